From an optimization exercise on the open Yosys and OpenROAD flow, aimed at small area, a short achievable clock period and few clock cycles per item; shortcuts taken in it are not production practice. Only simulation tests tie the RTL to the original design; equivalence was not proved. Order is by start time. A run may have started before the one above it ended, and the first run may already hold edits. The series may have gaps, and a smaller design here may also do less where the tests do not look. Power figures rest on the tool's default switching activity, not on a simulated workload.

**design/flow/run.sh**
```bash
#!/bin/bash
# synth_recipe.tcl (not shown) runs the flow's synth.tcl, then flattens the netlist and writes it again
# the make line also repeats each setting of config.mk as NAME=value (left out here)
make -C /OpenROAD-flow-scripts/flow DESIGN_CONFIG=/design/flow/config.mk WORK_HOME=/design/flow/orfs CLKGATE_MAP_FILE= SYNTH_SCRIPT=/design/flow/synth_recipe.tcl finish
```
**design/flow/config.mk**
```make
export PLATFORM = sky130hd
export DESIGN_NAME = nway_cache
export DESIGN_NICKNAME = nway_cache
export VERILOG_FILES = /design/flow/design.v
export SDC_FILE = /design/flow/constraint.sdc
export NUM_CORES = 4
export LEC_CHECK = 0
export CAP_MARGIN = 20
export CORE_MARGIN = 2
export CORE_UTILIZATION = 30
export PLACE_DENSITY = 0.42
export SETUP_SLACK_MARGIN = 0.5
export SLEW_MARGIN = 20
```
**design/flow/constraint.sdc**
```tcl
create_clock -name core_clock -period 10.0 [get_ports {clk}]
set_input_delay 2.0000 -clock core_clock [delete_from_list [all_inputs] [get_ports {clk}]]
set_output_delay 2.0000 -clock core_clock [all_outputs]
set_load 0.01 [all_outputs]
```
**design/flow/design.v**
```verilog
module nway_cache #(
  parameter int LINE_SIZE = 16,
  parameter int NUM_SETS  = 8,
  parameter int NUM_WAYS  = 4
) (
  input  logic                   clk,
  input  logic                   reset,
  input  logic                   is_input_valid,
  input  logic [31:0]            addr,
  input  logic                   mem_read,
  input  logic                   mem_write,
  input  logic [31:0]            din,
  output logic                   is_ready,
  output logic                   is_output_valid,
  output logic [31:0]            dout,
  output logic                   is_hit,
  output logic [31:0]            hit_count,
  output logic [31:0]            miss_count,
  output logic                   dm_is_input_valid,
  output logic [31:0]            dm_addr,
  output logic                   dm_mem_read,
  output logic                   dm_mem_write,
  output logic [8*LINE_SIZE-1:0] dm_din,
  input  logic                   dm_mem_ready,
  input  logic                   dm_is_output_valid,
  input  logic [8*LINE_SIZE-1:0] dm_dout
);
  localparam int OFF_W  = $clog2(LINE_SIZE);
  localparam int IDX_W  = $clog2(NUM_SETS);
  localparam int TAG_W  = 32 - OFF_W - IDX_W;
  localparam int WORDS  = LINE_SIZE / 4;
  localparam int WSEL_W = OFF_W - 2;
  localparam int LINE_W = 8 * LINE_SIZE;
  localparam int WAY_W  = (NUM_WAYS > 1) ? $clog2(NUM_WAYS) : 1;
  localparam logic [WAY_W-1:0] AGE_MAX = WAY_W'(NUM_WAYS - 1);
  localparam logic [31:0]      CNT_MAX = '1;
  typedef enum logic [2:0] {S_IDLE, S_LOOKUP, S_WB_REQ, S_FILL_REQ, S_FILL_WAIT} state_t;
  state_t            state_q, state_d;
  logic [31:2]       addr_q, addr_d;
  logic [31:0]       din_q, din_d;
  logic              is_store_q, is_store_d;
  logic              refill_q, refill_d;
  logic [WAY_W-1:0]  victim_q, victim_d;
  logic [31:0]       hit_count_q, hit_count_d;
  logic [31:0]       miss_count_q, miss_count_d;
  logic              valid_q [NUM_SETS][NUM_WAYS];
  logic              dirty_q [NUM_SETS][NUM_WAYS];
  logic [WAY_W-1:0]  age_q   [NUM_SETS][NUM_WAYS];
  logic [TAG_W-1:0]  tag_q   [NUM_SETS][NUM_WAYS];
  logic [LINE_W-1:0] data_q  [NUM_SETS][NUM_WAYS];
  logic [TAG_W-1:0]  req_tag;
  logic [IDX_W-1:0]  req_idx;
  logic [WSEL_W-1:0] word_sel;
  logic              hit_any, inv_found;
  logic [WAY_W-1:0]  hit_way, vic_way;
  logic [31:0]       hit_word;
  logic              accept, lookup_hit, wb_take, fill_take;
  logic              unused_addr_bits;
  assign unused_addr_bits = ^addr[1:0];
  assign req_tag  = addr_q[31 -: TAG_W];
  assign req_idx  = addr_q[OFF_W +: IDX_W];
  assign word_sel = addr_q[2 +: WSEL_W];
  assign accept     = (state_q == S_IDLE) && is_input_valid && (mem_read || mem_write);
  assign lookup_hit = (state_q == S_LOOKUP) && hit_any;
  assign wb_take    = (state_q == S_WB_REQ) && dm_mem_ready;
  assign fill_take  = (state_q == S_FILL_WAIT) && dm_is_output_valid;
  always_comb begin
    hit_any   = 1'b0;
    hit_way   = '0;
    inv_found = 1'b0;
    vic_way   = '0;
    for (int w = 0; w < NUM_WAYS; w++) begin
      if (valid_q[req_idx][w] && (tag_q[req_idx][w] == req_tag)) begin
        hit_any = 1'b1;
        hit_way = WAY_W'(w);
      end
    end
    for (int w = NUM_WAYS - 1; w >= 0; w--) begin
      if (!valid_q[req_idx][w]) begin
        inv_found = 1'b1;
        vic_way   = WAY_W'(w);
      end
    end
    if (!inv_found) begin
      for (int w = 0; w < NUM_WAYS; w++) begin
        if (age_q[req_idx][w] == AGE_MAX) vic_way = WAY_W'(w);
      end
    end
  end
  always_comb begin
    hit_word = '0;
    for (int i = 0; i < WORDS; i++) begin
      if (word_sel == WSEL_W'(i)) hit_word = data_q[req_idx][hit_way][32*i +: 32];
    end
  end
  always_comb begin
    state_d      = state_q;
    addr_d       = addr_q;
    din_d        = din_q;
    is_store_d   = is_store_q;
    refill_d     = refill_q;
    victim_d     = victim_q;
    hit_count_d  = hit_count_q;
    miss_count_d = miss_count_q;
    case (state_q)
      S_IDLE: begin
        if (accept) begin
          addr_d     = addr[31:2];
          din_d      = din;
          is_store_d = mem_write;
          refill_d   = 1'b0;
          state_d    = S_LOOKUP;
        end
      end
      S_LOOKUP: begin
        if (hit_any) begin
          state_d = S_IDLE;
          if (!refill_q && (hit_count_q != CNT_MAX)) hit_count_d = hit_count_q + 32'd1;
        end else begin
          if (miss_count_q != CNT_MAX) miss_count_d = miss_count_q + 32'd1;
          victim_d = vic_way;
          state_d  = (valid_q[req_idx][vic_way] && dirty_q[req_idx][vic_way]) ? S_WB_REQ : S_FILL_REQ;
        end
      end
      S_WB_REQ:    if (dm_mem_ready) state_d = S_FILL_REQ;
      S_FILL_REQ:  if (dm_mem_ready) state_d = S_FILL_WAIT;
      S_FILL_WAIT: begin
        if (dm_is_output_valid) begin
          refill_d = 1'b1;
          state_d  = S_LOOKUP;
        end
      end
      default: state_d = S_IDLE;
    endcase
  end
  always_ff @(posedge clk or posedge reset) begin
    if (reset) begin
      state_q      <= S_IDLE;
      addr_q       <= '0;
      din_q        <= '0;
      is_store_q   <= 1'b0;
      refill_q     <= 1'b0;
      victim_q     <= '0;
      hit_count_q  <= '0;
      miss_count_q <= '0;
    end else begin
      state_q      <= state_d;
      addr_q       <= addr_d;
      din_q        <= din_d;
      is_store_q   <= is_store_d;
      refill_q     <= refill_d;
      victim_q     <= victim_d;
      hit_count_q  <= hit_count_d;
      miss_count_q <= miss_count_d;
    end
  end
  always_ff @(posedge clk or posedge reset) begin
    if (reset) begin
      for (int s = 0; s < NUM_SETS; s++) begin
        for (int w = 0; w < NUM_WAYS; w++) begin
          valid_q[s][w] <= 1'b0;
          dirty_q[s][w] <= 1'b0;
          age_q[s][w]   <= '0;
        end
      end
    end else if (lookup_hit) begin
      for (int w = 0; w < NUM_WAYS; w++) begin
        if (WAY_W'(w) == hit_way) age_q[req_idx][w] <= '0;
        else if (age_q[req_idx][w] < age_q[req_idx][hit_way])
          age_q[req_idx][w] <= age_q[req_idx][w] + WAY_W'(1);
      end
      if (is_store_q) dirty_q[req_idx][hit_way] <= 1'b1;
    end else if (wb_take) begin
      dirty_q[req_idx][victim_q] <= 1'b0;
    end else if (fill_take) begin
      valid_q[req_idx][victim_q] <= 1'b1;
      dirty_q[req_idx][victim_q] <= 1'b0;
      age_q[req_idx][victim_q]   <= AGE_MAX;
    end
  end
  always_ff @(posedge clk) begin
    if (fill_take) begin
      data_q[req_idx][victim_q] <= dm_dout;
      tag_q[req_idx][victim_q]  <= req_tag;
    end else if (lookup_hit && is_store_q) begin
      for (int i = 0; i < WORDS; i++) begin
        if (word_sel == WSEL_W'(i)) data_q[req_idx][hit_way][32*i +: 32] <= din_q;
      end
    end
  end
  assign is_ready          = (state_q == S_IDLE);
  assign is_output_valid   = lookup_hit;
  assign is_hit            = lookup_hit && !refill_q;
  assign dout              = (lookup_hit && !is_store_q) ? hit_word : 32'd0;
  assign hit_count         = hit_count_q;
  assign miss_count        = miss_count_q;
  assign dm_is_input_valid = (state_q == S_WB_REQ) || (state_q == S_FILL_REQ);
  assign dm_mem_write      = (state_q == S_WB_REQ);
  assign dm_mem_read       = (state_q == S_FILL_REQ);
  always_comb begin
    dm_addr = '0;
    dm_din  = '0;
    case (state_q)
      S_WB_REQ: begin
        dm_addr = {tag_q[req_idx][victim_q], req_idx, {OFF_W{1'b0}}};
        dm_din  = data_q[req_idx][victim_q];
      end
      S_FILL_REQ: dm_addr = {req_tag, req_idx, {OFF_W{1'b0}}};
      default: ;
    endcase
  end
endmodule
```
==> impl_metrics.csv, run 1 <==
group,metric,value,unit
run_status,status,"no timing/DRC/antenna violations",
placement,dp.cells,26700,
synth,synth.most_common_cell,"edfxtp_1",
floorplan,core-area,793000,um2
global_route,grt_util_all_layers,0.292,
synth,synth_warnings,4,
detailed_routing,drtPass1Iterations,8,
clocking,clock_latency,1.15,ns
sta,max_slew_margin,0.113,
power,total_power,72.5,mW
synth,yosys-top-cells-count,"4896 x edfxtp_1, 1644 x nand2_1, 1410 x mux4_2, 965 x a21oi_1, 938 x nor2_1",
placement,gp_congestion,0.868,
sta,skew,0.0861,ns
synth,synth_top_area_share,0.615,
synth,synthCells,15900,
global_route,overflow,0,
sta,rsz0062_at_grt,"true",
sta,fin_ws,0.341,ns
synth,synthTopCellsByArea,"edfxtp_1 62%, mux4_2 13%, mux2i_1 2.9%, dfrtp_1 2.7%, nand2_1 2.6%",
power,power_frac_comb,0.352,
synth,ys_seq_area_frac,0.642,
setup_path,slowest_stage,"or4b_4",
setup_path,cp_max_fo,21,
setup_path,path_delay_family,"buffers and inverters",
setup_path,end_kind,"output pin",
setup_path,slowest_delay,0.61,ns
global_route,antenna_found_initial,112,
clocking,clock-sinks,5157,
setup_path,required,8.00,ns
floorplan,dieArea,804000,um2
clocking,cts_tree,"done",
worst_hold_path,min_path_type,"reg2reg",
cells_and_area,drive_gt1_frac,0.258,
synth,avgSynthCellArea,15.0,um2
clocking,clk_pin_slew,0.05,ns
floorplan,initial_utilization,0.301,
clocking,root_buffer,"clkbuf_16",
cells_and_area,fin_nets,17300,
detailed_routing,post_drt_wl_per_cell,43.2,um
power,power_frac_seq,0.342,
run,maxCapViolations,0,
synth,syn_area,239000,um2
global_route,grt_first_pass_wirelength,1590000,um
sta,slew_violations,0,
synth,synth_edf_count,4896,
synth,ys_types,96,
power,p_per_area,251,nW/um2
clocking,hold_buffers,0,
power,switching_share,0.373,
power,peakVddDrop,0.000201,V
clocking,clk_path_buf_depth,4,
floorplan,fp.dieH,897,um
setup_path,path_class,"reg2out",
setup_path,worst-path-buf-inv,10,
detailed_routing,viasPerCell,6.12,
clocking,cts_buffers,620,
detailed_routing,routed-via-count,172000,
sta,tightest_slew,1.33,ns
synth,async_reset_ff_frac,0.0506,
sta,finalHoldViolCount,0,
power,clkPwrFrac,0.306,
sta,finalCritPeriodShare,0.966,
synth,synthFlopType,"edfxtp_1",
detailed_routing,drt_iter0_drc,24500,
floorplan,ios,461,
floorplan,die_w,897,um
cells_and_area,layoutNonFillerInstCount,28200,
power,p_int,45.5,mW
sta,max_freq,104,MHz
synth,ys_seq_elements,5157,
sta,min_period,9.66,ns
global_route,grt_max_degree,124,
global_route,grt_pass1_vias,165000,
synth,yosys.area.top_type,"edfxtp_1",
setup_path,start_kind,"register",
placement,dp_slack,-0.309,ns
sta,setup-violations-final,0,
placement,place_hpwl,739000,um
setup_path,crit_arrival,7.66,ns
setup_path,path_cells,"buf_4 > buf_16 > buf_12 > o31ai_1 > a21oi_1 > a2bb2oi_2 > xnor2_1 > nand3_1 > or4b_4 > nor3_4 > buf_4 > buf_12 > buf_16 > a21o_1 > a21oi_1 > or4_1 > o41ai_4 > buf_6 > a41oi_4 > buf_12 > a2111oi_2 > buf_4 > clkdlybuf4s50_1",
cells_and_area,final_util,0.365,
detailed_routing,drtAntennaViolNets,0,
floorplan,placementRows,327,
detailed_routing,totalWireLength,1220000,um
power,leakage,92.4,nW
placement,port-buffer-count,454,
cells_and_area,synthToLayoutAreaGrowth,21.0,%
detailed_routing,drcViolationCount,0,
power,p_sw,27.1,mW
clocking,cts.htree.levels,6,
==> power by group through the flow <==
stage / clock, mW / combinational, mW / sequential (mW)
after floorplan: 0 / 11.3 / 25.2
after global placement: 0 / 23.7 / 25.3
after detailed placement: 0 / 23.7 / 25.3
after CTS: 22.4 / 24.8 / 24.8
after global routing: 23.2 / 25.9 / 24.9
final: 22.2 / 25.5 / 24.8
==> cell type report <==
cell class | instances | area, um2
Clock buffer | 793 | 16500
Inverter | 34 | 178
Timing Repair inverter | 1 | 8.76
Multi-Input combinational cell | 9375 | 83000
Clock inverter | 311 | 2780
Timing Repair Buffer | 1878 | 19800
Antenna cell | 79 | 198
Tap cell | 10500 | 13200
Fill cell | 75100 | 504000
Sequential cell | 5157 | 154000
==> placed cells by master, fill, tap and decap left out, types with 94 or more instances in the layout <==
master,Yosys,final
clkbuf_16,0,636
o21ai_0,545,535
mux2_2,191,191
clkbuf_1,885,151
a31oi_1,167,155
buf_12,0,184
dfrtp_1,261,251
clkinv_1,0,119
nand3_1,271,260
a211oi_1,769,728
a21oi_1,965,948
o22ai_1,134,124
mux4_2,1410,1410
nand2_1,1644,1562
mux2i_1,687,661
buf_4,97,1082
nor3_1,298,182
nor3_2,2,114
clkinv_2,0,95
nor2_1,938,861
xnor2_1,101,94
clkdlybuf4s50_1,0,434
o211ai_1,156,156
edfxtp_1,4896,4896
==> metrics by stage <==
step	hold WS, ns	cell area (um2)	TNS [ns]
after floorplan	0.433	239000	0
after global placement	0.447	264000	-0.752
after detailed placement	0.449	264000	-0.527
after CTS	0.461	288000	0
after global routing	0.472	289000	0
final	0.463	289000	0
==> registers in the layout, summed over array words and instances (netlist names) <==
name and flops:
age_q 64, tag_q 800, din_q 32, data_q 4096, victim_q 2, dirty_q 32, hit_count_q 32, is_store_q 1
miss_count_q 32, refill_q 1, addr_q 30, state_q 3, valid_q 32
==> worst paths after layout <==
| check | to | depth (start not counted) | from | slack (ns) |
|---|---|---|---|---|
| max in group asynchronous | addr_q[5]$_DFFE_PP0P_ | 3 | reset | 7.17 |
| max | dout[1] | 23 | addr_q[4]$_DFFE_PP0P_ | 0.34 |
| min in group asynchronous | miss_count_q[21]$_DFFE_PP0P_ | 2 | reset | 1.42 |
| min reg2reg | valid_q[14]$_DFFE_PP0P_ | 1 | valid_q[14]$_DFFE_PP0P_ | 0.46 |
| min | valid_q[14]$_DFFE_PP0P_ | 1 | valid_q[14]$_DFFE_PP0P_ | 0.46 |
| max reg2reg | data_q[27][16]$_DFFE_PP_ | 19 | addr_q[4]$_DFFE_PP0P_ | 2.10 |
==> cell families (layout without fill, tap and decap cells) <==
logic type / count (synthesis) / in the layout / synth area share
flip-flops: 5157 / 5157 / 0.642
AND/OR/NAND/NOR: 3537 / 3538 / 0.0634
AO/OA/AOI/OAI: 3374 / 3374 / 0.0911
multiplexers: 2310 / 2310 / 0.172
buffers and inverters: 1374 / 3017 / 0.0257
XOR/XNOR: 139 / 139 / 0.00509
adder cells (fa/ha/maj): 10 / 10 / 0.000524
other: 1 / 83 / 0.0000157
==> per-layer routing <==
metal / part of all wire / GRT usage
met3: 0.10 / 0.0718
met4: 0.057 / 0.143
met1: 0.40 / 0.394
met2: 0.44 / 0.441
met5: 0.00028 / 0
==> repair_timing <==
item                                    4_1_cts  5_1_grt
setup buffers                               147       52
gates resized for setup                     354      122
pin swaps                                    72       50
gates cloned                                 39        8
endpoints found under the setup margin       32       30
Testbench counts, summed over its fixed seeds: cycles 41,411, requests 12,000.
==> run 2, diff against run 1 <==
==> design/flow/design.v (replaced) <==
module nway_cache #(
  parameter int LINE_SIZE = 16,
  parameter int NUM_SETS  = 8,
  parameter int NUM_WAYS  = 4
) (
  input  logic                   clk,
  input  logic                   reset,
  input  logic                   is_input_valid,
  input  logic [31:0]            addr,
  input  logic                   mem_read,
  input  logic                   mem_write,
  input  logic [31:0]            din,
  output logic                   is_ready,
  output logic                   is_output_valid,
  output logic [31:0]            dout,
  output logic                   is_hit,
  output logic [31:0]            hit_count,
  output logic [31:0]            miss_count,
  output logic                   dm_is_input_valid,
  output logic [31:0]            dm_addr,
  output logic                   dm_mem_read,
  output logic                   dm_mem_write,
  output logic [8*LINE_SIZE-1:0] dm_din,
  input  logic                   dm_mem_ready,
  input  logic                   dm_is_output_valid,
  input  logic [8*LINE_SIZE-1:0] dm_dout
);
  localparam int LINES = 32;       
  localparam int QD = 8;           
  localparam int QW = 3;
  localparam int MD = 4;           
  localparam int MW = 2;
  localparam int FD = 4;           
  localparam int FW = 2;
  localparam logic [31:0] CNT_MAX = '1;
  logic [127:0] data_q [LINES];
  logic [24:0]  tag_q  [LINES];
  logic [1:0]   age_q  [LINES];
  logic [LINES-1:0] valid_q, dirty_q;
  logic        rdy_q, r1v_q, r1s_q;
  logic [29:0] r1a_q;              
  logic [31:0] r1d_q;
  logic [4:0]  q_line [QD];
  logic [1:0]  q_word [QD];
  logic        q_st   [QD];
  logic        q_hit  [QD];
  logic [31:0] q_din  [QD];
  logic [QW:0] qh_q, qt_q;
  logic [QD-1:0] qv_q;
  logic [4:0]    m_line  [MD];
  logic          m_wb    [MD];
  logic [24:0]   m_wbtag [MD];
  logic [24:0]   m_tag   [MD];
  logic [QD-1:0] m_mask  [MD];    
  logic [MW:0]   mh_q, mt_q;
  logic          wbdone_q;
  logic         dmv_q, dmw_q, dmr_q;
  logic [27:0]  dma_q;
  logic [127:0] dmd_q;
  logic [4:0]   f_line [FD];
  logic [FW:0]  fh_q, ft_q;
  logic [FW:0]  owed_q;
  logic [QW:0]  fdone_q;    
  logic        ov_q, hit_q;
  logic [31:0] dout_q, hcnt_q, mcnt_q;
  logic [2:0]  t_set;
  logic [24:0] t_tag;
  logic [3:0]  s_v, s_d, hitv;
  logic [24:0] s_tag [4];
  logic [1:0]  s_age [4];
  logic [1:0]  t_age_new [4];
  logic        t_hit;
  logic [1:0]  t_hway, t_vic, t_way, t_ref;
  logic        t_wb;
  logic [24:0] t_wbtag;
  logic [4:0]  t_line;
  assign t_set = r1a_q[4:2];
  assign t_tag = r1a_q[29:5];
  always_comb begin
    for (int w = 0; w < 4; w++) begin
      s_tag[w] = tag_q[{t_set, 2'(w)}];
      s_age[w] = age_q[{t_set, 2'(w)}];
      s_v[w]   = valid_q[{t_set, 2'(w)}];
      s_d[w]   = dirty_q[{t_set, 2'(w)}];
      hitv[w]  = s_v[w] && (s_tag[w] == t_tag);
    end
    t_hit  = |hitv;
    t_hway = {hitv[3] | hitv[2], hitv[3] | hitv[1]};
    if (!s_v[0])      t_vic = 2'd0;
    else if (!s_v[1]) t_vic = 2'd1;
    else if (!s_v[2]) t_vic = 2'd2;
    else if (!s_v[3]) t_vic = 2'd3;
    else begin
      t_vic = 2'd0;
      for (int w = 0; w < 4; w++) if (s_age[w] == 2'd3) t_vic = 2'(w);
    end
    t_way   = t_hit ? t_hway : t_vic;
    t_ref   = t_hit ? s_age[t_hway] : 2'd3;
    t_wb    = !t_hit && s_v[t_vic] && s_d[t_vic];
    t_wbtag = s_tag[t_vic];
    for (int w = 0; w < 4; w++) begin
      if (2'(w) == t_way)       t_age_new[w] = 2'd0;
      else if (s_age[w] < t_ref) t_age_new[w] = s_age[w] + 2'd1;
      else                       t_age_new[w] = s_age[w];
    end
  end
  assign t_line = {t_set, t_way};
  logic [QW:0] qcnt;
  logic [MW:0] mcnt;
  logic        t_go;
  assign qcnt = qt_q - qh_q;
  assign mcnt = mt_q - mh_q;
  assign t_go = r1v_q && (qcnt != QD) && (mcnt != MD);
  logic [MW-1:0] mh;
  logic [4:0]    e_line;
  logic          e_wb;
  logic          m_ne, hz, m_wbphase, m_port, offer_rd, acc_dm, hs;
  logic [FW:0]   fcnt;
  assign mh     = mh_q[MW-1:0];
  assign e_line = m_line[mh];
  assign e_wb   = m_wb[mh];
  assign m_ne   = (mcnt != 0);
  assign fcnt   = ft_q - fh_q;
  assign hz = |m_mask[mh];
  assign m_wbphase = m_ne && e_wb && !wbdone_q;
  assign m_port    = m_wbphase && !hz;
  assign offer_rd  = m_ne && !m_wbphase && !hz && (fcnt != FD);
  assign acc_dm    = !dmv_q || dm_mem_ready;
  assign hs        = dmv_q && dm_mem_ready;
  logic [QW-1:0] qh;
  logic [4:0]    h_line;
  logic [1:0]    h_word;
  logic          h_st, h_hit, h_valid;
  logic [31:0]   h_din;
  logic          fill_arr, h_filled, need_fill, fill_for_head, c_exec, merge;
  logic          st_want, ld_want, fw, fw_buf, st_write, fb_hold;
  logic [4:0]    f_tgt;
  logic [127:0]  fb_q, f_src;
  logic          fbv_q;
  assign qh       = qh_q[QW-1:0];
  assign h_line   = q_line[qh];
  assign h_word   = q_word[qh];
  assign h_st     = q_st[qh];
  assign h_hit    = q_hit[qh];
  assign h_din    = q_din[qh];
  assign h_valid  = (qcnt != 0);
  assign f_tgt    = f_line[fh_q[FW-1:0]];
  assign fill_arr      = dm_is_output_valid && (owed_q != 0);
  assign h_filled      = (fdone_q != 0);
  assign need_fill     = h_valid && !h_hit && !h_filled;
  assign fill_for_head = need_fill && (fbv_q || fill_arr);
  assign st_want       = h_valid && h_st && !need_fill;
  assign ld_want       = h_valid && !h_st && !need_fill;
  assign fw            = fill_for_head || (fbv_q ? (fill_arr || !st_want) : (fill_arr && !st_want));
  assign st_write      = st_want && !fw;
  assign c_exec        = fill_for_head || st_write || ld_want;
  assign merge         = fill_for_head && h_st;
  assign f_src         = fbv_q ? fb_q : dm_dout;
  assign fb_hold       = fbv_q ? (!fw || fill_arr) : (fill_arr && !fw);
  logic [4:0]   p_line;
  logic [31:0]  p_sel;
  logic [127:0] p_data;
  logic [31:0]  p_word;
  assign p_line = h_line;
  always_comb begin
    p_data = '0;
    for (int l = 0; l < LINES; l++) begin
      p_sel[l] = (p_line == 5'(l));
      p_data   = p_data | (data_q[l] & {128{p_sel[l]}});
    end
    p_word = p_data[32*h_word +: 32];
  end
  logic [127:0] w_data;
  logic [3:0]   w_hword;
  always_comb begin
    for (int i = 0; i < 4; i++) begin
      w_hword[i] = (h_word == 2'(i));
      w_data[32*i +: 32] = (fw && !(merge && w_hword[i])) ? f_src[32*i +: 32] : h_din;
    end
  end
  always_ff @(posedge clk) begin
    for (int l = 0; l < LINES; l++) begin
      for (int i = 0; i < 4; i++) begin
        if ((fw && f_tgt == 5'(l)) || (st_write && h_line == 5'(l) && w_hword[i]))
          data_q[l][32*i +: 32] <= w_data[32*i +: 32];
      end
    end
  end
  logic accept, r1v_d, rdy_d, m_pop;
  logic [QW:0] qcnt_d;
  logic [MW:0] mcnt_d;
  assign accept = rdy_q && is_input_valid && (mem_read || mem_write);
  assign r1v_d  = accept || (r1v_q && !t_go);
  assign m_pop  = acc_dm && offer_rd;
  assign qcnt_d = qcnt + (QW+1)'(t_go) - (QW+1)'(c_exec);
  assign mcnt_d = mcnt + (MW+1)'(t_go && !t_hit) - (MW+1)'(m_pop);
  assign rdy_d  = !r1v_d || ((qcnt_d != QD) && (mcnt_d != MD));
  logic [QD-1:0] q_retire, t_mask;
  always_comb begin
    for (int i = 0; i < QD; i++) begin
      q_retire[i] = c_exec && (qh == QW'(i));
      t_mask[i]   = qv_q[i] && !q_retire[i] && (q_line[i] == t_line);
    end
  end
  always_ff @(posedge clk) begin
    for (int j = 0; j < MD; j++) begin
      if (t_go && !t_hit && mt_q[MW-1:0] == MW'(j)) m_mask[j] <= t_mask;
      else m_mask[j] <= m_mask[j] & ~q_retire;
    end
  end
  always_ff @(posedge clk or posedge reset) begin
    if (reset) begin
      rdy_q    <= 1'b1;
      r1v_q    <= 1'b0;
      qh_q     <= '0;
      qt_q     <= '0;
      qv_q     <= '0;
      mh_q     <= '0;
      mt_q     <= '0;
      wbdone_q <= 1'b0;
      dmv_q    <= 1'b0;
      fh_q     <= '0;
      ft_q     <= '0;
      owed_q   <= '0;
      fdone_q  <= '0;
      fbv_q    <= 1'b0;
      ov_q     <= 1'b0;
      hcnt_q   <= '0;
      mcnt_q   <= '0;
      valid_q  <= '0;
      for (int l = 0; l < LINES; l++) age_q[l] <= '0;
    end else begin
      rdy_q <= rdy_d;
      r1v_q <= r1v_d;
      for (int i = 0; i < QD; i++) begin
        if (t_go && qt_q[QW-1:0] == QW'(i)) qv_q[i] <= 1'b1;
        else if (q_retire[i])              qv_q[i] <= 1'b0;
      end
      if (t_go) begin
        qt_q <= qt_q + 1'b1;
        valid_q[t_line] <= 1'b1;
        for (int w = 0; w < 4; w++) age_q[{t_set, 2'(w)}] <= t_age_new[w];
        if (!t_hit) mt_q <= mt_q + 1'b1;
      end
      if (acc_dm) dmv_q <= m_port || offer_rd;
      if (acc_dm && m_port) wbdone_q <= 1'b1;
      if (m_pop) begin
        wbdone_q <= 1'b0;
        mh_q     <= mh_q + 1'b1;
        ft_q     <= ft_q + 1'b1;
      end
      owed_q  <= owed_q + (FW+1)'(hs && dmr_q) - (FW+1)'(fill_arr);
      if (fw) fh_q <= fh_q + 1'b1;
      fbv_q   <= fb_hold;
      fdone_q <= fdone_q + (QW+1)'(fw && !fill_for_head) - (QW+1)'(c_exec && !h_hit && h_filled);
      ov_q <= c_exec;
      if (c_exec) begin
        qh_q <= qh_q + 1'b1;
        if (h_hit) begin
          if (hcnt_q != CNT_MAX) hcnt_q <= hcnt_q + 32'd1;
        end else begin
          if (mcnt_q != CNT_MAX) mcnt_q <= mcnt_q + 32'd1;
        end
      end
    end
  end
  always_ff @(posedge clk) begin
    if (rdy_q) begin
      r1a_q <= addr[31:2];
      r1d_q <= din;
      r1s_q <= mem_write;
    end
    if (t_go) begin
      dirty_q[t_line] <= t_hit ? (s_d[t_hway] | r1s_q) : r1s_q;
      if (!t_hit) tag_q[t_line] <= t_tag;
      q_line[qt_q[QW-1:0]] <= t_line;
      q_word[qt_q[QW-1:0]] <= r1a_q[1:0];
      q_st[qt_q[QW-1:0]]   <= r1s_q;
      q_hit[qt_q[QW-1:0]]  <= t_hit;
      q_din[qt_q[QW-1:0]]  <= r1d_q;
      if (!t_hit) begin
        m_line[mt_q[MW-1:0]]  <= t_line;
        m_wb[mt_q[MW-1:0]]    <= t_wb;
        m_wbtag[mt_q[MW-1:0]] <= t_wbtag;
        m_tag[mt_q[MW-1:0]]   <= t_tag;
      end
    end
    if (acc_dm) begin
      dmw_q <= m_port;
      dmr_q <= !m_port;
      dma_q <= m_port ? {m_wbtag[mh], e_line[4:2]} : {m_tag[mh], e_line[4:2]};
      if (m_port) dmd_q <= data_q[e_line];
    end
    if (m_pop) f_line[ft_q[FW-1:0]] <= e_line;
    if (fill_arr) fb_q <= dm_dout;
    if (c_exec) begin
      hit_q  <= h_hit;
      dout_q <= fill_for_head ? f_src[32*h_word +: 32] : p_word;
    end
  end
  assign is_ready          = rdy_q;
  assign is_output_valid   = ov_q;
  assign is_hit            = hit_q;
  assign dout              = dout_q;
  assign hit_count         = hcnt_q;
  assign miss_count        = mcnt_q;
  assign dm_is_input_valid = dmv_q;
  assign dm_addr           = {dma_q, 4'b0000};
  assign dm_mem_read       = dmr_q;
  assign dm_mem_write      = dmw_q;
  assign dm_din            = dmd_q;
endmodule
--- a/design/flow/config.mk
+++ b/design/flow/config.mk
@@ -11,3 +11,3 @@
 export PLACE_DENSITY = 0.42
-export SETUP_SLACK_MARGIN = 0.5
+export SETUP_SLACK_MARGIN = 5
 export SLEW_MARGIN = 20
==> impl_metrics.csv, run 2 <==
group,metric,value,unit
clocking,hold_buffers,0,
run_status,failed_checks,"slew limit",
sta,skew,0.164,ns
detailed_routing,viasPerCell,6.76,
detailed_routing,drt_iter0_drc,41000,
synth,synthCells,15600,
sta,rsz0062_at_grt,"true",
floorplan,core-area,838000,um2
global_route,grt_max_degree,112,
synth,synth_edf_count,5882,
clocking,clock_latency,1.26,ns
detailed_routing,drcViolationCount,0,
cells_and_area,synthToLayoutAreaGrowth,25.1,%
sta,finalCritPeriodShare,0.536,
synth,avgSynthCellArea,16.1,um2
detailed_routing,post_drt_wl_per_cell,50.7,um
run_status,status,"failed layout checks",
synth,synthTopCellsByArea,"edfxtp_1 70%, a22oi_1 4.6%, a221oi_1 4.0%, a22o_1 3.7%, mux4_2 2.3%",
clocking,cts_buffers,697,
synth,synth.most_common_cell,"edfxtp_1",
setup_path,ff2ff_setup_slack,4.64,ns
placement,place_hpwl,787000,um
power,p_per_area,415,nW/um2
synth,synth_warnings,7,
sta,hold_slack,0.452,ns
cells_and_area,drive_gt1_frac,0.215,
run,maxCapViolations,0,
placement,gp_congestion,0.892,
setup_path,cp_max_fo,42,
setup_path,start_kind,"register",
synth,ys_types,94,
clocking,cts_tree,"done",
clocking,cts.htree.levels,6,
cells_and_area,layoutNonFillerInstCount,29000,
detailed_routing,totalWireLength,1470000,um
sta,finalHoldViolCount,0,
synth,synth_top_area_share,0.700,
setup_path,path_class,"reg2reg",
cells_and_area,final_cell_mix,"5882 x edfxtp_1, 1543 x a22oi_1, 1064 x a221oi_1",
setup_path,crit_arrival,6.26,ns
synth,yosys-top-cells-count,"5882 x edfxtp_1, 1555 x a22oi_1, 1147 x a221oi_1, 1060 x a22o_1, 844 x clkbuf_1",
sta,max_slew_margin,-0.144,
cells_and_area,final_util,0.377,
setup_path,rr_startpoint,"qh_q[0]$_DFFE_PP0P_",
cells_and_area,top_register,"data_q",
worst_hold_path,hold_depth,1,
synth,yosys.area.top_type,"edfxtp_1",
synth,syn_area,252000,um2
placement,dp.cells,26900,
power,leakage,100,nW
setup_path,timing.rr.end,"data_q[5][126]$_DFFE_PP_",
synth,synthFlopType,"edfxtp_1",
detailed_routing,drtPass1Iterations,10,
placement,port-buffer-count,454,
synth,async_reset_ff_frac,0.0329,
setup_path,end_kind,"register",
floorplan,dieArea,849000,um2
sta,tightest_slew,1.72,ns
clocking,root_buffer,"clkbuf_16",
worst_hold_path,min_path_type,"reg2reg",
global_route,grt_pass1_vias,183000,
cells_and_area,layout.cells.most_common,"edfxtp_1",
clocking,clk_pin_slew,0.06,ns
global_route,grt_first_pass_wirelength,1860000,um
global_route,overflow,0,
setup_path,required,10.90,ns
clocking,clk_path_buf_depth,4,
cells_and_area,fin_nets,17400,
worst_hold_path,hold_path_end,"valid_q[29]$_DFFE_PP0P_",
power,peakVddDrop,0.000672,V
worst_hold_path,holdCritStartpoint,"valid_q[29]$_DFFE_PP0P_",
detailed_routing,drtAntennaViolNets,0,
synth,ys_seq_elements,6118,
sta,slew_violations,42,
cells_and_area,largest_reg_flops,4096,
floorplan,initial_utilization,0.301,
sta,min_period,5.36,ns
detailed_routing,routed-via-count,196000,
global_route,grt_util_all_layers,0.329,
sta,setup-violations-final,0,
floorplan,ios,461,
sta,fin_setup_tns,0,ns
setup_path,rr_worst_depth,11,
floorplan,die_w,921,um
clocking,clock-sinks,6118,
synth,ys_seq_area_frac,0.723,
sta,max_freq,187,MHz
global_route,antenna_found_initial,175,
floorplan,fp.dieH,921,um
floorplan,placementRows,336,
placement,dpl_cell_area,279000,um2
cells_and_area,stdcell_area,316000,um2
-- run 2: changes by cell type after synthesis, moves of 235 or more --
cell,delta
a211oi_1,-742
nor2_1,-610
a221oi_1,+1112
a22oi_1,+1463
a22o_1,+1041
o21ai_0,-287
a222oi_1,+237
nand3_1,+235
nand2_1,-1296
a21oi_1,-633
edfxtp_1,+986
nand4_1,+422
mux4_2,-1148
-- run 2: where the power goes --
part / switching [mW] / internal, mW / total, mW / leakage (nW)
sequential: 2.25 / 40.1 / 42.3 / 56.2
combinational: 46.2 / 16.8 / 63.0 / 33.5
clock: 11.3 / 14.2 / 25.5 / 10.8
-- run 2: worst max path at each step --
| stage | startpoint | end | slack, ns |
|---|---|---|---|
| 2_1_floorplan | qh_q[1]$_DFFE_PP0P_ | q_din[6][0]$_DFFE_PP_ | 4.44 |
| 3_3_place_gp | register | tag_q[18][9]$_DFFE_PP_ | 2.40 |
| 3_5_place_dp | register | tag_q[18][9]$_DFFE_PP_ | 2.37 |
| 4_1_cts | qh_q[0]$_DFFE_PP0P_ | data_q[20][2]$_DFFE_PP_ | 4.85 |
| 5_1_grt | qh_q[0]$_DFFE_PP0P_ | data_q[1][117]$_DFFE_PP_ | 4.70 |
| 6_report | qh_q[0]$_DFFE_PP0P_ | data_q[5][126]$_DFFE_PP_ | 4.64 |
-- run 2: cells by family after synthesis --
logic type | share of synthesized area
XOR/XNOR | 0.00677
other | 0.0000149
buffers and inverters | 0.0196
adder cells (fa/ha/maj) | 0.00348
flip-flops | 0.723
multiplexers | 0.0505
AO/OA/AOI/OAI | 0.151
AND/OR/NAND/NOR | 0.0464
-- run 2: repair_timing --
item	4_1_cts	5_1_grt
cloned	110	52
setup buffers	365	140
setup endpoints to repair	10100	5304
pin swaps	165	79
resized for setup	819	405
hold endpoints to repair	0	0
-- run 2: critical path, stage by stage (launching register included) --
cell and delay, ns:
dfrtp_4 0.50, buf_12 0.14, buf_16 0.10, buf_4 0.30, mux4_2 0.58, nand2_1 0.11
nand2_1 0.14, nand2_4 0.66, inv_1 0.33, a21oi_4 0.24, buf_12 0.35, mux2i_4 0.95
-- run 2: metrics by stage --
step	worst slack [ns]	power [mW]
final	4.64	131
after global routing	4.70	132
after CTS	4.85	125
after detailed placement	2.37	95.1
after global placement	2.40	95.2
after floorplan	4.44	64.9
-- run 2: area by class of cell --
class	instances	area [um2]
well taps	11200	14000
clock buffers	867	18500
inverters	81	382
multi-input cells	8372	75100
fillers	77800	522000
repair inverters	1	8.76
flip-flops and latches	6118	182000
repair buffers	1815	21300
clock inverters	396	3620
diodes	216	541
-- run 2: layer usage --
| metal | routed length (um) | GRT usage | vias to the layer above |
|---|---|---|---|
| li1 | - | - | 70400 |
| met3 | 220000 | 0.132 | 4798 |
| met4 | 117000 | 0.203 | 110 |
| met1 | 543000 | 0.427 | 102000 |
| met5 | 2000 | 0.00499 | - |
| met2 | 590000 | 0.457 | 19200 |
Testbench counts for the RTL of run 2, summed over its fixed seeds: cycles 12,098, requests 12,000.
==> run 3, diff against run 2 <==
--- a/design/flow/design.v
+++ b/design/flow/design.v
@@ -42,2 +42,5 @@
   logic [31:0] r1d_q;
+  logic [24:0] sn_tag_q [4];
+  logic [1:0]  sn_age_q [4];
+  logic [3:0]  sn_v_q, sn_d_q;
   logic [4:0]  q_line [QD];
@@ -61,4 +64,8 @@
   logic [FW:0]  fh_q, ft_q;
-  logic [FW:0]  owed_q;
+  logic [FW:0]  owed_q;     
   logic [QW:0]  fdone_q;    
+  logic [QW:0]  qn_q;
+  logic [MW:0]  mn_q;
+  logic [FW:0]  fn_q;
+  logic         qnz_q, qfull_q, mnz_q, mfull_q, ffull_q, owed_nz_q, fdone_nz_q, m_two_q, fnf_q;
   logic        ov_q, hit_q;
@@ -67,3 +74,3 @@
   logic [24:0] t_tag;
-  logic [3:0]  s_v, s_d, hitv;
+  logic [3:0]  s_v, s_d, hitv, vicv, wayv;
   logic [24:0] s_tag [4];
@@ -71,2 +78,4 @@
   logic [1:0]  t_age_new [4];
+  logic [3:0]  t_v_new, t_d_new;
+  logic [24:0] t_tag_new [4];
   logic        t_hit;
@@ -80,6 +89,6 @@
     for (int w = 0; w < 4; w++) begin
-      s_tag[w] = tag_q[{t_set, 2'(w)}];
-      s_age[w] = age_q[{t_set, 2'(w)}];
-      s_v[w]   = valid_q[{t_set, 2'(w)}];
-      s_d[w]   = dirty_q[{t_set, 2'(w)}];
+      s_tag[w] = sn_tag_q[w];
+      s_age[w] = sn_age_q[w];
+      s_v[w]   = sn_v_q[w];
+      s_d[w]   = sn_d_q[w];
       hitv[w]  = s_v[w] && (s_tag[w] == t_tag);
@@ -96,2 +105,4 @@
     end
+    for (int w = 0; w < 4; w++) vicv[w] = (t_vic == 2'(w));
+    wayv    = t_hit ? hitv : vicv;
     t_way   = t_hit ? t_hway : t_vic;
@@ -101,5 +112,8 @@
     for (int w = 0; w < 4; w++) begin
-      if (2'(w) == t_way)       t_age_new[w] = 2'd0;
+      if (wayv[w])               t_age_new[w] = 2'd0;
       else if (s_age[w] < t_ref) t_age_new[w] = s_age[w] + 2'd1;
       else                       t_age_new[w] = s_age[w];
+      t_v_new[w]   = s_v[w] || wayv[w];
+      t_d_new[w]   = wayv[w] ? ((t_hit && s_d[w]) || r1s_q) : s_d[w];
+      t_tag_new[w] = (wayv[w] && !t_hit) ? t_tag : s_tag[w];
     end
@@ -110,5 +124,5 @@
   logic        t_go;
-  assign qcnt = qt_q - qh_q;
-  assign mcnt = mt_q - mh_q;
-  assign t_go = r1v_q && (qcnt != QD) && (mcnt != MD);
+  assign qcnt = qn_q;
+  assign mcnt = mn_q;
+  assign t_go = r1v_q && !qfull_q && !mfull_q;
   logic [MW-1:0] mh;
@@ -116,3 +130,6 @@
   logic          e_wb;
-  logic          m_ne, hz, m_wbphase, m_port, offer_rd, acc_dm, hs;
+  logic          m_ne, hz, hz1, e1_wb, hs, m_pop, wb_hs, nh_sel;
+  logic [MW-1:0] mh1, nh;
+  logic [4:0]    e1_line, nh_line;
+  logic          dmv_d, dmw_d, dmr_d;
   logic [FW:0]   fcnt;
@@ -121,10 +138,44 @@
   assign e_wb   = m_wb[mh];
-  assign m_ne   = (mcnt != 0);
-  assign fcnt   = ft_q - fh_q;
+  assign m_ne   = mnz_q;
+  assign fcnt   = fn_q;
   assign hz = |m_mask[mh];
-  assign m_wbphase = m_ne && e_wb && !wbdone_q;
-  assign m_port    = m_wbphase && !hz;
-  assign offer_rd  = m_ne && !m_wbphase && !hz && (fcnt != FD);
-  assign acc_dm    = !dmv_q || dm_mem_ready;
-  assign hs        = dmv_q && dm_mem_ready;
+  assign mh1     = mh + 1'b1;
+  assign e1_line = m_line[mh1];
+  assign e1_wb   = m_wb[mh1];
+  assign hz1     = |m_mask[mh1];
+  assign hs      = dmv_q && dm_mem_ready;
+  assign m_pop   = hs && dmr_q;
+  assign wb_hs   = hs && dmw_q;
+  always_comb begin
+    dmw_d  = 1'b0;
+    dmr_d  = 1'b0;
+    nh_sel = 1'b0;
+    if (dmw_q) begin
+      if (!dm_mem_ready) dmw_d = 1'b1;
+      else               dmr_d = !ffull_q;
+    end else if (dmr_q) begin
+      if (!dm_mem_ready) dmr_d = 1'b1;
+      else begin
+        nh_sel = 1'b1;
+        if (m_two_q && !hz1) begin
+          dmw_d = e1_wb;
+          dmr_d = !e1_wb && !fnf_q;
+        end
+      end
+    end else if (m_ne && !hz) begin
+      dmw_d = e_wb && !wbdone_q;
+      dmr_d = !(e_wb && !wbdone_q) && !ffull_q;
+    end
+    dmv_d = dmw_d || dmr_d;
+  end
+  assign nh      = nh_sel ? mh1 : mh;
+  assign nh_line = dmr_q ? e1_line : e_line;    
+  logic [MW-1:0] mh_n, m_sel_idx;
+  logic [4:0]    m_next_line;
+  assign mh_n        = mh + MW'(m_pop);
+  assign m_sel_idx   = dmr_d ? mh_n + 1'b1 : mh_n;
+  assign m_next_line = (t_go && !t_hit && mt_q[MW-1:0] == m_sel_idx) ? t_line : m_line[m_sel_idx];
+  always_comb begin
+    for (int l = 0; l < LINES; l++) m_next_oh[l] = (m_next_line == 5'(l));
+  end
   logic [QW-1:0] qh;
@@ -140,11 +191,44 @@
   assign qh       = qh_q[QW-1:0];
-  assign h_line   = q_line[qh];
-  assign h_word   = q_word[qh];
-  assign h_st     = q_st[qh];
-  assign h_hit    = q_hit[qh];
-  assign h_din    = q_din[qh];
-  assign h_valid  = (qcnt != 0);
+  logic [4:0]    hq_line;
+  logic [1:0]    hq_word;
+  logic          hq_st, hq_hit;
+  logic [31:0]   hq_din;
+  assign h_line   = hq_line;
+  assign h_word   = hq_word;
+  assign h_st     = hq_st;
+  assign h_hit    = hq_hit;
+  assign h_din    = hq_din;
+  logic [LINES-1:0] hsel_q, msel_q, t_line_oh, q1_line_oh, m_next_oh;
+  always_comb begin
+    for (int l = 0; l < LINES; l++) begin
+      t_line_oh[l]  = (t_set == 3'(l >> 2)) && wayv[l % 4];
+      q1_line_oh[l] = (q_line[qh1] == 5'(l));
+    end
+  end
+  logic [QW-1:0] qh1;
+  logic          h_from_t, h_from_q;
+  assign qh1      = qh + 1'b1;
+  assign h_from_t = t_go && (c_exec ? (qt_q[QW-1:0] == qh1) : !qnz_q);
+  assign h_from_q = c_exec && !h_from_t;
+  always_ff @(posedge clk) begin
+    if (h_from_t)      hsel_q <= t_line_oh;
+    else if (h_from_q) hsel_q <= q1_line_oh;
+    if (h_from_t) begin
+      hq_line <= t_line;
+      hq_word <= r1a_q[1:0];
+      hq_st   <= r1s_q;
+      hq_hit  <= t_hit;
+      hq_din  <= r1d_q;
+    end else if (h_from_q) begin
+      hq_line <= q_line[qh1];
+      hq_word <= q_word[qh1];
+      hq_st   <= q_st[qh1];
+      hq_hit  <= q_hit[qh1];
+      hq_din  <= q_din[qh1];
+    end
+  end
+  assign h_valid  = qnz_q;
   assign f_tgt    = f_line[fh_q[FW-1:0]];
-  assign fill_arr      = dm_is_output_valid && (owed_q != 0);
-  assign h_filled      = (fdone_q != 0);
+  assign fill_arr      = dm_is_output_valid && owed_nz_q;
+  assign h_filled      = fdone_nz_q;
   assign need_fill     = h_valid && !h_hit && !h_filled;
@@ -153,3 +237,6 @@
   assign ld_want       = h_valid && !h_st && !need_fill;
-  assign fw            = fill_for_head || (fbv_q ? (fill_arr || !st_want) : (fill_arr && !st_want));
+  logic fw_p, fw_q;
+  assign fw_p          = fbv_q && (need_fill || !st_want);
+  assign fw_q          = need_fill || fbv_q || !st_want;
+  assign fw            = fw_p || (fill_arr && fw_q);
   assign st_write      = st_want && !fw;
@@ -159,3 +246,2 @@
   assign fb_hold       = fbv_q ? (!fw || fill_arr) : (fill_arr && !fw);
-  logic [4:0]   p_line;
   logic [31:0]  p_sel;
@@ -163,3 +249,3 @@
   logic [31:0]  p_word;
-  assign p_line = h_line;
+  assign p_sel = hsel_q;
   always_comb begin
@@ -167,3 +253,2 @@
     for (int l = 0; l < LINES; l++) begin
-      p_sel[l] = (p_line == 5'(l));
       p_data   = p_data | (data_q[l] & {128{p_sel[l]}});
@@ -173,3 +258,7 @@
   logic [127:0] w_data;
-  logic [3:0]   w_hword;
+  logic [3:0]   w_hword, wsel0, wsel1, wsel;
+  logic [LINES-1:0] f_hit;
+  logic [3:0]   en0 [LINES];
+  logic [3:0]   en1 [LINES];
+  logic [3:0]   w_en [LINES];
   always_comb begin
@@ -177,3 +266,14 @@
       w_hword[i] = (h_word == 2'(i));
-      w_data[32*i +: 32] = (fw && !(merge && w_hword[i])) ? f_src[32*i +: 32] : h_din;
+      wsel1[i]   = fw_q && !(need_fill && h_st && w_hword[i]);
+      wsel0[i]   = fw_p && !(need_fill && fbv_q && h_st && w_hword[i]);
+      wsel[i]    = fill_arr ? wsel1[i] : wsel0[i];
+      w_data[32*i +: 32] = wsel[i] ? f_src[32*i +: 32] : h_din;
+    end
+    for (int l = 0; l < LINES; l++) begin
+      f_hit[l] = (f_tgt == 5'(l));
+      for (int i = 0; i < 4; i++) begin
+        en1[l][i]  = (f_hit[l] && fw_q) || ((h_line == 5'(l)) && w_hword[i] && st_want && !fbv_q);
+        en0[l][i]  = (f_hit[l] && fw_p) || ((h_line == 5'(l)) && w_hword[i] && st_want);
+        w_en[l][i] = fill_arr ? en1[l][i] : en0[l][i];
+      end
     end
@@ -183,3 +283,3 @@
       for (int i = 0; i < 4; i++) begin
-        if ((fw && f_tgt == 5'(l)) || (st_write && h_line == 5'(l) && w_hword[i]))
+        if (w_en[l][i])
           data_q[l][32*i +: 32] <= w_data[32*i +: 32];
@@ -188,3 +288,3 @@
   end
-  logic accept, r1v_d, rdy_d, m_pop;
+  logic accept, r1v_d, rdy_d;
   logic [QW:0] qcnt_d;
@@ -193,6 +293,12 @@
   assign r1v_d  = accept || (r1v_q && !t_go);
-  assign m_pop  = acc_dm && offer_rd;
-  assign qcnt_d = qcnt + (QW+1)'(t_go) - (QW+1)'(c_exec);
-  assign mcnt_d = mcnt + (MW+1)'(t_go && !t_hit) - (MW+1)'(m_pop);
-  assign rdy_d  = !r1v_d || ((qcnt_d != QD) && (mcnt_d != MD));
+  logic [MW:0] mcons_d;
+  logic [FW:0] fn_d, owed_d;
+  logic [QW:0] fdone_d;
+  assign qcnt_d  = qn_q + (QW+1)'(t_go) - (QW+1)'(c_exec);
+  assign mcnt_d  = mn_q + (MW+1)'(t_go && !t_hit) - (MW+1)'(m_pop);
+  assign mcons_d = mn_q + (MW+1)'(t_go) - (MW+1)'(m_pop);    
+  assign fn_d    = fn_q + (FW+1)'(m_pop) - (FW+1)'(fw);
+  assign owed_d  = owed_q + (FW+1)'(m_pop) - (FW+1)'(fill_arr);
+  assign fdone_d = fdone_q + (QW+1)'(fw && !fill_for_head) - (QW+1)'(c_exec && !h_hit && h_filled);
+  assign rdy_d   = !r1v_d || ((qcnt_d != QD) && (mcons_d != MD));
   logic [QD-1:0] q_retire, t_mask;
@@ -221,2 +327,6 @@
       dmv_q    <= 1'b0;
+      dmw_q    <= 1'b0;
+      dmr_q    <= 1'b0;
+      m_two_q  <= 1'b0;
+      fnf_q    <= 1'b0;
       fh_q     <= '0;
@@ -225,2 +335,12 @@
       fdone_q  <= '0;
+      qn_q     <= '0;
+      mn_q     <= '0;
+      fn_q     <= '0;
+      qnz_q    <= 1'b0;
+      qfull_q  <= 1'b0;
+      mnz_q    <= 1'b0;
+      mfull_q  <= 1'b0;
+      ffull_q  <= 1'b0;
+      owed_nz_q  <= 1'b0;
+      fdone_nz_q <= 1'b0;
       fbv_q    <= 1'b0;
@@ -230,2 +350,4 @@
       valid_q  <= '0;
+      sn_v_q   <= '0;
+      for (int w = 0; w < 4; w++) sn_age_q[w] <= '0;
       for (int l = 0; l < LINES; l++) age_q[l] <= '0;
@@ -233,2 +355,13 @@
       rdy_q <= rdy_d;
+      if (rdy_q) begin
+        for (int w = 0; w < 4; w++) begin
+          if (t_go && t_set == addr[6:4]) begin
+            sn_age_q[w] <= t_age_new[w];
+            sn_v_q[w]   <= t_v_new[w];
+          end else begin
+            sn_age_q[w] <= age_q[{addr[6:4], 2'(w)}];
+            sn_v_q[w]   <= valid_q[{addr[6:4], 2'(w)}];
+          end
+        end
+      end
       r1v_q <= r1v_d;
@@ -240,8 +373,12 @@
         qt_q <= qt_q + 1'b1;
-        valid_q[t_line] <= 1'b1;
-        for (int w = 0; w < 4; w++) age_q[{t_set, 2'(w)}] <= t_age_new[w];
+        for (int w = 0; w < 4; w++) begin
+          valid_q[{t_set, 2'(w)}] <= t_v_new[w];
+          age_q[{t_set, 2'(w)}]   <= t_age_new[w];
+        end
         if (!t_hit) mt_q <= mt_q + 1'b1;
       end
-      if (acc_dm) dmv_q <= m_port || offer_rd;
-      if (acc_dm && m_port) wbdone_q <= 1'b1;
+      dmv_q <= dmv_d;
+      dmw_q <= dmw_d;
+      dmr_q <= dmr_d;
+      if (wb_hs) wbdone_q <= 1'b1;
       if (m_pop) begin
@@ -251,6 +388,18 @@
       end
-      owed_q  <= owed_q + (FW+1)'(hs && dmr_q) - (FW+1)'(fill_arr);
+      owed_q     <= owed_d;
+      owed_nz_q  <= (owed_d != 0);
+      qn_q       <= qcnt_d;
+      qnz_q      <= (qcnt_d != 0);
+      qfull_q    <= (qcnt_d == QD);
+      mn_q       <= mcnt_d;
+      mnz_q      <= (mcnt_d != 0);
+      mfull_q    <= (mcnt_d == MD);
+      fn_q       <= fn_d;
+      ffull_q    <= (fn_d == FD);
+      fnf_q      <= (fn_d >= FD - 1);
+      m_two_q    <= (mcnt_d >= 2);
       if (fw) fh_q <= fh_q + 1'b1;
       fbv_q   <= fb_hold;
-      fdone_q <= fdone_q + (QW+1)'(fw && !fill_for_head) - (QW+1)'(c_exec && !h_hit && h_filled);
+      fdone_q    <= fdone_d;
+      fdone_nz_q <= (fdone_d != 0);
       ov_q <= c_exec;
@@ -271,6 +420,17 @@
       r1s_q <= mem_write;
+      for (int w = 0; w < 4; w++) begin
+        if (t_go && t_set == addr[6:4]) begin
+          sn_tag_q[w] <= t_tag_new[w];
+          sn_d_q[w]   <= t_d_new[w];
+        end else begin
+          sn_tag_q[w] <= tag_q[{addr[6:4], 2'(w)}];
+          sn_d_q[w]   <= dirty_q[{addr[6:4], 2'(w)}];
+        end
+      end
     end
     if (t_go) begin
-      dirty_q[t_line] <= t_hit ? (s_d[t_hway] | r1s_q) : r1s_q;
-      if (!t_hit) tag_q[t_line] <= t_tag;
+      for (int w = 0; w < 4; w++) begin
+        dirty_q[{t_set, 2'(w)}] <= t_d_new[w];
+        if (wayv[w] && !t_hit) tag_q[{t_set, 2'(w)}] <= t_tag;
+      end
       q_line[qt_q[QW-1:0]] <= t_line;
@@ -287,7 +447,9 @@
     end
-    if (acc_dm) begin
-      dmw_q <= m_port;
-      dmr_q <= !m_port;
-      dma_q <= m_port ? {m_wbtag[mh], e_line[4:2]} : {m_tag[mh], e_line[4:2]};
-      if (m_port) dmd_q <= data_q[e_line];
+    dma_q <= dmw_d ? {m_wbtag[nh], m_line[nh][4:2]} : {m_tag[nh], m_line[nh][4:2]};
+    msel_q <= m_next_oh;
+    begin : m_read
+      logic [127:0] md;
+      md = '0;
+      for (int l = 0; l < LINES; l++) md = md | (data_q[l] & {128{msel_q[l]}});
+      dmd_q <= md;
     end
@@ -295,6 +457,4 @@
     if (fill_arr) fb_q <= dm_dout;
-    if (c_exec) begin
-      hit_q  <= h_hit;
-      dout_q <= fill_for_head ? f_src[32*h_word +: 32] : p_word;
-    end
+    hit_q  <= h_hit;
+    dout_q <= fill_for_head ? f_src[32*h_word +: 32] : p_word;
   end
==> design/flow/flow/run.sh (new file) <==
#!/bin/bash
set -uo pipefail
bash standard.sh synth floorplan > flow_part1_synth_floorplan.log 2>&1 || exit 1
sed 's/SETUP_SLACK_MARGIN=5 /SETUP_SLACK_MARGIN=6.4 /' standard.sh > standard_tight.sh
if grep -q 'SETUP_SLACK_MARGIN=6.4 ' standard_tight.sh; then
  bash standard_tight.sh > flow_part2_place_to_finish.log 2>&1 || exit 1
else
  bash standard.sh > flow_part2_place_to_finish.log 2>&1 || exit 1
fi
==> design/flow/standard.sh (new file) <==
#!/bin/bash
# synth_recipe.tcl (not shown) runs the flow's synth.tcl, then flattens the netlist and writes it again
# the make line also repeats each setting of config.mk as NAME=value (left out here)
make -C /OpenROAD-flow-scripts/flow DESIGN_CONFIG=/design/flow/config.mk WORK_HOME=/design/flow/orfs CLKGATE_MAP_FILE= SYNTH_SCRIPT=/design/flow/synth_recipe.tcl "${@:-finish}"
--- a/design/flow/config.mk
+++ b/design/flow/config.mk
@@ -9,5 +9,7 @@
 export CORE_MARGIN = 2
-export CORE_UTILIZATION = 30
-export PLACE_DENSITY = 0.42
+export CORE_UTILIZATION = 55
+export CTS_CLUSTER_DIAMETER = 70
+export CTS_CLUSTER_SIZE = 30
+export PLACE_DENSITY = 0.65
 export SETUP_SLACK_MARGIN = 5
-export SLEW_MARGIN = 20
+export SLEW_MARGIN = 40
removed: design/flow/run.sh
==> impl_metrics.csv, run 3 <==
group,metric,value,unit
synth,synthFlopType,"edfxtp_1",
synth,ys_seq_area_frac,0.726,
synth,synth_top_area_share,0.684,
setup_path,start_kind,"register",
setup_path,cp_max_fo,28,
global_route,grt_max_degree,139,
cells_and_area,top_register,"data_q",
cells_and_area,largest_reg_flops,4096,
synth,synthTopCellsByArea,"edfxtp_1 68%, a22oi_1 7.5%, mux4_2 3.5%, a22o_1 2.7%, a221oi_1 2.6%",
placement,gp_congestion,0.961,
clocking,hold_buffers,0,
detailed_routing,drcViolationCount,0,
floorplan,core-area,467000,um2
power,peakVddDrop,0.000333,V
global_route,antenna_found_initial,118,
synth,ys_seq_elements,6349,
clocking,root_buffer,"clkbuf_16",
setup_path,ff2ff_setup_slack,6.12,ns
floorplan,placementRows,251,
cells_and_area,fillers,32900,
setup_path,timing.rr.end,"dout_q[30]$_DFF_P_",
worst_hold_path,min_path_type,"reg2reg",
synth,muxShareOfSynthArea,0.0478,
placement,port-buffer-count,454,
power,leakage,94.7,nW
sta,finalHoldViolCount,0,
setup_path,path_class,"reg2reg",
synth,synth_adder_area_share,0.00341,
sta,max_freq,258,MHz
synth,synthCells,16000,
synth,yosys.area.top_type,"edfxtp_1",
cells_and_area,layout.cells.most_common,"edfxtp_1",
synth,yosys-top-cells-count,"5868 x edfxtp_1, 2572 x a22oi_1, 910 x clkbuf_1, 786 x a22o_1, 773 x a221oi_1",
sta,fin_setup_tns,0,ns
synth,synth_warnings,13,
setup_path,rr_startpoint,"hsel_q[4]$_DFFE_PP_",
sta,min_period,3.88,ns
setup_path,required,11.09,ns
detailed_routing,viasPerCell,8.45,
cells_and_area,final_cell_mix,"5868 x edfxtp_1, 2568 x a22oi_1, 786 x a22o_1",
detailed_routing,totalWireLength,1170000,um
power,p_sw,41.8,mW
power,clkPwrFrac,0.192,
placement,dp_slack,3.74,ns
placement,place_hpwl,601000,um
synth,synth-simple-area-share,0.0477,
global_route,grt_pass1_vias,180000,
detailed_routing,drt_iter0_drc,46100,
power,power_frac_comb,0.399,
clocking,clk_path_buf_depth,4,
clocking,clock-sinks,6349,
global_route,grt_first_pass_wirelength,1530000,um
power,p_per_area,329,nW/um2
clocking,cts.htree.levels,5,
clocking,cts_tree,"done",
floorplan,ios,461,
worst_hold_path,hold_depth,2,
synth,synth_compound_area_frac,0.148,
detailed_routing,routed-via-count,198000,
power,power_frac_seq,0.410,
detailed_routing,drtPass1Iterations,14,
detailed_routing,drtAntennaViolNets,0,
detailed_routing,post_drt_wl_per_cell,49.9,um
synth,synth.most_common_cell,"edfxtp_1",
sta,hold_slack,0.477,ns
worst_hold_path,holdCritStartpoint,"m_mask[0][7]$_DFF_P_",
synth,ys_types,86,
worst_hold_path,hold_path_end,"m_mask[0][7]$_DFF_P_",
synth,async_reset_ff_frac,0.0359,
floorplan,fp.dieH,688,um
sta,tightest_slew,1.10,ns
sta,slew_violations,0,
global_route,grt_util_all_layers,0.476,
cells_and_area,drive_gt1_frac,0.188,
setup_path,crit_arrival,4.96,ns
sta,max_slew_margin,0.265,
global_route,overflow,0,
setup_path,rr_worst_depth,8,
sta,rsz0062_at_grt,"true",
sta,finalCritPeriodShare,0.388,
sta,setup-violations-final,0,
power,p_int,56.2,mW
cells_and_area,final_util,0.637,
cells_and_area,synthToLayoutAreaGrowth,15.5,%
synth,synth_comb_area_leader,"compound AO/OA/AOI/OAI gates",
run,maxCapViolations,0,
power,switching_share,0.426,
synth,avgSynthCellArea,16.1,um2
clocking,clock_latency,1.17,ns
floorplan,initial_utilization,0.552,
clocking,cts_buffers,369,
run_status,status,"no timing/DRC/antenna violations",
synth,synth_edf_count,5868,
setup_path,end_kind,"register",
sta,fin_ws,6.12,ns
synth,synthXorXnorAreaFrac,0.00795,
synth,syn_area,258000,um2
floorplan,dieArea,474000,um2
cells_and_area,fin_nets,16900,
clocking,clk_pin_slew,0.11,ns
sta,skew,0.125,ns
floorplan,die_w,688,um
==> run 3: area by class of cell <==
cell class                 count  area (um2)  share of cell area
sequential                  6349      187000               0.629
multi-input combinational   8399       71300               0.239
timing repair buffer        1471       16400              0.0549
clock buffer                 399        9610              0.0323
tap                         6198        7750              0.0261
clock inverter               286        4440              0.0149
antenna                      196         490             0.00165
inverter                      85         358             0.00120
timing repair inverter         1        6.26           0.0000210
==> run 3: cells by family after synthesis <==
family	count (synthesis)
AO/OA/AOI/OAI	5050
buffers and inverters	1306
multiplexers	725
AND/OR/NAND/NOR	2300
adder cells (fa/ha/maj)	67
XOR/XNOR	234
flip-flops	6349
other	1
==> run 3: layer usage <==
layer,routed length (um),vias up,track usage
met5,1790,-,0.0228
li1,-,69300,-
met4,118000,78,0.344
met1,363000,96000,0.588
met3,228000,7354,0.247
met2,455000,24800,0.635
==> run 3: through the flow <==
stage	instances	area [um2]	power, mW
final	23400	298000	98.0
after global routing	23200	297000	98.1
after CTS	23100	294000	93.4
after detailed placement	22100	276000	74.2
after global placement	22000	273000	73.2
after floorplan	16000	258000	56.1
==> run 3: worst max path at each step <==
stage	startpoint	end	slack [ns]	depth (start not counted)
global placement	dm_is_output_valid	data_q[31][109]$_DFFE_PP_	3.82	7
detailed placement	dm_is_output_valid	data_q[5][111]$_DFFE_PP_	3.74	7
CTS	rdy_q$_DFF_PP1_	is_ready	6.06	1
finish	hsel_q[4]$_DFFE_PP_	dout_q[30]$_DFF_P_	6.12	8
global route	mh_q[1]$_DFFE_PP0P_	msel_q[26]$_DFF_P_	6.05	11
floorplan	dm_is_output_valid	data_q[0][32]$_DFFE_PP_	4.21	6
==> run 3: power by group through the flow <==
stage	Clock, mW	Combinational (mW)	Sequential [mW]
6_report	18.8	39.1	40.1
5_1_grt	19.5	38.3	40.3
4_1_cts	18.6	34.9	39.9
3_3_place_gp	0	32.5	40.7
2_1_floorplan	0	16.5	39.5
3_5_place_dp	0	33.7	40.5
==> run 3: what timing repair did <==
action                     4_1_cts  5_1_grt
setup endpoints to repair     9740     2454
resized for setup             1712      281
setup buffers                  209      107
cloned                          44       13
pin swaps                       67       86
==> run 3: critical path, cell delays in order, from the launching register on <==
cell,delay (ns)
edfxtp_1,0.34
buf_4,0.65
buf_4,0.72
buf_4,0.51
a22oi_1,0.18
nand4_1,0.16
nor4_1,0.07
a21oi_1,0.59
mux4_2,0.51
Testbench counts for the RTL of run 3, summed over its fixed seeds: cycles 12,100, requests 12,000.
==> run 4, diff against run 3 <==
--- a/design/flow/design.v
+++ b/design/flow/design.v
@@ -318,3 +318,2 @@
     if (reset) begin
-      rdy_q    <= 1'b1;
       r1v_q    <= 1'b0;
@@ -354,3 +353,2 @@
     end else begin
-      rdy_q <= rdy_d;
       if (rdy_q) begin
@@ -415,2 +413,3 @@
   end
+  always_ff @(posedge clk) rdy_q <= rdy_d;
   always_ff @(posedge clk) begin
==> design/flow/run.sh (new file) <==
#!/bin/bash
# synth_recipe.tcl (not shown) runs the flow's synth.tcl, then flattens the netlist and writes it again
# the make line also repeats each setting of config.mk as NAME=value (left out here)
make -C /OpenROAD-flow-scripts/flow DESIGN_CONFIG=/design/flow/config.mk WORK_HOME=/design/flow/orfs CLKGATE_MAP_FILE= SYNTH_SCRIPT=/design/flow/synth_recipe.tcl finish
--- a/design/flow/config.mk
+++ b/design/flow/config.mk
@@ -9,6 +9,4 @@
 export CORE_MARGIN = 2
-export CORE_UTILIZATION = 55
-export CTS_CLUSTER_DIAMETER = 70
-export CTS_CLUSTER_SIZE = 30
-export PLACE_DENSITY = 0.65
+export CORE_UTILIZATION = 35
+export PLACE_DENSITY = 0.5
 export SETUP_SLACK_MARGIN = 5
removed: design/flow/flow/run.sh
removed: design/flow/standard.sh
==> impl_metrics.csv, run 4 <==
group,metric,value,unit
synth,yosys.area.top_type,"edfxtp_1",
clocking,cts_buffers,692,
sta,min_period,5.07,ns
global_route,grt_first_pass_wirelength,1660000,um
sta,rsz0062_at_grt,"false",
cells_and_area,layout.cells.most_common,"edfxtp_1",
synth,synth_compound_area_frac,0.148,
synth,synthFlopType,"edfxtp_1",
power,peakVddDrop,0.000272,V
detailed_routing,drcViolationCount,0,
synth,ys_types,92,
cells_and_area,final_cell_mix,"5868 x edfxtp_1, 2566 x a22oi_1, 786 x a22o_1",
power,p_per_area,340,nW/um2
clocking,clock_latency,1.23,ns
run_status,status,"no timing/DRC/antenna violations",
sta,max_slew_margin,0.216,
clocking,cts_tree,"done",
sta,hold_slack,0.465,ns
floorplan,placementRows,315,
floorplan,core-area,735000,um2
setup_path,rr_startpoint,"hq_hit$_DFFE_PP_",
clocking,hold_buffers,0,
synth,synthXorXnorAreaFrac,0.00777,
sta,max_freq,197,MHz
detailed_routing,drtPass1Iterations,11,
synth,synthCells,16100,
cells_and_area,top_register,"data_q",
run,maxCapViolations,0,
power,leakage,96.3,nW
synth,synth_comb_area_leader,"compound AO/OA/AOI/OAI gates",
synth,async_reset_ff_frac,0.0358,
synth,ys_seq_elements,6349,
synth,synth_warnings,13,
sta,finalHoldViolCount,0,
detailed_routing,totalWireLength,1270000,um
placement,dp.cells,25900,
detailed_routing,routed-via-count,193000,
setup_path,start_kind,"primary input",
detailed_routing,post_drt_wl_per_cell,46.3,um
placement,place_hpwl,692000,um
setup_path,startpoint,"dm_is_output_valid",
synth,syn_area,258000,um2
setup_path,rr_worst_depth,10,
floorplan,initial_utilization,0.351,
cells_and_area,fin_nets,17000,
sta,slew_violations,0,
cells_and_area,synthToLayoutAreaGrowth,18.4,%
setup_path,end_kind,"register",
sta,setup-violations-final,0,
floorplan,ios,461,
sta,skew,0.133,ns
global_route,overflow,0,
synth,synth-simple-area-share,0.0484,
clocking,cts.htree.levels,6,
sta,fin_setup_tns,0,ns
floorplan,fp.dieH,863,um
placement,gp_congestion,0.926,
detailed_routing,viasPerCell,7.06,
worst_hold_path,min_path_type,"reg2reg",
clocking,clk_path_buf_depth,4,
synth,avgSynthCellArea,16.0,um2
synth,synth.most_common_cell,"edfxtp_1",
floorplan,die_w,863,um
setup_path,required,11.00,ns
setup_path,cp_max_fo,8,
clocking,clock-sinks,6349,
cells_and_area,drive_gt1_frac,0.155,
cells_and_area,layoutNonFillerInstCount,27400,
global_route,grt_util_all_layers,0.325,
setup_path,timing.rr.end,"data_q[13][70]$_DFFE_PP_",
detailed_routing,drt_iter0_drc,40500,
global_route,grt_max_degree,110,
global_route,antenna_found_initial,158,
sta,tightest_slew,1.18,ns
synth,synth_adder_area_share,0.00340,
worst_hold_path,holdCritStartpoint,"m_mask[2][7]$_DFF_P_",
synth,muxShareOfSynthArea,0.0485,
synth,synth_top_area_share,0.683,
setup_path,crit_arrival,6.07,ns
cells_and_area,largest_reg_flops,4096,
synth,ys_seq_area_frac,0.724,
synth,yosys-top-cells-count,"5868 x edfxtp_1, 2566 x a22oi_1, 925 x clkbuf_1, 786 x a22o_1, 771 x a221oi_1",
clocking,clk_pin_slew,0.06,ns
sta,finalCritPeriodShare,0.507,
setup_path,path_class,"in2reg",
synth,synthTopCellsByArea,"edfxtp_1 68%, a22oi_1 7.5%, mux4_2 3.5%, a22o_1 2.7%, a221oi_1 2.6%",
detailed_routing,drtAntennaViolNets,0,
setup_path,ff2ff_setup_slack,5.16,ns
global_route,grt_pass1_vias,181000,
placement,port-buffer-count,454,
floorplan,dieArea,744000,um2
clocking,root_buffer,"clkbuf_16",
synth,synth_edf_count,5868,
setup_path,crit_end,"fdone_nz_q$_DFF_PP0_",
run 4: cell count changes after synthesis, moves of 9 or more:
cell / previous run / this run
nor2b_1: 52 / 37
nand3_1: 368 / 382
o21ai_1: 16 / 7
a31oi_1: 31 / 43
nor2_1: 194 / 213
a21oi_1: 220 / 245
o21ai_0: 475 / 448
o31ai_1: 10 / 23
clkbuf_1: 910 / 925
nand2_1: 552 / 561
and3_1: 19 / 29
run 4: cells by family (layout without fill, tap and decap cells):
kind of cell               after synthesis  in the layout
xor gates and xnor gates               229            229
muxes                                  737            737
buffers and inverters                 1325           2561
other                                    1            193
and+or+nand+nor                       2340           2340
DFF                                   6349           6349
AOI/OAI and AO/OA                     5058           5059
adders and majority gates               67             67
run 4: worst max-delay path, stage by stage:
cell	delay, ns
clkdlybuf4s50_1	0.48
and2_4	0.33
maj3_1	0.67
buf_4	0.44
a21boi_0	0.67
ha_1	0.29
inv_1	0.07
fa_1	0.51
inv_1	0.05
or4_1	0.51
run 4: per-stage QoR:
step | cell area, um2 | setup slack [ns] | utilization | power, mW
floorplan | 259000 | 3.99 | - | 56.0
global placement | 278000 | 3.48 | 0.379 | 75.2
detailed placement | 282000 | 3.72 | 0.384 | 76.1
CTS | 305000 | 5.04 | 0.414 | 102
global route | 305000 | 5.01 | 0.415 | 105
finish | 306000 | 4.93 | 0.416 | 104
run 4: repair_timing:
item,CTS,global route
hold endpoints to repair,0,0
gates resized for setup,7,12
setup endpoints to repair,609,248
setup buffers,7,6
pin swaps,1,1
cloned,1,0
run 4: how the worst min path moves through the flow:
| stage | endpoint | depth (start not counted) |
|---|---|---|
| 6_report | m_mask[2][7]$_DFF_P_ | 2 |
| 5_1_grt | owed_q[2]$_DFF_PP0_ | 1 |
| 4_1_cts | m_mask[2][7]$_DFF_P_ | 2 |
| 3_5_place_dp | owed_q[2]$_DFF_PP0_ | 1 |
| 3_3_place_gp | m_mask[0][3]$_DFF_P_ | 2 |
| 2_1_floorplan | qv_q[3]$_DFFE_PP0P_ | 2 |
run 4: final cells by class:
class / count / area, um2
Fill cell: 66000 / 430000
Antenna cell: 189 / 473
Sequential cell: 6349 / 187000
Tap cell: 9827 / 12300
Inverter: 89 / 344
Clock inverter: 375 / 4000
Multi-Input combinational cell: 8436 / 70200
Clock buffer: 907 / 18700
Timing Repair Buffer: 1190 / 12600
run 4: report_power, final:
part	switching (mW)	internal, mW	total (mW)
sequential	2.68	37.8	40.5
clock	11.4	14.5	25.9
combinational	28.1	9.50	37.6
total	42.2	61.8	104
run 4: routing by layer:
layer,wire length (um),GRT usage,up-vias
met4,101000,0.205,82
met2,512000,0.451,20400
met3,205000,0.136,5269
li1,-,-,69800
met5,1040,0.00445,-
met1,450000,0.419,97700
Testbench counts for the RTL of run 4, summed over its fixed seeds: cycles 12,100, requests 12,000.

==> static timing again, ports no longer ideal <==
The results above use ideal ports. As a check the final layouts listed here were re-extracted and re-timed, cells and wires unchanged.
Step 1 assumes that a clkbuf_16 drives the clock port and a buf_2 every other input.
Step 2, shift: input delay + t, output delay - t, t = (earliest + latest rising clock arrival at the registers) / 2. This alone moves slack from input paths to output paths.
Three values: no drivers, after step 1, after step 2; two values: the first two.
run	shift t [ns]	slack for setup (ns)	slew at the worst register clock pin (ns)
run 1	1.284	0.341 / 0.177 / 1.461	0.07 / 0.07
run 2	1.324	4.641 / 4.641 / 3.635	0.07 / 0.07
run 3	1.237	6.124 / 6.004 / 5.059	0.12 / 0.12
run 4	1.329	4.928 / 4.902 / 3.574	0.07 / 0.07
For run 4, which loses most, drivers alone change the setup slack by -0.026 ns; drivers and shift together by -1.354 ns.
